From an optimization exercise on the open Yosys and OpenROAD flow, aimed at small area and a short achievable clock period; shortcuts taken in it are not production practice.
Only simulation tests tie the RTL to the original design; equivalence was not proved.
Runs are listed by start time; runs that overlapped did not see each other's results, and the first one shown may already differ from the original design.
Some runs may be left out. An edit can pass the tests and still lose a function that they never use.
No activity file was given, so power comes from the tool's default toggle rates.

$ cat flow/run.sh
#!/bin/bash
# synth_recipe.tcl (not shown) runs the flow's synth.tcl, then flattens the netlist and writes it again
# the make line also repeats each setting of config.mk as NAME=value (left out here)
make -C /OpenROAD-flow-scripts/flow DESIGN_CONFIG=/design/flow/config.mk WORK_HOME=/design/flow/orfs CLKGATE_MAP_FILE= SYNTH_SCRIPT=/design/flow/synth_recipe.tcl finish
$ cat flow/config.mk
export PLATFORM = sky130hd
export DESIGN_NAME = regfile_sb
export DESIGN_NICKNAME = regfile_sb
export VERILOG_FILES = /design/flow/design.v
export SDC_FILE = /design/flow/constraint.sdc
export NUM_CORES = 4
export LEC_CHECK = 0
export CAP_MARGIN = 20
export CORE_MARGIN = 2
export CORE_UTILIZATION = 35
export PLACE_DENSITY = 0.42
export SETUP_SLACK_MARGIN = 0.4
export SLEW_MARGIN = 20
$ cat flow/constraint.sdc
create_clock -name core_clock -period 7.8 [get_ports {clk}]
set_input_delay 1.5600 -clock core_clock [delete_from_list [all_inputs] [get_ports {clk}]]
set_output_delay 1.5600 -clock core_clock [all_outputs]
set_load 0.01 [all_outputs]
$ cat flow/design.v
module regfile_sb_entry #(
  parameter int              XLEN    = 32,
  parameter logic [XLEN-1:0] RST_VAL = '0
) (
  input  logic            clk,
  input  logic            rst,
  input  logic            i_we,
  input  logic            i_set,
  input  logic            i_flush,
  input  logic [XLEN-1:0] i_d,
  output logic [XLEN-1:0] o_q,
  output logic            o_busy
);
  logic [XLEN-1:0] r_q;
  logic            r_busy;
  always_ff @(posedge clk or posedge rst) begin
    if (rst) begin
      r_q    <= RST_VAL;
      r_busy <= 1'b0;
    end else begin
      if (i_we) r_q <= i_d;
      if (i_flush)    r_busy <= 1'b0;
      else if (i_set) r_busy <= 1'b1;
      else if (i_we)  r_busy <= 1'b0;
    end
  end
  assign o_q    = r_q;
  assign o_busy = r_busy;
endmodule
module regfile_sb #(
  parameter int XLEN       = 32,
  parameter int NREGS      = 32,
  parameter int AW         = 5,
  parameter int BYPASS     = 1,
  parameter int ZERO_REG   = 1,
  parameter int INIT_INDEX = 1
) (
  input  logic             clk,
  input  logic             rst,
  input  logic             RegWEn,
  input  logic [AW-1:0]    AddrD,
  input  logic [XLEN-1:0]  DataD,
  input  logic [AW-1:0]    AddrA,
  input  logic [AW-1:0]    AddrB,
  output logic [XLEN-1:0]  DataA,
  output logic [XLEN-1:0]  DataB,
  input  logic             issue_en,
  input  logic [AW-1:0]    issue_rd,
  input  logic             flush,
  output logic             busy_a,
  output logic             busy_b,
  output logic [NREGS-1:0] busy_vec
);
  localparam logic [AW:0] NR = (AW+1)'(NREGS);
  logic                        w_wvalid, w_ivalid;
  logic [NREGS-1:0]            w_we, w_set, w_busy;
  logic [NREGS-1:0][XLEN-1:0]  w_q;
  logic [XLEN-1:0]             w_qa, w_qb;
  logic                        w_ba, w_bb, w_va, w_vb, w_hit_a, w_hit_b;
  assign w_wvalid = RegWEn && ({1'b0, AddrD} < NR) &&
                    !((ZERO_REG != 0) && (AddrD == '0));
  assign w_ivalid = issue_en && ({1'b0, issue_rd} < NR) &&
                    !((ZERO_REG != 0) && (issue_rd == '0));
  for (genvar g = 0; g < NREGS; g++) begin : g_reg
    localparam logic [XLEN-1:0] RV = (INIT_INDEX != 0) ? XLEN'(g) : '0;
    assign w_we[g]  = w_wvalid && (AddrD == AW'(g));
    assign w_set[g] = w_ivalid && (issue_rd == AW'(g));
    regfile_sb_entry #(.XLEN(XLEN), .RST_VAL(RV)) u_ent (
      .clk     (clk),
      .rst     (rst),
      .i_we    (w_we[g]),
      .i_set   (w_set[g]),
      .i_flush (flush),
      .i_d     (DataD),
      .o_q     (w_q[g]),
      .o_busy  (w_busy[g])
    );
  end
  always_comb begin
    w_qa = '0;
    w_qb = '0;
    w_ba = 1'b0;
    w_bb = 1'b0;
    for (int i = 0; i < NREGS; i++) begin
      if (AddrA == AW'(i)) begin
        w_qa = w_q[i];
        w_ba = w_busy[i];
      end
      if (AddrB == AW'(i)) begin
        w_qb = w_q[i];
        w_bb = w_busy[i];
      end
    end
  end
  assign w_va    = ({1'b0, AddrA} < NR) && !((ZERO_REG != 0) && (AddrA == '0));
  assign w_vb    = ({1'b0, AddrB} < NR) && !((ZERO_REG != 0) && (AddrB == '0));
  assign w_hit_a = (BYPASS != 0) && w_wvalid && (AddrD == AddrA);
  assign w_hit_b = (BYPASS != 0) && w_wvalid && (AddrD == AddrB);
  assign DataA    = !w_va ? '0 : (w_hit_a ? DataD : w_qa);
  assign DataB    = !w_vb ? '0 : (w_hit_b ? DataD : w_qb);
  assign busy_a   = w_va && !w_hit_a && w_ba;
  assign busy_b   = w_vb && !w_hit_b && w_bb;
  assign busy_vec = w_busy;
endmodule
==> results of run 1 <==
## registers in the layout, summed over array words and instances, names as in the netlist
| signal | flops |
|---|---|
| g.u_ent.r_q | 1024 |
| g.u_ent.r_busy | 32 |
## metal layers
metal  GRT usage  up-vias  wire [um]
li1            -    21100          -
met1       0.563    29300     147000
met3       0.132     1503      43600
met4       0.367       18      40100
met5    0.000565        -        110
met2       0.652     4689     162000
## where the power goes
part / internal, mW / switching, mW / leakage [nW] / total (mW)
clock: 3.76 / 2.76 / 2.22 / 6.52
sequential: 6.55 / 1.29 / 13.4 / 7.84
combinational: 1.36 / 1.76 / 13.5 / 3.12
## cell families after synthesis
kind of cell	Yosys count	share of synthesized area
simple gates	1121	0.0959
flops	1056	0.453
mux	1088	0.210
buf+inv	620	0.0532
compound gates	1583	0.187
xor+xnor	10	0.00150
## repair_timing
action	CTS	global route
pin swaps	1	0
setup buffers	2	0
setup endpoints to repair	8	3
resized for setup	8	2
## cell type report
type | count | area [sq um]
fill | 16400 | 97700
multi-input combinational | 3802 | 29400
sequential | 1056 | 26500
timing repair buffer | 651 | 5700
clock buffer | 199 | 3940
tap | 2204 | 2760
clock inverter | 47 | 561
inverter | 27 | 105
antenna | 13 | 32.5
## layout by cell type (no fill, tap or decap), types with 12 or more instances in the layout
master / count
nor2_4: 41
clkbuf_8: 31
nor4_1: 18
nand2b_1: 18
a21oi_1: 317
inv_1: 21
nand4_1: 56
a31oi_1: 33
a211oi_1: 36
o221ai_1: 36
diode_2: 13
a2111oi_0: 21
buf_12: 35
nor2b_1: 33
dfstp_2: 80
o2111ai_1: 16
clkdlybuf4s50_1: 144
nand3_1: 87
a222oi_1: 46
dfrtp_1: 976
buf_4: 460
nor3_1: 73
mux2_2: 1010
nor2_1: 240
clkinv_2: 22
and3_1: 38
o211ai_1: 39
a32oi_1: 26
clkbuf_1: 33
nor2_2: 21
mux2i_1: 66
o22ai_1: 68
clkbuf_16: 136
o21ai_0: 271
a22o_1: 49
nand2_1: 365
o21ai_1: 12
a221o_1: 17
a221oi_1: 118
a22oi_1: 369
## how the worst max path moves through the flow
stage / startpoint / endpoint / cells after the start
6_report: AddrB[1] / DataB[24] / 12
3_3_place_gp: AddrB[3] / DataB[25] / 13
3_5_place_dp: AddrB[3] / DataB[25] / 13
4_1_cts: AddrB[3] / DataB[25] / 13
5_1_grt: AddrB[2] / DataB[5] / 13
2_1_floorplan: rst / g_reg[0].u_ent.r_busy / 1
## metrics by stage
stage / total power, mW / std cells / instance area, sq um
floorplan: 9.03 / 5478 / 58600
global placement: 10.8 / 7736 / 64400
detailed placement: 10.9 / 7736 / 64400
CTS: 17.4 / 7984 / 68900
global route: 17.9 / 7987 / 69000
finish: 17.5 / 7999 / 69000
==> run_results.csv, run 1 <==
group,metric,value,unit
run_status,status,"finished clean",
sta,hold_slack,0.394,ns
power,power.density,253,nW/um^2
min_path,min_delay_worst_endpoint,"g_reg[0].u_ent.r_q[28]",
placed_design,place_ws,-0.0931,ns
placed_design,portBuffers,154,
clocking,ctsLongestPathBuffers,3,
die,pin_count,155,
route,antenna_left,0,
critical_path,start_kind,"input port",
global_route,grt_max_degree,138,
clocking,htree_levels,4,
cells_and_area,utilization,0.414,
global_route,overflow,0,
job,drv_cap,0,
placed_design,dpl.hpwl,275000,um
critical_path,worstPathRequired,6.24,ns
global_route,antenna_found_initial,30,
critical_path,rr_worst_depth,1,
sta,drv_slew,0,
critical_path,cp_top_family,"buffers and inverters",
power,p_leak,29.1,nW
min_path,hp-start,"g_reg[0].u_ent.r_q[28]",
logic_synthesis,synth_area_leader_cell,"dfrtp_1",
logic_synthesis,syn_inst,5478,
logic_synthesis,post-synth-top-count-cell,"mux2_2",
clocking,insertion_delay,0.82,ns
clocking,cts_buffers,135,
logic_synthesis,synth_top_area_share,0.417,
logic_synthesis,synth_edf_count,0,
die,fp.dieArea,171000,sq um
route,dr_total_vias,56600,
cells_and_area,nNetsFinal,5730,
route,drtIter0Drc,9585,
logic_synthesis,ys_seq_area_frac,0.453,
power,ir_drop,0.272,mV
route,drc_errors,0,
global_route,grt_pass1_wl,518000,um
die,rows,150,
sta,setup_viol,0,
logic_synthesis,synth_ff_type,"dfrtp_1",
global_route,grt_usage,0.453,
sta,finalHoldViolCount,0,
die,coreArea,167000,sq um
sta,fin_tns_setup,0,ns
clocking,cts_tree,"done",
critical_path,slowest_stage,"a21oi_1",
logic_synthesis,synthTopCellsByArea,"dfrtp_1 42%, mux2_2 19%, a22oi_1 4.7%",
critical_path,worst-path-max-fanout,47,
sta,fin_skew,0,ns
clocking,cts_hold_buffers,0,
sta,max_freq,133,MHz
logic_synthesis,synth.distinct_cells,101,
logic_synthesis,synthTopCellsByCount,"1,010 x mux2_2, 976 x dfrtp_1, 374 x nand2_1",
sta,slew_headroom,0.164,
min_path,hp-class,"flop to flop",
critical_path,r2r_end,"g_reg[21].u_ent.r_q[30]",
critical_path,cp_slowest_stage_delay,0.70,ns
critical_path,rrSetupSlack,6.77,ns
clocking,cts.root.buffer_cell,"clkbuf_16",
logic_synthesis,ys_warn_count,33,
route,wire_per_inst,49.1,um
die,initial_core_util,0.351,
clocking,cts.sinks,1056,
critical_path,r2r_start,"g_reg[21].u_ent.r_q[30]",
placed_design,gp_congestion,1.06,
critical_path,crit_path_frequent_cell,"a21oi_1",
logic_synthesis,synth-seq-cells,1056,
global_route,grt_pass1_vias,54300,
die,die_w,413,um
critical_path,crit_type,"input port to output port",
critical_path,worst_ep_arrival_time,5.98,ns
route,totalWireLength,393000,um
critical_path,critical_path_buf_inv_count,4,
min_path,min_path_cells,0,
sta,tightest_slew,1.25,ns
sta,period_share,0.966,
die,die_y,413,um
sta,rsz0062_at_grt,"false",
sta,min_period,7.54,ns
sta,setup_slack,0.265,ns
logic_synthesis,syn_area,58600,sq um
route,dr.pass1.iters,9,
critical_path,worstPathCellList,"buf_6 -> buf_4 -> xnor2_1 -> nand3_1 -> or4_4 -> buf_12 -> and3_1 -> a21oi_1 -> nand2_1 -> a21oi_1 -> a21oi_1 -> clkdlybuf4s50_1",
logic_synthesis,async_reset_ff_frac,1.00,
cells_and_area,drive_above_1_share,0.344,
cells_and_area,area_growth,17.8,%
clocking,clk_pin_slew_worst_paths,0.05,ns
logic_synthesis,syn_area_per_cell,10.7,sq um
critical_path,worstSetupEndpointType,"output port",
route,viasPerCell,7.07,
==> run 2, diff against run 1 <==
==> flow/design.v (replaced) <==
module regfile_sb #(
  parameter int XLEN       = 32,
  parameter int NREGS      = 32,
  parameter int AW         = 5,
  parameter int BYPASS     = 1,
  parameter int ZERO_REG   = 1,
  parameter int INIT_INDEX = 1
) (
  input  logic             clk,
  input  logic             rst,
  input  logic             RegWEn,
  input  logic [AW-1:0]    AddrD,
  input  logic [XLEN-1:0]  DataD,
  input  logic [AW-1:0]    AddrA,
  input  logic [AW-1:0]    AddrB,
  output logic [XLEN-1:0]  DataA,
  output logic [XLEN-1:0]  DataB,
  input  logic             issue_en,
  input  logic [AW-1:0]    issue_rd,
  input  logic             flush,
  output logic             busy_a,
  output logic             busy_b,
  output logic [NREGS-1:0] busy_vec
);
  logic            we, iss;
  logic [31:0]     w_we, w_set;
  logic [31:0]     r_q [32];
  logic [31:0]     r_wr, r_busy;
  assign we  = RegWEn   && (AddrD    != '0);
  assign iss = issue_en && (issue_rd != '0);
  for (genvar g = 0; g < 32; g++) begin : g_dec
    assign w_we[g]  = we  && (AddrD    == 5'(g));
    assign w_set[g] = iss && (issue_rd == 5'(g));
  end
  assign r_q[0]    = '0;
  assign r_wr[0]   = 1'b0;
  assign r_busy[0] = 1'b0;
  for (genvar g = 1; g < 32; g++) begin : g_reg
    always_ff @(posedge clk) begin
      if (w_we[g]) r_q[g] <= DataD;
    end
    always_ff @(posedge clk or posedge rst) begin
      if (rst) begin
        r_wr[g]   <= 1'b0;
        r_busy[g] <= 1'b0;
      end else begin
        if (w_we[g]) r_wr[g] <= 1'b1;
        if (flush)         r_busy[g] <= 1'b0;
        else if (w_set[g]) r_busy[g] <= 1'b1;
        else if (w_we[g])  r_busy[g] <= 1'b0;
      end
    end
  end
  logic [31:0] qa, qb;
  logic        wa, wb, ba, bb, hit_a, hit_b;
  assign qa = r_q[AddrA];
  assign qb = r_q[AddrB];
  assign wa = r_wr[AddrA];
  assign wb = r_wr[AddrB];
  assign ba = r_busy[AddrA];
  assign bb = r_busy[AddrB];
  assign hit_a = we && (AddrD == AddrA);
  assign hit_b = we && (AddrD == AddrB);
  assign DataA  = hit_a ? DataD : (wa ? qa : {27'b0, AddrA});
  assign DataB  = hit_b ? DataD : (wb ? qb : {27'b0, AddrB});
  assign busy_a = !hit_a && ba;
  assign busy_b = !hit_b && bb;
  assign busy_vec = r_busy;
endmodule
==> run_results.csv, run 2 <==
group,metric,value,unit
sta,max_freq,132,MHz
logic_synthesis,async_reset_ff_frac,0.0588,
power,seqPwrFrac,0.479,
cells_and_area,nNetsFinal,3619,
cells_and_area,area_growth,20.1,%
clocking,cts.root.buffer_cell,"clkbuf_16",
logic_synthesis,synth_area_leader_cell,"edfxtp_1",
run_status,status,"finished clean",
cells_and_area,nFillCells,12000,
sta,setup_viol,0,
logic_synthesis,synth_edf_count,992,
cells_and_area,layout_commonest_cell,"edfxtp_1",
critical_path,cp_slowest_stage_delay,0.90,ns
die,die_w,367,um
die,pin_count,155,
die,rows,133,
route,drtIter0Drc,8323,
sta,slew_headroom,0.209,
clocking,cts_tree,"done",
critical_path,slowest_stage,"a222oi_1",
placed_design,dp.cells,5195,
logic_synthesis,synthTopCellsByCount,"992 x edfxtp_1, 813 x a22oi_1, 236 x nand2_1",
placed_design,place_ws,0.412,ns
route,maxUsedRoutingLayer,"met5",
critical_path,worst-path-max-fanout,22,
logic_synthesis,post-synth-top-count-cell,"edfxtp_1",
cells_and_area,finalNonFillerCells,5424,
critical_path,cp_top_family,"buffers and inverters",
power,p_leak,18.1,nW
sta,tightest_slew,1.19,ns
cells_and_area,largest_reg_flops,992,
placed_design,dpl_cell_area,51400,sq um
critical_path,worst_ep_arrival_time,6.04,ns
sta,fin_skew,0,ns
route,wire_per_inst,49.6,um
power,power.switching,3.25,mW
clocking,cts.sinks,1054,
route,antenna_left,0,
route,drc_errors,0,
cells_and_area,utilization,0.422,
min_path,min_path_cells,1,
cells_and_area,top_register,"r_q",
job,drv_cap,0,
sta,period_share,0.974,
global_route,grt_pass1_wl,352000,um
logic_synthesis,syn_inst,3299,
power,clkPwrFrac,0.437,
global_route,grt_max_degree,63,
logic_synthesis,synthTopCellsByArea,"edfxtp_1 65%, a22oi_1 13%, dfrtp_1 3.4%",
critical_path,r2r_start,"r_busy[3]",
critical_path,crit_type,"input port to output port",
logic_synthesis,syn_area_per_cell,14.0,sq um
logic_synthesis,syn_area,46000,sq um
power,p_comb_frac,0.085,
critical_path,start_kind,"input port",
cells_and_area,reg.largest.list,"r_q: 992 flops, r_busy: 31 flops, r_wr: 31 flops",
critical_path,r2r_end,"r_busy[3]",
clocking,ctsLongestPathBuffers,3,
power,sw_frac_of_total,0.245,
clocking,cts_buffers,117,
min_path,hp-start,"r_wr[12]",
route,wl_met1,101000,um
critical_path,worstSetupEndpointType,"output port",
power,p_int,10.0,mW
logic_synthesis,synth_top_area_share,0.647,
power,ir_drop,0.175,mV
route,totalWireLength,269000,um
sta,fin_tns_setup,0,ns
logic_synthesis,synth.distinct_cells,70,
die,die_y,367,um
critical_path,worstPathRequired,6.24,ns
critical_path,worstPathCellList,"buf_2 -> nor2b_1 -> buf_4 -> and3_2 -> buf_12 -> a22oi_1 -> nand2_1 -> nor4_1 -> a222oi_1 -> buf_4 -> clkdlybuf4s50_1",
die,coreArea,131000,sq um
logic_synthesis,synth_ff_type,"edfxtp_1",
power,total_power,13.3,mW
route,dr.pass1.iters,13,
route,viasPerCell,7.29,
logic_synthesis,synth-seq-cells,1054,
critical_path,rrSetupSlack,6.93,ns
route,wl_met3,34800,um
global_route,overflow,0,
placed_design,dpl.hpwl,160000,um
global_route,grt_usage,0.390,
logic_synthesis,ys_warn_count,2,
sta,drv_slew,0,
placed_design,portBuffers,153,
sta,rsz0062_at_grt,"false",
clocking,clk_pin_slew_worst_paths,0.06,ns
sta,setup_slack,0.203,ns
sta,finalHoldViolCount,0,
die,initial_core_util,0.351,
clocking,insertion_delay,0.75,ns
route,dr_total_vias,39600,
cells_and_area,fin_area,55300,sq um
die,fp.dieArea,134000,sq um
placed_design,gp_congestion,0.956,
route,wl_met2,114000,um
critical_path,rr_worst_depth,2,
cells_and_area,final_cell_mix,"992 x edfxtp_1, 813 x a22oi_1, 236 x nand2_1",
cells_and_area,drive_above_1_share,0.166,
clocking,htree_levels,3,
logic_synthesis,ys_seq_area_frac,0.681,
min_path,hp-class,"flop to flop",
sta,hold_slack,0.489,ns
critical_path,critical_path_buf_inv_count,5,
global_route,antenna_found_initial,13,
sta,min_period,7.60,ns
power,power.density,241,nW/um^2
min_path,min_delay_worst_endpoint,"r_wr[12]",
critical_path,crit_path_frequent_cell,"buf_4",
global_route,grt_pass1_vias,37600,
==> run 2: power groups by stage <==
stage / logic, mW / clock network (mW) / registers (mW)
floorplan: 0.461 / 0 / 6.45
global placement: 1.09 / 0 / 6.48
detailed placement: 1.09 / 0 / 6.48
CTS: 1.09 / 5.84 / 6.36
global route: 1.15 / 6.04 / 6.37
finish: 1.13 / 5.81 / 6.37
==> run 2: area by class of cell <==
type	instances	area [sq um]	area share
Clock buffer	141	3100	0.0561
Multi-Input combinational cell	1976	14000	0.254
Clock inverter	76	838	0.0152
Sequential cell	1054	31300	0.567
Timing Repair Buffer	390	3660	0.0662
Inverter	23	86.3	0.00156
Antenna cell	9	22.5	0.000407
Tap cell	1755	2200	0.0397
==> run 2: how the worst max path moves through the flow <==
stage                     depth (start not counted)  slack [ns]  startpoint  endpoint
after CTS                                        11        0.41    AddrB[0]  DataB[2]
after global placement                           11        0.42    AddrB[0]  DataB[2]
after floorplan                                  11        2.69    AddrA[1]  DataA[3]
after global routing                             11        0.41    AddrB[0]  DataB[2]
final                                            11        0.20    AddrB[0]  DataB[2]
after detailed placement                         11        0.41    AddrB[0]  DataB[2]
==> run 2: timing repair <==
item | in CTS | in global routing
endpoints found under the setup margin | 0 | 1
hold buffers | 0 | 0
setup buffers | 0 | 2
resized for setup | 0 | 1
==> run 2: routing by layer <==
metal | vias to the layer above | global-route usage
li1 | 14300 | -
met1 | 20100 | 0.512
met2 | 4128 | 0.580
met3 | 1090 | 0.117
met4 | 10 | 0.207
met5 | - | 0
==> run 2: cells by family after synthesis <==
family / count (synthesis) / synth area share
AOI/OAI and AO/OA: 1112 / 0.183
xor gates and xnor gates: 10 / 0.00190
buffers and inverters: 269 / 0.0269
DFF: 1054 / 0.681
muxes: 70 / 0.0234
other: 1 / 0.0000815
and+or+nand+nor: 783 / 0.0840
==> run 2: worst register-to-register path: cells and delay by family, from the launching register on <==
kind	cells	cell delay, ns
DFF	1	0.46
AOI/OAI and AO/OA	1	0.22
and+or+nand+nor	1	0.06
==> run 3, diff against run 2 <==
--- a/flow/design.v
+++ b/flow/design.v
@@ -1,2 +1,130 @@
+module rf_inv   (input logic a, output logic y); assign y = ~a; endmodule
+module rf_nor2  (input logic a, b, output logic y); assign y = ~(a | b); endmodule
+module rf_nor3  (input logic a, b, c, output logic y); assign y = ~(a | b | c); endmodule
+module rf_and2  (input logic a, b, output logic y); assign y = a & b; endmodule
+module rf_and3  (input logic a, b, c, output logic y); assign y = a & b & c; endmodule
+module rf_nand2 (input logic a, b, output logic y); assign y = ~(a & b); endmodule
+module rf_nand4 (input logic a, b, c, d, output logic y); assign y = ~(a & b & c & d); endmodule
+module rf_aoi22 (input logic a1, a2, b1, b2, output logic y); assign y = ~((a1 & a2) | (b1 & b2)); endmodule
+module rf_aoi21 (input logic a1, a2, b1, output logic y); assign y = ~((a1 & a2) | b1); endmodule
+module rf_aoi32 (input logic a1, a2, a3, b1, b2, output logic y);
+  assign y = ~((a1 & a2 & a3) | (b1 & b2));
+endmodule
+module rf_or8 (
+  input  logic [7:0] s,
+  input  logic [7:0] v,
+  output logic       z
+);
+  logic [3:0] p;
+  for (genvar k = 0; k < 4; k++) begin : g_p
+    assign p[k] = ~((s[2*k] & v[2*k]) | (s[2*k+1] & v[2*k+1]));
+  end
+  assign z = ~(&p);
+endmodule
+module rf_or7 (
+  input  logic [6:0] s,
+  input  logic [6:0] v,
+  output logic       z
+);
+  logic [3:0] p;
+  for (genvar k = 0; k < 3; k++) begin : g_p
+    assign p[k] = ~((s[2*k] & v[2*k]) | (s[2*k+1] & v[2*k+1]));
+  end
+  assign p[3] = ~(s[6] & v[6]);
+  assign z = ~(&p);
+endmodule
+module rf_rdec (
+  input  logic [4:0]  addr,
+  input  logic [31:0] wr,
+  output logic [31:0] dec,
+  output logic [31:0] sel
+);
+  logic [4:0] n;
+  logic [3:0] lo;
+  logic [7:0] hi;
+  for (genvar k = 0; k < 5; k++) begin : g_inv
+    rf_inv u (.a(addr[k]), .y(n[k]));
+  end
+  for (genvar j = 0; j < 4; j++) begin : g_lo
+    rf_nor2 u (.a(j[1] ? n[1] : addr[1]), .b(j[0] ? n[0] : addr[0]), .y(lo[j]));
+  end
+  for (genvar j = 0; j < 8; j++) begin : g_hi
+    rf_nor3 u (.a(j[2] ? n[4] : addr[4]), .b(j[1] ? n[3] : addr[3]),
+               .c(j[0] ? n[2] : addr[2]), .y(hi[j]));
+  end
+  assign dec[0] = 1'b0;
+  assign sel[0] = 1'b0;
+  for (genvar i = 1; i < 32; i++) begin : g_sel
+    rf_and2 ud (.a(lo[i % 4]), .b(hi[i / 4]), .y(dec[i]));
+    rf_and3 us (.a(lo[i % 4]), .b(hi[i / 4]), .c(wr[i]), .y(sel[i]));
+  end
+endmodule
+module rf_or32 (
+  input  logic [31:0] s,
+  input  logic [31:0] v,
+  output logic        x1,
+  output logic        x2
+);
+  logic [3:0] z;
+  for (genvar k = 0; k < 4; k++) begin : g_z
+    rf_or8 u (.s(s[8*k+7:8*k]), .v(v[8*k+7:8*k]), .z(z[k]));
+  end
+  rf_nor2 u1 (.a(z[0]), .b(z[1]), .y(x1));
+  rf_nor2 u2 (.a(z[2]), .b(z[3]), .y(x2));
+endmodule
+module rf_or31 (
+  input  logic [31:1] s,
+  input  logic [31:1] v,
+  output logic        x1,
+  output logic        x2
+);
+  logic [3:0] z;
+  for (genvar k = 0; k < 3; k++) begin : g_z
+    rf_or8 u (.s(s[8*k+8:8*k+1]), .v(v[8*k+8:8*k+1]), .z(z[k]));
+  end
+  rf_or7 u3 (.s(s[31:25]), .v(v[31:25]), .z(z[3]));
+  rf_nor2 u1 (.a(z[0]), .b(z[1]), .y(x1));
+  rf_nor2 u2 (.a(z[2]), .b(z[3]), .y(x2));
+endmodule
+module rf_rport (
+  input  logic [4:0]        addr,
+  input  logic [31:0]       wr,
+  input  logic [31:0]       busy,
+  input  logic [31:0][31:0] q,       
+  input  logic              hit,
+  input  logic              nhit,
+  input  logic [31:0]       nd,      
+  output logic [31:0]       data,
+  output logic              busy_o
+);
+  logic [31:0] dec, sel;
+  logic        wa, nwa;
+  rf_rdec u_dec (.addr(addr), .wr(wr), .dec(dec), .sel(sel));
+  assign wa  = wr[addr];
+  assign nwa = ~wa;
+  for (genvar b = 0; b < 32; b++) begin : g_bit
+    logic [31:0] v;
+    logic [31:0] s;
+    logic        x1, x2;
+    for (genvar i = 0; i < 32; i++) begin : g_v
+      if (i == 0) begin : g_z
+        assign s[0] = (b < 5) ? nwa : 1'b0;
+        assign v[0] = (b < 5) ? addr[b % 5] : 1'b0;
+      end else begin : g_r
+        assign s[i] = sel[i];
+        assign v[i] = q[i][b];
+      end
+    end
+    if (b < 5) begin : g_lo
+      rf_or32 u_or (.s(s), .v(v), .x1(x1), .x2(x2));
+    end else begin : g_hi
+      rf_or31 u_or (.s(s[31:1]), .v(v[31:1]), .x1(x1), .x2(x2));
+    end
+    rf_aoi32 u_out (.a1(x1), .a2(x2), .a3(nhit), .b1(hit), .b2(nd[b]), .y(data[b]));
+  end
+  logic bx1, bx2;
+  rf_or31 u_bor (.s(dec[31:1]), .v(busy[31:1]), .x1(bx1), .x2(bx2));
+  rf_aoi21 u_bout (.a1(bx1), .a2(bx2), .b1(hit), .y(busy_o));
+endmodule
 module regfile_sb #(
   parameter int XLEN       = 32,
@@ -23,8 +151,8 @@
   output logic [NREGS-1:0] busy_vec
 );
-  logic            we, iss;
-  logic [31:0]     w_we, w_set;
-  logic [31:0]     r_q [32];
-  logic [31:0]     r_wr, r_busy;
+  logic        we, iss;
+  logic [31:0] w_we, w_set;
+  logic [31:0][31:0] r_q;
+  logic [31:0] r_wr, r_busy;
   assign we  = RegWEn   && (AddrD    != '0);
   assign iss = issue_en && (issue_rd != '0);
@@ -52,18 +180,13 @@
     end
   end
-  logic [31:0] qa, qb;
-  logic        wa, wb, ba, bb, hit_a, hit_b;
-  assign qa = r_q[AddrA];
-  assign qb = r_q[AddrB];
-  assign wa = r_wr[AddrA];
-  assign wb = r_wr[AddrB];
-  assign ba = r_busy[AddrA];
-  assign bb = r_busy[AddrB];
+  logic        hit_a, hit_b;
+  logic [31:0] nd;
   assign hit_a = we && (AddrD == AddrA);
   assign hit_b = we && (AddrD == AddrB);
-  assign DataA  = hit_a ? DataD : (wa ? qa : {27'b0, AddrA});
-  assign DataB  = hit_b ? DataD : (wb ? qb : {27'b0, AddrB});
-  assign busy_a = !hit_a && ba;
-  assign busy_b = !hit_b && bb;
+  assign nd    = ~DataD;
+  rf_rport u_pa (.addr(AddrA), .wr(r_wr), .busy(r_busy), .q(r_q), .hit(hit_a),
+                 .nhit(~hit_a), .nd(nd), .data(DataA), .busy_o(busy_a));
+  rf_rport u_pb (.addr(AddrB), .wr(r_wr), .busy(r_busy), .q(r_q), .hit(hit_b),
+                 .nhit(~hit_b), .nd(nd), .data(DataB), .busy_o(busy_b));
   assign busy_vec = r_busy;
 endmodule
--- a/flow/config.mk
+++ b/flow/config.mk
@@ -8,6 +8,8 @@
 export CAP_MARGIN = 20
 export CORE_MARGIN = 2
-export CORE_UTILIZATION = 35
-export PLACE_DENSITY = 0.42
-export SETUP_SLACK_MARGIN = 0.4
+export CORE_UTILIZATION = 55
+export PLACE_DENSITY = 0.65
+export SETUP_SLACK_MARGIN = 2.5
 export SLEW_MARGIN = 20
+export SYNTH_HIERARCHICAL = 1
+export SYNTH_MINIMUM_KEEP_SIZE = 0
==> run_results.csv, run 3 <==
group,metric,value,unit
route,viasPerCell,7.74,
clocking,cts.root.buffer_cell,"clkbuf_16",
critical_path,start_kind,"input port",
critical_path,crit_end,"DataB[7]",
sta,finalHoldViolCount,0,
placed_design,gp_congestion,1.00,
route,drc_errors,0,
cells_and_area,area_growth,29.6,%
sta,rsz0062_at_grt,"true",
sta,setup_viol,0,
sta,slew_headroom,0.394,
global_route,grt_usage,0.437,
critical_path,worstSetupEndpointType,"output port",
logic_synthesis,ys_warn_count,7,
logic_synthesis,syn_inst,2979,
die,die_w,289,um
critical_path,rr_worst_depth,1,
clocking,clk_pin_slew_worst_paths,0.06,ns
clocking,ctsLongestPathBuffers,3,
clocking,insertion_delay,0.66,ns
placed_design,dp.cells,4375,
critical_path,crit_type,"input port to output port",
placed_design,portBuffers,153,
die,initial_core_util,0.554,
cells_and_area,nFillCells,5211,
cells_and_area,utilization,0.718,
die,pin_count,155,
clocking,cts.sinks,1054,
cells_and_area,finalNonFillerCells,4850,
critical_path,worstPathRequired,6.24,ns
die,fp.dieArea,83400,sq um
cells_and_area,final_cell_mix,"992 x edfxtp_1, 901 x a22oi_1, 306 x buf_4",
sta,fin_skew,0,ns
critical_path,worst-path-max-fanout,8,
route,wire_per_inst,38.8,um
run_status,status,"finished clean",
cells_and_area,reg.largest.list,"r_q: 992 flops, r_busy: 31 flops, r_wr: 31 flops",
route,antenna_left,0,
die,coreArea,80400,sq um
critical_path,r2r_start,"r_wr[28]",
route,dr_total_vias,37500,
global_route,overflow,0,
clocking,cts_hold_buffers,0,
power,p_leak,19.0,nW
route,totalWireLength,188000,um
sta,hold_slack,0.579,ns
critical_path,crit_start,"AddrB[2]",
power,ir_drop,0.240,mV
sta,drv_slew,0,
cells_and_area,nNetsFinal,3765,
clocking,htree_levels,3,
power,power.density,220,nW/um^2
power,total_power,12.7,mW
die,rows,104,
cells_and_area,top_register,"r_q",
sta,fin_tns_setup,0,ns
sta,max_freq,182,MHz
critical_path,rrSetupSlack,6.62,ns
global_route,grt_max_degree,63,
global_route,grt_pass1_vias,35400,
critical_path,r2r_end,"r_wr[28]",
min_path,hp-class,"flop to flop",
job,drv_cap,0,
cells_and_area,drive_above_1_share,0.281,
logic_synthesis,syn_area_per_cell,15.0,sq um
cells_and_area,largest_reg_flops,992,
logic_synthesis,syn_area,44600,sq um
placed_design,dpl.hpwl,105000,um
sta,tightest_slew,0.910,ns
clocking,cts_tree,"done",
global_route,antenna_found_initial,3,
route,drtIter0Drc,7391,
cells_and_area,layout_commonest_cell,"edfxtp_1",
critical_path,worst_ep_arrival_time,3.94,ns
die,die_y,289,um
global_route,grt_pass1_wl,257000,um
sta,period_share,0.706,
sta,min_period,5.50,ns
route,dr.pass1.iters,9,
clocking,cts_buffers,104,
==> run 3: changes by cell type in the layout (fill, tap and decap cells not counted), sizes merged, moves of 56 or more <==
cell           change
a22o              -78
and3              +63
a22oi            +139
and2              +60
clkdlybuf4s50     -56
buf              +261
nand2            -219
a32oi             +56
nand4            +106
==> run 3: worst min path at each step <==
stage	startpoint	endpoint	slack, ns	cells after the start
2_1_floorplan	r_wr[16]	r_wr[16]	0.49	1
3_3_place_gp	r_wr[6]	r_wr[6]	0.55	1
3_5_place_dp	r_wr[8]	r_wr[8]	0.54	1
4_1_cts	r_wr[8]	r_wr[8]	0.57	1
5_1_grt	r_wr[7]	r_wr[7]	0.61	1
6_report	r_wr[6]	r_wr[6]	0.58	1
==> run 3: worst max-delay path: stages <==
cell and delay, ns:
buf_12 0.10, clkinvlp_4 0.10, buf_6 0.13, nor3_4 0.35, and3_4 0.30, buf_12 0.11
buf_16 0.13, buf_12 0.15, a22oi_2 0.06, nand4_1 0.28, nor2_4 0.11, a32oi_2 0.33
buf_2 0.21
==> run 3: routing by layer <==
| layer | share of wire | up-vias | GRT usage |
|---|---|---|---|
| met4 | 0.068 | 0 | 0.236 |
| met3 | 0.15 | 674 | 0.121 |
| met2 | 0.44 | 3532 | 0.656 |
| met1 | 0.34 | 18700 | 0.582 |
| met5 | 0 | - | 0 |
| li1 | - | 14600 | - |
==> run 3: report_power, final <==
group          switching, mW  leakage (nW)  internal, mW
sequential             0.144          9.72          6.29
clock                   2.20          1.64          2.87
combinational          0.758          7.66         0.439
total                   3.10          19.0          9.60
==> run 3: final cells by class <==
class / count / area, sq um / share of cell area
Antenna cell: 2 / 5.00 / 0.0000866
Clock buffer: 124 / 2700 / 0.0467
Clock inverter: 62 / 669 / 0.0116
Inverter: 72 / 294 / 0.00509
Multi-Input combinational cell: 1853 / 14900 / 0.257
Sequential cell: 1054 / 31300 / 0.543
Tap cell: 1060 / 1330 / 0.0230
Timing Repair Buffer: 623 / 6560 / 0.114
==> run 3: what timing repair did <==
action	CTS	global route
endpoints found under the setup margin	66	66
gates cloned	32	10
gates resized for setup	619	197
pin swaps	204	180
setup buffers	181	64
==> run 3: through the flow <==
step / area (sq um) / worst slack (ns)
after floorplan: 44600 / 2.91
after global placement: 49400 / 0.890
after detailed placement: 49400 / 0.780
after CTS: 56300 / 2.48
after global routing: 57800 / 2.35
final: 57800 / 2.30
==> run 4, diff against run 3 <==
--- a/flow/design.v
+++ b/flow/design.v
@@ -1,5 +1,3 @@
-module rf_inv   (input logic a, output logic y); assign y = ~a; endmodule
 module rf_nor2  (input logic a, b, output logic y); assign y = ~(a | b); endmodule
-module rf_nor3  (input logic a, b, c, output logic y); assign y = ~(a | b | c); endmodule
 module rf_and2  (input logic a, b, output logic y); assign y = a & b; endmodule
 module rf_and3  (input logic a, b, c, output logic y); assign y = a & b & c; endmodule
@@ -34,4 +32,10 @@
   assign z = ~(&p);
 endmodule
+module rf_eq2 #(parameter int K = 0) (input logic [1:0] a, output logic y);
+  assign y = (a == 2'(K));
+endmodule
+module rf_eq3 #(parameter int K = 0) (input logic [2:0] a, output logic y);
+  assign y = (a == 3'(K));
+endmodule
 module rf_rdec (
   input  logic [4:0]  addr,
@@ -40,16 +44,11 @@
   output logic [31:0] sel
 );
-  logic [4:0] n;
   logic [3:0] lo;
   logic [7:0] hi;
-  for (genvar k = 0; k < 5; k++) begin : g_inv
-    rf_inv u (.a(addr[k]), .y(n[k]));
-  end
   for (genvar j = 0; j < 4; j++) begin : g_lo
-    rf_nor2 u (.a(j[1] ? n[1] : addr[1]), .b(j[0] ? n[0] : addr[0]), .y(lo[j]));
+    rf_eq2 #(.K(j)) u (.a(addr[1:0]), .y(lo[j]));
   end
   for (genvar j = 0; j < 8; j++) begin : g_hi
-    rf_nor3 u (.a(j[2] ? n[4] : addr[4]), .b(j[1] ? n[3] : addr[3]),
-               .c(j[0] ? n[2] : addr[2]), .y(hi[j]));
+    rf_eq3 #(.K(j)) u (.a(addr[4:2]), .y(hi[j]));
   end
   assign dec[0] = 1'b0;
@@ -59,17 +58,4 @@
     rf_and3 us (.a(lo[i % 4]), .b(hi[i / 4]), .c(wr[i]), .y(sel[i]));
   end
-endmodule
-module rf_or32 (
-  input  logic [31:0] s,
-  input  logic [31:0] v,
-  output logic        x1,
-  output logic        x2
-);
-  logic [3:0] z;
-  for (genvar k = 0; k < 4; k++) begin : g_z
-    rf_or8 u (.s(s[8*k+7:8*k]), .v(v[8*k+7:8*k]), .z(z[k]));
-  end
-  rf_nor2 u1 (.a(z[0]), .b(z[1]), .y(x1));
-  rf_nor2 u2 (.a(z[2]), .b(z[3]), .y(x2));
 endmodule
 module rf_or31 (
@@ -92,4 +78,5 @@
   input  logic [31:0]       busy,
   input  logic [31:0][31:0] q,       
+  input  logic [31:0][4:0]  q1,      
   input  logic              hit,
   input  logic              nhit,
@@ -99,26 +86,19 @@
 );
   logic [31:0] dec, sel;
-  logic        wa, nwa;
   rf_rdec u_dec (.addr(addr), .wr(wr), .dec(dec), .sel(sel));
-  assign wa  = wr[addr];
-  assign nwa = ~wa;
   for (genvar b = 0; b < 32; b++) begin : g_bit
-    logic [31:0] v;
-    logic [31:0] s;
+    logic [31:1] v;
+    logic [31:1] s;
     logic        x1, x2;
-    for (genvar i = 0; i < 32; i++) begin : g_v
-      if (i == 0) begin : g_z
-        assign s[0] = (b < 5) ? nwa : 1'b0;
-        assign v[0] = (b < 5) ? addr[b % 5] : 1'b0;
-      end else begin : g_r
+    for (genvar i = 1; i < 32; i++) begin : g_v
+      if (b < 5 && ((i >> b) & 1) == 1) begin : g_one
+        assign s[i] = dec[i];
+        assign v[i] = q1[i][b];
+      end else begin : g_q
         assign s[i] = sel[i];
         assign v[i] = q[i][b];
       end
     end
-    if (b < 5) begin : g_lo
-      rf_or32 u_or (.s(s), .v(v), .x1(x1), .x2(x2));
-    end else begin : g_hi
-      rf_or31 u_or (.s(s[31:1]), .v(v[31:1]), .x1(x1), .x2(x2));
-    end
+    rf_or31 u_or (.s(s), .v(v), .x1(x1), .x2(x2));
     rf_aoi32 u_out (.a1(x1), .a2(x2), .a3(nhit), .b1(hit), .b2(nd[b]), .y(data[b]));
   end
@@ -182,10 +162,14 @@
   logic        hit_a, hit_b;
   logic [31:0] nd;
+  logic [31:0][4:0] q1;
+  for (genvar g = 0; g < 32; g++) begin : g_q1
+    assign q1[g] = r_q[g][4:0] | {5{~r_wr[g]}};
+  end
   assign hit_a = we && (AddrD == AddrA);
   assign hit_b = we && (AddrD == AddrB);
   assign nd    = ~DataD;
-  rf_rport u_pa (.addr(AddrA), .wr(r_wr), .busy(r_busy), .q(r_q), .hit(hit_a),
+  rf_rport u_pa (.addr(AddrA), .wr(r_wr), .busy(r_busy), .q(r_q), .q1(q1), .hit(hit_a),
                  .nhit(~hit_a), .nd(nd), .data(DataA), .busy_o(busy_a));
-  rf_rport u_pb (.addr(AddrB), .wr(r_wr), .busy(r_busy), .q(r_q), .hit(hit_b),
+  rf_rport u_pb (.addr(AddrB), .wr(r_wr), .busy(r_busy), .q(r_q), .q1(q1), .hit(hit_b),
                  .nhit(~hit_b), .nd(nd), .data(DataB), .busy_o(busy_b));
   assign busy_vec = r_busy;
==> flow/flow/run.sh (new file) <==
#!/bin/bash
set -euo pipefail
bash standard.sh "BUFFER_PORTS_ARGS=-buffer_cell sky130_fd_sc_hd__buf_2" finish > standard_finish.log 2>&1
==> flow/standard.sh (new file) <==
#!/bin/bash
# synth_recipe.tcl (not shown) runs the flow's synth.tcl, then flattens the netlist and writes it again
# the make line also repeats each setting of config.mk as NAME=value (left out here)
make -C /OpenROAD-flow-scripts/flow DESIGN_CONFIG=/design/flow/config.mk WORK_HOME=/design/flow/orfs CLKGATE_MAP_FILE= SYNTH_SCRIPT=/design/flow/synth_recipe.tcl "${@:-finish}"
removed: flow/run.sh
==> run_results.csv, run 4 <==
group,metric,value,unit
run_status,status,"finished clean",
min_path,hp-start,"r_wr[8]",
cells_and_area,layout_commonest_cell,"edfxtp_1",
global_route,antenna_found_initial,7,
clocking,htree_levels,3,
logic_synthesis,syn_inst,2954,
critical_path,worstSetupEndpointType,"output port",
power,clkPwrFrac,0.407,
sta,slew_headroom,0.329,
critical_path,r2r_start,"r_wr[9]",
power,sw_frac_of_total,0.240,
sta,tightest_slew,1.01,ns
die,coreArea,80200,sq um
route,viasPerCell,7.79,
die,initial_core_util,0.553,
sta,period_share,0.703,
route,drtIter0Drc,6518,
die,die_w,288,um
die,rows,104,
power,p_comb_frac,0.077,
cells_and_area,area_growth,19.5,%
power,power.density,234,nW/um^2
sta,hold_slack,0.537,ns
sta,fin_skew,0,ns
placed_design,portBuffers,153,
cells_and_area,largest_reg_flops,992,
clocking,cts_tree,"done",
critical_path,cp_slowest_stage_delay,0.39,ns
critical_path,rr_worst_depth,1,
power,ir_drop,0.215,mV
critical_path,slowest_stage,"and3_2",
job,drv_cap,0,
min_path,hp-class,"flop to flop",
cells_and_area,utilization,0.661,
cells_and_area,fin_area,53000,sq um
sta,setup_viol,0,
sta,fin_tns_setup,0,ns
logic_synthesis,syn_area,44400,sq um
power,seqPwrFrac,0.516,
critical_path,worst-path-max-fanout,24,
clocking,ctsLongestPathBuffers,3,
global_route,grt_max_degree,63,
logic_synthesis,syn_area_per_cell,15.0,sq um
cells_and_area,drive_above_1_share,0.211,
sta,max_freq,182,MHz
min_path,min_delay_worst_endpoint,"r_wr[8]",
critical_path,rrSetupSlack,6.72,ns
global_route,grt_pass1_wl,243000,um
cells_and_area,final_cell_mix,"992 x edfxtp_1, 923 x a22oi_1, 202 x nand4_1",
cells_and_area,finalNonFillerCells,4574,
sta,min_period,5.49,ns
critical_path,r2r_end,"r_wr[9]",
power,p_int,9.44,mW
power,p_leak,17.2,nW
global_route,overflow,0,
die,fp.dieArea,82900,sq um
global_route,grt_usage,0.413,
cells_and_area,nNetsFinal,3477,
critical_path,worstPathCellList,"buf_2 -> nor2_1 -> buf_4 -> and3_2 -> buf_8 -> a22oi_1 -> nand4_1 -> nor2_4 -> a32oi_2 -> buf_2",
clocking,cts.root.buffer_cell,"clkbuf_16",
route,drc_errors,0,
route,wire_per_inst,38.1,um
cells_and_area,reg.largest.list,"r_q: 992 flops, r_busy: 31 flops, r_wr: 31 flops",
clocking,cts.sinks,1054,
critical_path,crit_path_frequent_cell,"buf_2",
route,antenna_left,0,
placed_design,dpl.hpwl,100000,um
critical_path,worst_ep_arrival_time,3.93,ns
power,total_power,12.4,mW
die,pin_count,155,
clocking,clk_pin_slew_worst_paths,0.06,ns
min_path,min_path_cells,1,
route,dr_total_vias,35700,
placed_design,gp_congestion,0.983,
route,dr.pass1.iters,16,
placed_design,dp.cells,4275,
critical_path,start_kind,"input port",
logic_synthesis,ys_warn_count,7,
sta,rsz0062_at_grt,"true",
critical_path,worstPathRequired,6.24,ns
sta,drv_slew,0,
placed_design,dpl_cell_area,47600,sq um
route,totalWireLength,174000,um
placed_design,place_ws,1.56,ns
clocking,cts_buffers,106,
die,die_y,288,um
global_route,grt_pass1_vias,34700,
clocking,cts_hold_buffers,0,
critical_path,crit_type,"input port to output port",
sta,finalHoldViolCount,0,
clocking,insertion_delay,0.69,ns
power,power.switching,2.99,mW
cells_and_area,top_register,"r_q",
sta,setup_slack,2.31,ns
run 4: power groups by stage:
stage	clock (mW)	combinational [mW]	sequential, mW
after floorplan	0	0.374	6.47
after global placement	0	0.807	6.50
after detailed placement	0	0.821	6.50
after CTS	5.06	0.880	6.40
after global routing	5.29	0.985	6.41
final	5.06	0.961	6.41
run 4: cell type report:
type	count	area, sq um
Tap cell	1060	1330
Sequential cell	1054	31300
Clock buffer	130	2790
Timing Repair Buffer	366	2910
Fill cell	5763	27200
Inverter	64	240
Multi-Input combinational cell	1828	13700
Clock inverter	68	629
Antenna cell	4	10.0
run 4: worst max-delay path by stage:
stage              from        end  cells past startpoint
2_1_floorplan  AddrA[1]   DataA[0]                      6
3_3_place_gp   AddrB[4]  DataB[12]                      9
3_5_place_dp   AddrA[4]  DataA[12]                      9
4_1_cts        AddrB[4]  DataB[12]                     10
5_1_grt        AddrB[1]  DataB[14]                     10
6_report       AddrB[1]  DataB[14]                     10
run 4: critical path, delay by kind of cell:
family / cells / cell delay, ns
buffers and inverters: 4 / 0.99
AND/OR/NAND/NOR: 4 / 0.86
AO/OA/AOI/OAI: 2 / 0.48
run 4: metal layers:
layer  GRT usage  wire, um
met5           0       154
met4       0.219      9970
met3       0.139     27300
met2       0.619     77900
met1       0.535     59100
run 4: what timing repair did:
| item | in CTS | in global routing |
|---|---|---|
| gates resized for setup | 182 | 122 |
| setup buffers | 56 | 32 |
| cloned | 6 | 3 |
| pin swaps | 19 | 24 |
| setup endpoints to repair | 64 | 62 |
==> run 5, diff against run 4 <==
==> flow/run.sh (new file) <==
#!/bin/bash
# synth_recipe.tcl (not shown) runs the flow's synth.tcl, then flattens the netlist and writes it again
# the make line also repeats each setting of config.mk as NAME=value (left out here)
make -C /OpenROAD-flow-scripts/flow DESIGN_CONFIG=/design/flow/config.mk WORK_HOME=/design/flow/orfs CLKGATE_MAP_FILE= SYNTH_SCRIPT=/design/flow/synth_recipe.tcl finish
--- a/flow/config.mk
+++ b/flow/config.mk
@@ -9,4 +9,5 @@
 export CORE_MARGIN = 2
 export CORE_UTILIZATION = 55
+export CTS_BUF_LIST = sky130_fd_sc_hd__clkbuf_4
 export PLACE_DENSITY = 0.65
 export SETUP_SLACK_MARGIN = 2.5
removed: flow/flow/run.sh
removed: flow/standard.sh
==> run_results.csv, run 5 <==
group,metric,value,unit
run_status,status,"finished clean",
critical_path,worst-path-max-fanout,19,
global_route,grt_pass1_wl,249000,um
cells_and_area,top_register,"r_q",
clocking,cts_buffers,291,
sta,setup_slack,2.22,ns
power,p_leak,18.3,nW
critical_path,start_kind,"input port",
logic_synthesis,syn_area_per_cell,15.0,sq um
route,dr_total_vias,37300,
clocking,cts_hold_buffers,0,
clocking,cts.sinks,1054,
die,coreArea,80200,sq um
die,fp.dieArea,82900,sq um
cells_and_area,reg.largest.list,"r_q: 992 flops, r_busy: 31 flops, r_wr: 31 flops",
critical_path,crit_end,"DataA[28]",
route,drc_errors,0,
logic_synthesis,ys_warn_count,7,
cells_and_area,drive_above_1_share,0.275,
sta,slew_headroom,0.336,
critical_path,critical_path_buf_inv_count,3,
clocking,insertion_delay,1.16,ns
global_route,grt_pass1_vias,36600,
power,power.density,221,nW/um^2
critical_path,worst_ep_arrival_time,4.02,ns
sta,tightest_slew,0.997,ns
critical_path,r2r_start,"r_wr[31]",
route,totalWireLength,178000,um
critical_path,rr_worst_depth,1,
route,viasPerCell,7.53,
cells_and_area,largest_reg_flops,992,
critical_path,rrSetupSlack,6.81,ns
placed_design,portBuffers,153,
sta,rsz0062_at_grt,"true",
min_path,hp-class,"flop to flop",
global_route,overflow,0,
critical_path,crit_start,"AddrA[4]",
route,drtIter0Drc,6906,
critical_path,worstSetupEndpointType,"output port",
sta,period_share,0.715,
logic_synthesis,syn_inst,2954,
die,die_w,288,um
critical_path,r2r_end,"r_wr[31]",
sta,setup_viol,0,
global_route,antenna_found_initial,3,
sta,max_freq,179,MHz
cells_and_area,nNetsFinal,3776,
die,rows,104,
critical_path,cp.depth,9,
cells_and_area,area_growth,24.4,%
global_route,grt_max_degree,63,
critical_path,worstPathRequired,6.24,ns
die,die_y,288,um
route,antenna_left,0,
sta,finalHoldViolCount,0,
critical_path,slowest_stage,"clkdlybuf4s50_1",
critical_path,worstPathCellList,"buf_4 -> and3b_2 -> and3_4 -> buf_12 -> a22oi_1 -> nand4_1 -> nor2_4 -> a32oi_2 -> clkdlybuf4s50_1",
min_path,min_path_cells,1,
clocking,htree_levels,5,
cells_and_area,layout_commonest_cell,"edfxtp_1",
power,ir_drop,0.151,mV
critical_path,cp_top_family,"buffers and inverters",
sta,min_period,5.58,ns
job,drv_cap,0,
cells_and_area,final_cell_mix,"992 x edfxtp_1, 908 x a22oi_1, 406 x clkbuf_4",
placed_design,place_ws,1.01,ns
global_route,grt_usage,0.424,
die,pin_count,155,
sta,fin_skew,0,ns
sta,drv_slew,0,
critical_path,crit_type,"input port to output port",
logic_synthesis,syn_area,44400,sq um
clocking,cts_tree,"done",
clocking,ctsLongestPathBuffers,4,
critical_path,cp_slowest_stage_delay,0.60,ns
sta,hold_slack,0.532,ns
route,wire_per_inst,35.8,um
die,initial_core_util,0.553,
clocking,cts.root.buffer_cell,"clkbuf_4",
placed_design,gp_congestion,0.983,
sta,fin_tns_setup,0,ns
placed_design,dpl.hpwl,106000,um
clocking,clk_pin_slew_worst_paths,0.07,ns
route,dr.pass1.iters,10,
## run 5: layout make-up
type | count | area, sq um
Multi-Input combinational cell | 1824 | 14200
Inverter | 64 | 240
Clock buffer | 405 | 3040
Sequential cell | 1054 | 31300
Timing Repair Buffer | 484 | 4720
Antenna cell | 10 | 25.0
Clock inverter | 58 | 304
Fill cell | 5721 | 25000
Tap cell | 1060 | 1330
## run 5: what timing repair did
item                       CTS  global route
setup endpoints to repair   66            64
hold endpoints to repair     0             0
setup buffers               89            20
gates resized for setup    464           107
pin swaps                   98            73
gates cloned                 8             1
## run 5: stage by stage
step                      instance area (sq um)  power [mW]  utilization  std cells
after global placement                    49300        7.42        0.616       4368
final                                     55200        12.2        0.688       4959
after global routing                      55200        12.6        0.688       4955
after floorplan                           44400        6.84            -       2954
after CTS                                 54800        12.2        0.683       4928
after detailed placement                  49300        7.44        0.616       4368
## run 5: power breakdown
part,switching (mW),total (mW),internal (mW)
Clock,2.26,4.73,2.47
Combinational,0.693,1.07,0.380
Sequential,0.110,6.40,6.29
Total,3.06,12.2,9.14
## run 5: per-layer routing
layer  GRT usage  part of all wire  wire, um  vias up
met1       0.550              0.35     61700    18300
met3       0.136              0.15     26500      843
li1            -                 -         -    14600
met5           0                 0         0        -
met4       0.246             0.066     11600        0
met2       0.628              0.44     77600     3509
## run 5: how the worst min path moves through the flow
stage / startpoint / to
finish: r_wr[16] / r_wr[16]
global route: r_wr[1] / r_wr[1]
CTS: r_wr[16] / r_wr[16]
detailed placement: r_wr[16] / r_wr[16]
global placement: r_wr[16] / r_wr[16]
floorplan: r_wr[16] / r_wr[16]
==> run 6, diff against run 5 <==
==> flow/flow/run.sh (new file) <==
#!/bin/bash
set -euo pipefail
bash standard.sh "BUFFER_PORTS_ARGS=-buffer_cell sky130_fd_sc_hd__buf_2" finish > standard_finish.log 2>&1
==> flow/standard.sh (new file) <==
#!/bin/bash
# synth_recipe.tcl (not shown) runs the flow's synth.tcl, then flattens the netlist and writes it again
# the make line also repeats each setting of config.mk as NAME=value (left out here)
make -C /OpenROAD-flow-scripts/flow DESIGN_CONFIG=/design/flow/config.mk WORK_HOME=/design/flow/orfs CLKGATE_MAP_FILE= SYNTH_SCRIPT=/design/flow/synth_recipe.tcl "${@:-finish}"
removed: flow/run.sh
==> run_results.csv, run 6 <==
group,metric,value,unit
logic_synthesis,syn_area,44400,sq um
cells_and_area,finalNonFillerCells,4849,
placed_design,portBuffers,153,
critical_path,worstSetupEndpointType,"output port",
sta,rsz0062_at_grt,"true",
clocking,cts_tree,"done",
route,antenna_left,0,
sta,min_period,5.39,ns
critical_path,cp_top_family,"simple AND/OR/NAND/NOR gates",
power,seqPwrFrac,0.526,
cells_and_area,layout_commonest_cell,"edfxtp_1",
route,viasPerCell,7.59,
die,fp.dieArea,82900,sq um
power,clkPwrFrac,0.395,
route,wire_per_inst,36.2,um
sta,max_freq,186,MHz
sta,period_share,0.691,
clocking,cts_buffers,291,
logic_synthesis,syn_inst,2954,
power,p_comb_frac,0.079,
die,coreArea,80200,sq um
clocking,insertion_delay,1.10,ns
placed_design,dpl.hpwl,100000,um
global_route,antenna_found_initial,9,
clocking,htree_levels,5,
logic_synthesis,ys_warn_count,7,
global_route,grt_pass1_wl,246000,um
critical_path,crit_type,"input port to output port",
global_route,grt_max_degree,63,
power,power.switching,3.06,mW
die,rows,104,
sta,drv_slew,0,
die,pin_count,155,
die,die_w,288,um
critical_path,cp_slowest_stage_delay,0.39,ns
cells_and_area,drive_above_1_share,0.267,
cells_and_area,final_cell_mix,"992 x edfxtp_1, 924 x a22oi_1, 418 x clkbuf_4",
power,sw_frac_of_total,0.252,
sta,fin_tns_setup,0,ns
route,drc_errors,0,
sta,fin_skew,0,ns
cells_and_area,nNetsFinal,3660,
global_route,grt_pass1_vias,36200,
clocking,ctsLongestPathBuffers,4,
min_path,hp-class,"flop to flop",
die,initial_core_util,0.553,
critical_path,worst_ep_arrival_time,3.83,ns
job,drv_cap,0,
placed_design,gp_congestion,0.983,
critical_path,rrSetupSlack,6.73,ns
logic_synthesis,syn_area_per_cell,15.0,sq um
sta,setup_viol,0,
global_route,overflow,0,
cells_and_area,reg.largest.list,"r_q: 992 flops, r_busy: 31 flops, r_wr: 31 flops",
clocking,cts.sinks,1054,
sta,finalHoldViolCount,0,
run_status,status,"finished clean",
clocking,cts_hold_buffers,0,
global_route,grt_usage,0.418,
cells_and_area,nFillCells,5989,
placed_design,dp.cells,4275,
cells_and_area,area_growth,19.2,%
cells_and_area,top_register,"r_q",
cells_and_area,largest_reg_flops,992,
sta,slew_headroom,0.329,
critical_path,start_kind,"input port",
clocking,clk_pin_slew_worst_paths,0.07,ns
critical_path,critical_path_buf_inv_count,3,
power,p_int,9.11,mW
route,drtIter0Drc,6681,
sta,tightest_slew,1.01,ns
power,power.density,230,nW/um^2
power,ir_drop,0.163,mV
critical_path,worstPathRequired,6.24,ns
route,dr_total_vias,36800,
critical_path,worst-path-max-fanout,30,
critical_path,worstPathCellList,"clkbuf_4 -> nor3_4 -> and3_1 -> buf_8 -> a22oi_1 -> nand4_1 -> nor2_1 -> a32oi_1 -> buf_2",
critical_path,slowest_stage,"a32oi_1",
route,dr.pass1.iters,10,
power,p_leak,17.5,nW
route,totalWireLength,175000,um
die,die_y,288,um
clocking,cts.root.buffer_cell,"clkbuf_4",
## run 6: cell types whose count changed in the layout (fill, tap and decap cells not counted), moves of 14 or more
cell	change
buf_12	-19
and3_4	-15
a22oi_1	+16
nor2_4	-32
a32oi_1	+14
buf_2	+142
buf_4	-104
clkdlybuf4s50_1	-73
dlygate4sd2_1	-28
and3_1	+15
a22oi_2	-16
nor2_1	+27
## run 6: cell type report
type | count | area [sq um] | share of cell area
antenna | 5 | 12.5 | 0.000237
clock buffer | 415 | 3120 | 0.0589
tap | 1060 | 1330 | 0.0251
inverter | 64 | 240 | 0.00454
clock inverter | 59 | 320 | 0.00606
sequential | 1054 | 31300 | 0.593
multi-input combinational | 1828 | 13700 | 0.259
timing repair buffer | 364 | 2830 | 0.0536
## run 6: path summary, 6_finish.rpt
path	start	to	cells past startpoint
setup / recovery	AddrB[4]	DataB[24]	9
hold / removal	r_wr[2]	r_wr[2]	1
setup reg to reg	r_wr[28]	r_wr[28]	1
hold reg to reg	r_wr[2]	r_wr[2]	1
max in group asynchronous	rst	r_wr[20]	3
min in group asynchronous	rst	r_wr[15]	3
## run 6: repair_timing
action                                 4_1_cts  5_1_grt
resized for setup                          181      106
endpoints found under the hold margin        0        0
gates cloned                                 6        1
setup buffers                               51       37
setup endpoints to repair                   64       60
pin swaps                                   18       26
## run 6: routing by layer
layer / vias to the layer above / GRT usage / wire length (um)
met1: 18000 / 0.537 / 59800
met4: 10 / 0.240 / 10000
met2: 3580 / 0.616 / 78100
met5: - / 0 / 70
met3: 745 / 0.150 / 27400
li1: 14400 / - / -
## run 6: power by group through the flow
stage                     logic, mW  registers (mW)  clock network, mW
final                         0.956            6.40               4.81
after global routing          0.976            6.41               5.16
after CTS                     0.876            6.39               4.85
after detailed placement      0.821            6.50                  0
after global placement        0.807            6.50                  0
after floorplan               0.374            6.47                  0
## run 6: through the flow
stage / setup WS (ns) / utilization / total power [mW] / cell area, sq um / hold slack [ns]
4_1_cts: 2.50 / 0.651 / 12.1 / 52200 / 0.523
6_report: 2.41 / 0.659 / 12.2 / 52900 / 0.546
2_1_floorplan: 3.01 / - / 6.84 / 44400 / 0.465
3_3_place_gp: 1.63 / 0.593 / 7.30 / 47600 / 0.484
3_5_place_dp: 1.56 / 0.593 / 7.33 / 47600 / 0.493
5_1_grt: 2.44 / 0.659 / 12.5 / 52900 / 0.561
==> run 7, diff against run 6 <==
--- a/flow/config.mk
+++ b/flow/config.mk
@@ -10,4 +10,6 @@
 export CORE_UTILIZATION = 55
 export CTS_BUF_LIST = sky130_fd_sc_hd__clkbuf_4
+export CTS_CLUSTER_DIAMETER = 30
+export CTS_CLUSTER_SIZE = 8
 export PLACE_DENSITY = 0.65
 export SETUP_SLACK_MARGIN = 2.5
==> run_results.csv, run 7 <==
group,metric,value,unit
min_path,hp-class,"flop to flop",
route,totalWireLength,176000,um
route,wire_per_inst,37.2,um
power,power.density,231,nW/um^2
cells_and_area,final_cell_mix,"992 x edfxtp_1, 924 x a22oi_1, 247 x clkbuf_4",
critical_path,r2r_start,"r_wr[9]",
critical_path,worst_ep_arrival_time,3.87,ns
power,p_leak,17.2,nW
critical_path,worstSetupEndpointType,"output port",
critical_path,rrSetupSlack,6.74,ns
critical_path,start_kind,"input port",
route,maxUsedRoutingLayer,"met5",
cells_and_area,finalNonFillerCells,4732,
route,antenna_left,0,
cells_and_area,drive_above_1_share,0.247,
global_route,grt_pass1_wl,243000,um
placed_design,portBuffers,153,
die,rows,104,
critical_path,rr_worst_depth,1,
global_route,grt_max_degree,63,
cells_and_area,area_growth,18.9,%
cells_and_area,largest_reg_flops,992,
sta,period_share,0.697,
min_path,hp-start,"r_wr[2]",
logic_synthesis,ys_warn_count,7,
min_path,min_delay_worst_endpoint,"r_wr[2]",
sta,fin_skew,0,ns
logic_synthesis,syn_area,44400,sq um
sta,max_freq,184,MHz
route,dr.pass1.iters,12,
global_route,grt_usage,0.414,
route,drtIter0Drc,6718,
placed_design,gp_congestion,0.983,
sta,finalHoldViolCount,0,
critical_path,crit_path_frequent_cell,"buf_2",
placed_design,dpl_cell_area,47600,sq um
cells_and_area,register_area,31300,sq um
cells_and_area,utilization,0.658,
sta,slew_headroom,0.332,
sta,drv_slew,0,
logic_synthesis,syn_area_per_cell,15.0,sq um
cells_and_area,reg.largest.list,"r_q: 992 flops, r_busy: 31 flops, r_wr: 31 flops",
critical_path,worstPathRequired,6.24,ns
run_status,status,"finished clean",
die,die_w,288,um
power,ir_drop,0.150,mV
min_path,min_path_cells,1,
clocking,cts.root.buffer_cell,"clkbuf_4",
global_route,grt_pass1_vias,35400,
cells_and_area,multi_input_area,13700,sq um
clocking,clk_pin_slew_worst_paths,0.07,ns
cells_and_area,fin_area,52700,sq um
route,wl_met3,28200,um
clocking,cts_hold_buffers,0,
critical_path,crit_type,"input port to output port",
global_route,antenna_found_initial,8,
clocking,insertion_delay,1.08,ns
cells_and_area,nFillCells,5880,
clocking,cts_buffers,202,
critical_path,slowest_stage,"and3b_2",
route,wl_met2,78500,um
cells_and_area,nNetsFinal,3561,
clocking,cts.sinks,1054,
die,fp.dieArea,82900,sq um
placed_design,dp.cells,4275,
route,viasPerCell,7.68,
sta,setup_viol,0,
critical_path,cp_slowest_stage_delay,0.36,ns
cells_and_area,top_register,"r_q",
global_route,overflow,0,
clocking,cts_tree,"done",
die,initial_core_util,0.553,
die,pin_count,155,
placed_design,dpl.hpwl,100000,um
sta,fin_tns_setup,0,ns
sta,tightest_slew,1.00,ns
logic_synthesis,syn_inst,2954,
clocking,ctsLongestPathBuffers,3,
sta,min_period,5.43,ns
route,dr_total_vias,36400,
critical_path,r2r_end,"r_wr[9]",
route,drc_errors,0,
cells_and_area,layout_commonest_cell,"edfxtp_1",
sta,rsz0062_at_grt,"true",
critical_path,worstPathCellList,"buf_2 -> and3b_2 -> and3_1 -> clkbuf_8 -> a22oi_1 -> nand4_1 -> nor2_1 -> a32oi_2 -> buf_2",
critical_path,worst-path-max-fanout,29,
die,die_y,288,um
clocking,htree_levels,4,
job,drv_cap,0,
route,wl_met1,58900,um
die,coreArea,80200,sq um
## run 7: report_power, final
group	internal (mW)	total [mW]	switching, mW
Sequential	6.28	6.40	0.113
Combinational	0.294	0.965	0.671
Clock	2.58	4.84	2.27
Total	9.15	12.2	3.05
## run 7: area by class of cell
class                   count  area share
well taps                1060      0.0252
flip-flops and latches   1054       0.594
clock inverters           120      0.0269
clock buffers             245      0.0349
inverters                  64     0.00456
multi-input cells        1828       0.260
diodes                      7    0.000332
repair buffers            354      0.0534
## run 7: worst max-delay path by stage
| stage | end | from | slack, ns |
|---|---|---|---|
| 3_3_place_gp | DataB[12] | AddrB[4] | 1.63 |
| 3_5_place_dp | DataA[12] | AddrA[4] | 1.56 |
| 2_1_floorplan | DataA[0] | AddrA[1] | 3.01 |
| 6_report | DataA[30] | AddrA[4] | 2.37 |
| 5_1_grt | DataA[31] | AddrA[4] | 2.44 |
| 4_1_cts | DataB[23] | AddrB[1] | 2.46 |
## run 7: metrics by stage
step / hold WS (ns) / worst slack (ns) / power (mW)
after floorplan: 0.465 / 3.01 / 6.84
after global placement: 0.484 / 1.63 / 7.30
after detailed placement: 0.493 / 1.56 / 7.33
after CTS: 0.525 / 2.46 / 12.1
after global routing: 0.565 / 2.44 / 12.5
final: 0.543 / 2.37 / 12.2
## run 7: critical path: cells and delay by family
family	cells	cell delay [ns]
buffers and inverters	3	0.74
AND/OR/NAND/NOR	4	1.03
AO/OA/AOI/OAI	2	0.52
## run 7: metal layers
layer	global-route usage	vias to the layer above
li1	-	14200
met1	0.537	17800
met2	0.616	3606
met3	0.140	744
met4	0.230	12
met5	0.00581	-
## run 7: what timing repair did
action,CTS,global route
resized for setup,179,117
endpoints found under the setup margin,64,60
cloned,6,4
pin swaps,18,29
setup buffers,49,26
==> run 8, diff against run 7 <==
--- a/flow/config.mk
+++ b/flow/config.mk
@@ -13,5 +13,5 @@
 export CTS_CLUSTER_SIZE = 8
 export PLACE_DENSITY = 0.65
-export SETUP_SLACK_MARGIN = 2.5
+export SETUP_SLACK_MARGIN = 2.7
 export SLEW_MARGIN = 20
 export SYNTH_HIERARCHICAL = 1
==> run_results.csv, run 8 <==
group,metric,value,unit
cells_and_area,nNetsFinal,3638,
critical_path,crit_path_frequent_cell,"buf_12",
cells_and_area,final_cell_mix,"992 x edfxtp_1, 911 x a22oi_1, 245 x clkbuf_4",
sta,period_share,0.669,
job,drv_cap,0,
clocking,cts.sinks,1054,
route,antenna_left,0,
clocking,insertion_delay,1.06,ns
die,fp.dieArea,82900,sq um
sta,fin_tns_setup,0,ns
cells_and_area,top_register,"r_q",
cells_and_area,fin_area,54400,sq um
critical_path,worst-path-max-fanout,30,
cells_and_area,nFillCells,5673,
sta,setup_viol,0,
critical_path,rr_worst_depth,1,
cells_and_area,drive_above_1_share,0.278,
critical_path,worstPathCellList,"buf_12 -> and3b_4 -> and3_1 -> buf_12 -> a22oi_1 -> nand4_1 -> nor2_4 -> a32oi_1 -> buf_2",
route,drc_errors,0,
cells_and_area,layout_commonest_cell,"edfxtp_1",
min_path,min_path_cells,1,
critical_path,critical_path_buf_inv_count,3,
sta,slew_headroom,0.331,
cells_and_area,reg.largest.list,"r_q: 992 flops, r_busy: 31 flops, r_wr: 31 flops",
cells_and_area,finalNonFillerCells,4808,
die,pin_count,155,
power,p_leak,17.9,nW
sta,tightest_slew,1.00,ns
placed_design,dp.cells,4275,
clocking,cts.root.buffer_cell,"clkbuf_4",
global_route,grt_pass1_vias,35800,
route,wire_per_inst,38.3,um
placed_design,dpl.hpwl,100000,um
clocking,cts_tree,"done",
critical_path,slowest_stage,"and3b_4",
clocking,cts_hold_buffers,0,
die,rows,104,
global_route,antenna_found_initial,8,
sta,max_freq,192,MHz
sta,min_period,5.22,ns
logic_synthesis,syn_inst,2954,
clocking,htree_levels,4,
critical_path,cp_top_family,"simple AND/OR/NAND/NOR gates",
critical_path,worstPathRequired,6.24,ns
logic_synthesis,syn_area,44400,sq um
critical_path,crit_type,"input port to output port",
critical_path,start_kind,"input port",
route,dr.pass1.iters,9,
critical_path,rrSetupSlack,6.65,ns
sta,rsz0062_at_grt,"true",
critical_path,r2r_end,"r_wr[28]",
clocking,ctsLongestPathBuffers,3,
route,viasPerCell,7.74,
run_status,status,"finished clean",
clocking,cts_buffers,202,
min_path,hp-class,"flop to flop",
power,power.density,226,nW/um^2
global_route,grt_usage,0.421,
critical_path,worstSetupEndpointType,"output port",
critical_path,cp_slowest_stage_delay,0.46,ns
global_route,overflow,0,
critical_path,worst_ep_arrival_time,3.66,ns
route,totalWireLength,184000,um
min_path,min_delay_worst_endpoint,"r_wr[16]",
min_path,hp-start,"r_wr[16]",
logic_synthesis,syn_area_per_cell,15.0,sq um
die,initial_core_util,0.553,
clocking,clk_pin_slew_worst_paths,0.07,ns
cells_and_area,utilization,0.678,
global_route,grt_max_degree,63,
placed_design,portBuffers,153,
sta,fin_skew,0,ns
logic_synthesis,ys_warn_count,7,
sta,drv_slew,0,
placed_design,dpl_cell_area,47600,sq um
cells_and_area,largest_reg_flops,992,
sta,finalHoldViolCount,0,
power,ir_drop,0.146,mV
die,die_y,288,um
placed_design,gp_congestion,0.983,
global_route,grt_pass1_wl,247000,um
critical_path,r2r_start,"r_wr[28]",
die,coreArea,80200,sq um
route,drtIter0Drc,7426,
route,dr_total_vias,37200,
cells_and_area,area_growth,22.5,%
die,die_w,288,um
[run 8: layer usage]
layer / share of wire / global-route usage / vias to the layer above
li1: - / - / 14400
met1: 0.34 / 0.541 / 18200
met2: 0.44 / 0.630 / 3787
met3: 0.16 / 0.144 / 835
met4: 0.067 / 0.235 / 12
met5: 0.0010 / 0 / -
[run 8: report_power, final]
part           switching [mW]  total, mW  internal (mW)
Clock                    2.27       4.85           2.57
Combinational           0.708       1.06          0.347
Sequential              0.119       6.40           6.28
Total                    3.10       12.3           9.20
[run 8: worst max path at each step]
| stage | start | to | cells after the start |
|---|---|---|---|
| after floorplan | AddrA[1] | DataA[0] | 6 |
| after global placement | AddrB[4] | DataB[12] | 9 |
| after detailed placement | AddrA[4] | DataA[12] | 9 |
| after CTS | AddrB[1] | DataB[19] | 10 |
| after global routing | AddrB[4] | DataB[14] | 11 |
| final | AddrB[3] | DataB[13] | 9 |
[run 8: through the flow]
stage | hold slack [ns] | setup WS, ns | power, mW
2_1_floorplan | 0.465 | 3.01 | 6.84
3_3_place_gp | 0.484 | 1.63 | 7.30
3_5_place_dp | 0.493 | 1.56 | 7.33
4_1_cts | 0.525 | 2.64 | 12.2
5_1_grt | 0.565 | 2.57 | 12.6
6_report | 0.539 | 2.58 | 12.3
[run 8: final cells by class]
type                            instances  area (sq um)  area share
Multi-Input combinational cell       1834         14200       0.262
Tap cell                             1060          1330      0.0244
Timing Repair Buffer                  425          3940      0.0724
Clock buffer                          245          1840      0.0338
Clock inverter                        120          1420      0.0261
Inverter                               64           240     0.00442
Antenna cell                            6          15.0    0.000276
Sequential cell                      1054         31300       0.577
[run 8: what timing repair did]
item,4_1_cts,5_1_grt
gates cloned,8,22
setup buffers,98,34
endpoints found under the setup margin,65,64
pin swaps,99,55
gates resized for setup,347,112
==> run 9, diff against run 8 <==
--- a/flow/config.mk
+++ b/flow/config.mk
@@ -12,5 +12,5 @@
 export CTS_CLUSTER_DIAMETER = 30
 export CTS_CLUSTER_SIZE = 8
-export PLACE_DENSITY = 0.65
+export PLACE_DENSITY = 0.8
 export SETUP_SLACK_MARGIN = 2.7
 export SLEW_MARGIN = 20
==> run_results.csv, run 9 <==
group,metric,value,unit
die,pin_count,155,
logic_synthesis,syn_inst,2954,
global_route,grt_max_degree,63,
sta,slew_headroom,0.337,
sta,max_freq,183,MHz
sta,min_period,5.46,ns
route,drtIter0Drc,8462,
min_path,hp-start,"r_wr[20]",
sta,tightest_slew,0.995,ns
power,power.density,212,nW/um^2
route,wire_per_inst,37.1,um
logic_synthesis,ys_warn_count,7,
min_path,min_delay_worst_endpoint,"r_wr[20]",
die,initial_core_util,0.553,
global_route,overflow,0,
min_path,hp-class,"flop to flop",
cells_and_area,multi_input_area,14500,sq um
critical_path,rrSetupSlack,6.66,ns
sta,fin_skew,0,ns
run_status,status,"finished clean",
cells_and_area,finalNonFillerCells,4782,
critical_path,critical_path_buf_inv_count,4,
sta,setup_viol,0,
placed_design,portBuffers,153,
global_route,grt_pass1_wl,234000,um
critical_path,worstPathCellList,"buf_8 -> nor2_4 -> buf_6 -> buf_4 -> and3_2 -> a22oi_1 -> nand4_1 -> nor2_1 -> a32oi_2 -> buf_2",
route,drc_errors,0,
clocking,cts_tree,"done",
sta,rsz0062_at_grt,"true",
power,ir_drop,0.124,mV
min_path,min_path_cells,1,
clocking,ctsLongestPathBuffers,3,
critical_path,worst-path-max-fanout,8,
critical_path,worstPathRequired,6.24,ns
critical_path,rr_worst_depth,1,
sta,hold_slack,0.575,ns
cells_and_area,area_growth,21.1,%
critical_path,r2r_end,"r_wr[14]",
sta,fin_tns_setup,0,ns
route,viasPerCell,8.01,
cells_and_area,register_area,31300,sq um
power,p_leak,17.6,nW
clocking,clk_pin_slew_worst_paths,0.07,ns
route,dr.pass1.iters,15,
logic_synthesis,syn_area,44400,sq um
critical_path,cp_slowest_stage_delay,0.49,ns
cells_and_area,final_cell_mix,"992 x edfxtp_1, 898 x a22oi_1, 222 x clkbuf_4",
die,coreArea,80200,sq um
clocking,cts_buffers,182,
placed_design,gp_congestion,0.993,
global_route,grt_pass1_vias,35300,
critical_path,cp_top_family,"simple AND/OR/NAND/NOR gates",
clocking,cts.sinks,1054,
global_route,grt_usage,0.393,
critical_path,worst_ep_arrival_time,3.90,ns
cells_and_area,nNetsFinal,3643,
cells_and_area,reg.largest.list,"r_q: 992 flops, r_busy: 31 flops, r_wr: 31 flops",
sta,period_share,0.700,
clocking,insertion_delay,1.09,ns
sta,finalHoldViolCount,0,
route,totalWireLength,177000,um
clocking,cts.root.buffer_cell,"clkbuf_4",
die,rows,104,
die,die_w,288,um
cells_and_area,largest_reg_flops,992,
global_route,antenna_found_initial,12,
cells_and_area,drive_above_1_share,0.276,
route,antenna_left,0,
placed_design,dpl.hpwl,91800,um
critical_path,slowest_stage,"a32oi_2",
cells_and_area,layout_commonest_cell,"edfxtp_1",
placed_design,dp.cells,4260,
critical_path,start_kind,"input port",
power,total_power,11.4,mW
clocking,htree_levels,4,
placed_design,dpl_cell_area,47400,sq um
sta,drv_slew,0,
die,fp.dieArea,82900,sq um
die,die_y,288,um
logic_synthesis,syn_area_per_cell,15.0,sq um
cells_and_area,nFillCells,5202,
critical_path,crit_type,"input port to output port",
route,dr_total_vias,38300,
cells_and_area,fin_area,53700,sq um
cells_and_area,top_register,"r_q",
job,drv_cap,0,
critical_path,r2r_start,"r_wr[14]",
critical_path,worstSetupEndpointType,"output port",
## run 9: final cells by class
class,count,area share
antenna,15,0.000699
multi-input combinational,1858,0.269
tap,1060,0.0247
sequential,1054,0.583
inverter,64,0.00447
timing repair buffer,426,0.0723
clock inverter,84,0.0142
clock buffer,221,0.0309
## run 9: worst max path at each step
stage	depth (start not counted)	slack [ns]	end	from
CTS	10	2.66	DataB[13]	AddrB[1]
floorplan	6	3.01	DataA[0]	AddrA[1]
global placement	9	1.76	DataA[22]	AddrA[3]
global route	10	2.49	DataB[7]	AddrB[1]
finish	10	2.34	DataB[7]	AddrB[1]
detailed placement	9	1.67	DataA[26]	AddrA[4]
## run 9: metrics by stage
step	worst slack [ns]	util
detailed placement	1.67	0.592
finish	2.34	0.670
floorplan	3.01	-
global placement	1.76	0.592
global route	2.49	0.670
CTS	2.66	0.649
## run 9: layer usage
metal | up-vias | GRT usage | routed length, um | share of wire
met1 | 18100 | 0.479 | 53600 | 0.30
met3 | 1259 | 0.146 | 30700 | 0.17
met5 | - | 0 | 13 | 0.000073
met4 | 2 | 0.252 | 16200 | 0.091
li1 | 14400 | - | - | -
met2 | 4562 | 0.592 | 76800 | 0.43
## run 9: timing repair
item | 4_1_cts | 5_1_grt
resized for setup | 304 | 153
setup buffers | 83 | 66
endpoints found under the hold margin | 0 | 0
pin swaps | 100 | 164
cloned | 25 | 28
setup endpoints to repair | 64 | 64
hold buffers | 0 | 0
## run 9: power breakdown
part | internal [mW] | switching, mW
registers | 6.28 | 0.137
logic | 0.355 | 0.719
clock network | 1.77 | 2.13
total | 8.41 | 2.98
==> run 10, diff against run 9 <==
--- a/flow/config.mk
+++ b/flow/config.mk
@@ -13,5 +13,5 @@
 export CTS_CLUSTER_SIZE = 8
 export PLACE_DENSITY = 0.8
-export SETUP_SLACK_MARGIN = 2.7
+export SETUP_SLACK_MARGIN = 2.6
 export SLEW_MARGIN = 20
 export SYNTH_HIERARCHICAL = 1
==> run_results.csv, run 10 <==
group,metric,value,unit
route,drtIter0Drc,8151,
clocking,cts.root.buffer_cell,"clkbuf_4",
die,coreArea,80200,sq um
global_route,antenna_found_initial,6,
sta,min_period,5.36,ns
critical_path,slowest_stage,"and3_2",
global_route,grt_usage,0.381,
cells_and_area,final_cell_mix,"992 x edfxtp_1, 918 x a22oi_1, 222 x clkbuf_4",
sta,setup_viol,0,
die,die_w,288,um
route,dr_total_vias,37200,
global_route,grt_max_degree,63,
die,die_y,288,um
sta,period_share,0.687,
power,p_leak,17.1,nW
critical_path,worstSetupEndpointType,"output port",
logic_synthesis,ys_warn_count,7,
sta,hold_slack,0.566,ns
placed_design,dpl.hpwl,91800,um
job,drv_cap,0,
global_route,grt_pass1_wl,228000,um
route,dr.pass1.iters,17,
clocking,cts_buffers,182,
sta,max_freq,187,MHz
logic_synthesis,syn_area,44400,sq um
critical_path,worstPathRequired,6.24,ns
die,pin_count,155,
sta,fin_tns_setup,0,ns
die,fp.dieArea,82900,sq um
sta,drv_slew,0,
critical_path,worst-path-max-fanout,14,
clocking,htree_levels,4,
power,power.density,215,nW/um^2
clocking,cts_tree,"done",
critical_path,worstPathCellList,"clkbuf_4 -> nor2b_4 -> buf_12 -> buf_4 -> and3_2 -> a22oi_1 -> nand4_1 -> nor2_1 -> a32oi_2 -> buf_2",
clocking,ctsLongestPathBuffers,3,
placed_design,gp_congestion,0.993,
critical_path,cp_slowest_stage_delay,0.35,ns
clocking,cts.sinks,1054,
cells_and_area,largest_reg_flops,992,
sta,tightest_slew,0.971,ns
route,antenna_left,0,
cells_and_area,drive_above_1_share,0.249,
run_status,status,"finished clean",
global_route,grt_pass1_vias,34700,
route,totalWireLength,170000,um
critical_path,crit_type,"input port to output port",
global_route,overflow,0,
cells_and_area,reg.largest.list,"r_q: 992 flops, r_busy: 31 flops, r_wr: 31 flops",
placed_design,dpl_cell_area,47400,sq um
cells_and_area,layout_commonest_cell,"edfxtp_1",
cells_and_area,top_register,"r_q",
route,wire_per_inst,35.9,um
sta,fin_skew,0,ns
route,drc_errors,0,
critical_path,start_kind,"input port",
logic_synthesis,syn_area_per_cell,15.0,sq um
power,ir_drop,0.128,mV
cells_and_area,fin_area,52600,sq um
die,initial_core_util,0.553,
logic_synthesis,syn_inst,2954,
sta,finalHoldViolCount,0,
critical_path,worst_ep_arrival_time,3.80,ns
placed_design,portBuffers,153,
min_path,hp-class,"flop to flop",
sta,slew_headroom,0.353,
clocking,clk_pin_slew_worst_paths,0.08,ns
route,viasPerCell,7.89,
power,total_power,11.3,mW
cells_and_area,nNetsFinal,3589,
sta,rsz0062_at_grt,"true",
cells_and_area,area_growth,18.7,%
die,rows,104,
clocking,insertion_delay,1.08,ns
[run 10: repair_timing]
| action | CTS | global route |
|---|---|---|
| endpoints found under the hold margin | 0 | 0 |
| pin swaps | 39 | 83 |
| gates cloned | 20 | 18 |
| setup buffers | 62 | 48 |
| resized for setup | 215 | 130 |
| endpoints found under the setup margin | 64 | 63 |
| hold buffers | 0 | 0 |
[run 10: final cells by class]
type,count,area [sq um]
Clock buffer,221,1660
Tap cell,1060,1330
Sequential cell,1054,31300
Antenna cell,7,17.5
Inverter,64,240
Fill cell,5408,27500
Multi-Input combinational cell,1854,14200
Clock inverter,84,761
Timing Repair Buffer,376,3100
[run 10: layer usage]
metal	track usage	up-vias	wire (um)
li1	-	14200	-
met1	0.477	17700	51900
met2	0.573	4227	74400
met3	0.133	1010	29500
met4	0.233	6	13700
met5	0	-	34
[run 10: path summary, 6_finish.rpt]
check | startpoint | end | slack, ns | cells after the start
setup / recovery | AddrB[1] | DataB[7] | 2.44 | 10
hold / removal | r_wr[20] | r_wr[20] | 0.57 | 1
setup reg to reg | r_wr[13] | r_wr[13] | 6.67 | 1
hold reg to reg | r_wr[20] | r_wr[20] | 0.57 | 1
max in group asynchronous | rst | r_wr[2] | 6.37 | 3
min in group asynchronous | rst | r_wr[27] | 0.75 | 3
[run 10: power breakdown]
part	internal, mW	switching (mW)	total, mW
clock	1.77	2.10	3.87
sequential	6.28	0.135	6.42
combinational	0.323	0.684	1.01
[run 10: metrics by stage]
step                 util  worst slack (ns)  instances
floorplan               -              3.01       2954
global placement    0.592              1.76       4260
detailed placement  0.592              1.67       4260
CTS                 0.640              2.55       4647
global route        0.657              2.51       4718
finish              0.657              2.44       4720
[run 10: critical path, delay by kind of cell]
family          cells  cell delay (ns)
simple gates        4             1.06
buf+inv             4             0.70
compound gates      2             0.48

-- afterwards: timing with drivers on the ports --
In the flow no input, the clock included, has a driving cell. The finished layouts below were timed again as built, in two steps.
Step 1 (the two cells are an assumption about what drives the block):
set clk [get_ports {clk}]
set_driving_cell -lib_cell sky130_fd_sc_hd__clkbuf_16 $clk
set_driving_cell -lib_cell sky130_fd_sc_hd__buf_2 [delete_from_list [all_inputs] $clk]
Step 2, shift: input delay + t, output delay - t, t = (earliest + latest rising clock arrival at the registers) / 2. This alone moves slack from input paths to output paths.
Three values: no drivers, after step 1, after step 2; two values: the first two.
run | t, ns | setup slack, ns | hold slack, ns | pins driven straight from the clock port
run 1 | 0.919 | 0.265 / 0.182 / 0.182 | 0.394 / 0.394 / 0.394 | 1
run 2 | 0.838 | 0.203 / 0.174 / 0.174 | 0.489 / 0.489 / 0.489 | 1
run 3 | 0.742 | 2.296 / 2.232 / 2.232 | 0.579 / 0.579 / 0.579 | 1
run 4 | 0.752 | 2.314 / 2.294 / 2.294 | 0.537 / 0.537 / 0.537 | 1
run 5 | 1.251 | 2.224 / 2.198 / 2.198 | 0.532 / 0.532 / 0.532 | 1
run 6 | 1.175 | 2.411 / 2.382 / 2.382 | 0.546 / 0.546 / 0.546 | 1
run 7 | 1.169 | 2.367 / 2.324 / 2.324 | 0.543 / 0.543 / 0.543 | 1
run 8 | 1.149 | 2.585 / 2.498 / 2.498 | 0.539 / 0.539 / 0.539 | 1
run 9 | 1.167 | 2.338 / 2.235 / 2.235 | 0.575 / 0.575 / 0.575 | 1
run 10 | 1.153 | 2.443 / 2.415 / 2.415 | 0.566 / 0.566 / 0.566 | 1
After both steps setup and hold are still met in every run listed. The setup slack of run 9, which loses most, moves by -0.103 ns with the drivers and by -0.103 ns with both steps.
